What follows belongs to an exercise in optimizing a design on an open flow for small area, a short achievable clock period and few clock cycles; a production flow would make more cautious choices.
The RTL was checked by simulation tests, not by an equivalence proof against the original design.
The runs stand in the order in which they began. Some may have run side by side, so a run need not build on the results above it, and the first need not be the original design.
Some runs may be left out. An edit can pass the tests and still lose a function that they never use.

--- design/flow/config.mk ---
export PLATFORM = sky130hd
export DESIGN_NAME = hart
export DESIGN_NICKNAME = hart
export VERILOG_FILES = /design/flow/design.v
export SDC_FILE = /design/flow/constraint.sdc
export NUM_CORES = 4
export LEC_CHECK = 0
export CAP_MARGIN = 20
export CORE_MARGIN = 2
export CORE_UTILIZATION = 40
export SLEW_MARGIN = 20
--- design/flow/constraint.sdc ---
create_clock -name core_clock -period 6.0 [get_ports {i_clk}]
set_input_delay 1.2000 -clock core_clock [delete_from_list [all_inputs] [get_ports {i_clk}]]
set_output_delay 1.2000 -clock core_clock [all_outputs]
set_load 0.01 [all_outputs]
--- design/flow/design.v ---
package hart_pkg;
    typedef logic [32-1:0] word_t;
    typedef logic [4:0] reg_addr_t;
    typedef enum logic [6:0] {
        OP_LUI    = 7'b0110111,
        OP_AUIPC  = 7'b0010111,
        OP_IMM    = 7'b0010011,
        OP_REG    = 7'b0110011,
        OP_LOAD   = 7'b0000011,
        OP_STORE  = 7'b0100011,
        OP_SYSTEM = 7'b1110011
    } opcode_t;
    localparam word_t EBREAK_INST = 32'h0010_0073;
    typedef enum logic [3:0] {
        ALU_ADD, ALU_SUB, ALU_SLL, ALU_SLT, ALU_SLTU, ALU_XOR,
        ALU_SRL, ALU_SRA, ALU_OR, ALU_AND, ALU_PASS_B
    } alu_op_t;
    typedef enum logic [1:0] {
        FWD_NONE,
        FWD_EX_MEM,
        FWD_MEM_WB
    } fwd_sel_t;
    typedef struct packed {
        alu_op_t alu_op;
        logic    use_imm;
        logic    use_pc;
        logic    mem_read;
        logic    mem_write;
        logic    rd_wen;
        logic    trap;
        logic    halt;
    } ctrl_t;
    typedef struct packed {
        word_t     inst;
        word_t     pc;
        word_t     next_pc;
        reg_addr_t rs1_raddr;
        reg_addr_t rs2_raddr;
        word_t     rs1_rdata;
        word_t     rs2_rdata;
        reg_addr_t rd_waddr;
        word_t     rd_wdata;
        logic      trap;
        logic      halt;
    } retire_t;
    typedef struct packed {
        ctrl_t     ctrl;
        word_t     inst;
        word_t     pc;
        reg_addr_t rs1_raddr;
        reg_addr_t rs2_raddr;
        word_t     rs1_rdata;
        word_t     rs2_rdata;
        reg_addr_t rd_waddr;
        word_t     imm;
        fwd_sel_t  fwd_rs1;
        fwd_sel_t  fwd_rs2;
    } de_ex_t;
    typedef struct packed {
        retire_t retire;
        logic    mem_read;
        logic    mem_write;
        logic    rd_wen;
        word_t   result;
        word_t   store_data;
    } ex_mem_t;
    typedef retire_t mem_wb_t;
endpackage
`timescale 1ns/10ps
module stage_reg #(
    parameter int WIDTH = 1
) (
    input  logic     i_clk,
    input  logic     i_rst_n,
    input  logic     i_valid,
    input  logic [WIDTH-1:0] i_data,
    output logic     o_valid,
    output logic [WIDTH-1:0] o_data
);
    always_ff @(posedge i_clk) begin
        if (!i_rst_n) begin
            o_valid <= 1'b0;
        end else begin
            o_valid <= i_valid;
        end
    end
    always_ff @(posedge i_clk) begin
        o_data <= i_data;
    end
endmodule
`timescale 1ns/10ps
module fetch #(
    parameter logic [32-1:0] RESET_ADDR = 32'h0000_0000
) (
    input  logic  i_clk,
    input  logic  i_rst_n,
    input  logic  i_hold,
    input  logic  i_halt,
    input  hart_pkg::word_t i_imem_rdata,
    output hart_pkg::word_t o_imem_raddr,
    output logic  o_valid,
    output hart_pkg::word_t o_inst,
    output hart_pkg::word_t o_pc
);
    hart_pkg::word_t pc;
    logic  halted;
    assign o_imem_raddr = pc;
    always_ff @(posedge i_clk) begin
        if (!i_rst_n) begin
            pc      <= RESET_ADDR;
            o_valid <= 1'b0;
            halted  <= 1'b0;
        end else if (i_halt || halted) begin
            halted  <= 1'b1;
            o_valid <= 1'b0;
        end else if (!i_hold) begin
            pc      <= pc + 32'(4);
            o_valid <= 1'b1;
        end
    end
    always_ff @(posedge i_clk) begin
        if (!i_hold) begin
            o_inst <= i_imem_rdata;
            o_pc   <= pc;
        end
    end
endmodule
`timescale 1ns/10ps
module decode (
    input  logic      i_valid,
    input  hart_pkg::word_t     i_inst,
    input  hart_pkg::word_t     i_pc,
    input  hart_pkg::word_t     i_rs1_rdata,
    input  hart_pkg::word_t     i_rs2_rdata,
    input  logic      i_ex_load,
    input  hart_pkg::reg_addr_t i_ex_rd,
    input  hart_pkg::reg_addr_t i_ex_mem_rd,
    input  logic      i_ex_mem_rd_wen,
    input  hart_pkg::reg_addr_t i_mem_wb_rd,
    input  logic      i_mem_wb_rd_wen,
    output hart_pkg::reg_addr_t o_rs1_raddr,
    output hart_pkg::reg_addr_t o_rs2_raddr,
    output hart_pkg::de_ex_t    o_de_ex,
    output logic      o_de_ex_valid,
    output logic      o_hold,
    output logic      o_halt
);
    logic [2:0] f3;
    logic [6:0] f7;
    logic       alt;
    hart_pkg::alu_op_t    f3_op;
    hart_pkg::ctrl_t      ctrl;
    hart_pkg::word_t      imm;
    logic       rs1_used;
    logic       rs2_used;
    hart_pkg::fwd_sel_t fwd_rs1;
    hart_pkg::fwd_sel_t fwd_rs2;
    assign f3 = i_inst[14:12];
    assign f7 = i_inst[31:25];
    assign alt = i_inst[30] && (i_inst[6:0] == hart_pkg::OP_REG || f3 == 3'b101);
    always_comb begin
        case (f3)
            3'b000:  f3_op = alt ? hart_pkg::ALU_SUB : hart_pkg::ALU_ADD;
            3'b001:  f3_op = hart_pkg::ALU_SLL;
            3'b010:  f3_op = hart_pkg::ALU_SLT;
            3'b011:  f3_op = hart_pkg::ALU_SLTU;
            3'b100:  f3_op = hart_pkg::ALU_XOR;
            3'b101:  f3_op = alt ? hart_pkg::ALU_SRA : hart_pkg::ALU_SRL;
            3'b110:  f3_op = hart_pkg::ALU_OR;
            default: f3_op = hart_pkg::ALU_AND;
        endcase
    end
    always_comb begin
        ctrl        = '0;
        ctrl.alu_op = hart_pkg::ALU_ADD;
        imm         = {{20{i_inst[31]}}, i_inst[31:20]};
        rs1_used    = 1'b0;
        rs2_used    = 1'b0;
        case (i_inst[6:0])
            hart_pkg::OP_LUI, hart_pkg::OP_AUIPC: begin
                ctrl.alu_op  = (i_inst[6:0] == hart_pkg::OP_LUI) ? hart_pkg::ALU_PASS_B : hart_pkg::ALU_ADD;
                ctrl.use_pc  = (i_inst[6:0] == hart_pkg::OP_AUIPC);
                ctrl.use_imm = 1'b1;
                ctrl.rd_wen  = 1'b1;
                imm          = {i_inst[31:12], 12'b0};
            end
            hart_pkg::OP_IMM: begin
                ctrl.alu_op  = f3_op;
                ctrl.use_imm = 1'b1;
                ctrl.rd_wen  = 1'b1;
                rs1_used     = 1'b1;
                ctrl.trap    = (f3 == 3'b001 && f7 != 7'b0) ||
                               (f3 == 3'b101 && f7 != 7'b0 && f7 != 7'b0100000);
            end
            hart_pkg::OP_REG: begin
                ctrl.alu_op = f3_op;
                ctrl.rd_wen = 1'b1;
                rs1_used    = 1'b1;
                rs2_used    = 1'b1;
                ctrl.trap   = f7 != 7'b0 &&
                              !(f7 == 7'b0100000 && (f3 == 3'b000 || f3 == 3'b101));
            end
            hart_pkg::OP_LOAD: begin
                ctrl.use_imm  = 1'b1;
                ctrl.mem_read = 1'b1;
                ctrl.rd_wen   = 1'b1;
                rs1_used      = 1'b1;
                ctrl.trap     = f3 != 3'b010;
            end
            hart_pkg::OP_STORE: begin
                ctrl.use_imm   = 1'b1;
                ctrl.mem_write = 1'b1;
                rs1_used       = 1'b1;
                rs2_used       = 1'b1;
                imm            = {{20{i_inst[31]}}, i_inst[31:25], i_inst[11:7]};
                ctrl.trap      = f3 != 3'b010;
            end
            hart_pkg::OP_SYSTEM: begin
                ctrl.halt = (i_inst == hart_pkg::EBREAK_INST);
                ctrl.trap = !ctrl.halt;
            end
            default: ctrl.trap = 1'b1;
        endcase
        if (ctrl.trap) begin
            ctrl.rd_wen    = 1'b0;
            ctrl.mem_read  = 1'b0;
            ctrl.mem_write = 1'b0;
            rs1_used       = 1'b0;
            rs2_used       = 1'b0;
        end
    end
    assign o_rs1_raddr = rs1_used ? i_inst[19:15] : '0;
    assign o_rs2_raddr = rs2_used ? i_inst[24:20] : '0;
    assign fwd_rs1 = (o_rs1_raddr != '0 && i_ex_mem_rd_wen && o_rs1_raddr == i_ex_mem_rd) ? hart_pkg::FWD_EX_MEM :
                     (o_rs1_raddr != '0 && i_mem_wb_rd_wen && o_rs1_raddr == i_mem_wb_rd) ? hart_pkg::FWD_MEM_WB :
                                                                                         hart_pkg::FWD_NONE;
    assign fwd_rs2 = (o_rs2_raddr != '0 && i_ex_mem_rd_wen && o_rs2_raddr == i_ex_mem_rd) ? hart_pkg::FWD_EX_MEM :
                     (o_rs2_raddr != '0 && i_mem_wb_rd_wen && o_rs2_raddr == i_mem_wb_rd) ? hart_pkg::FWD_MEM_WB :
                                                                                         hart_pkg::FWD_NONE;
    assign o_hold = i_valid && i_ex_load && i_ex_rd != '0 &&
                    (o_rs1_raddr == i_ex_rd || o_rs2_raddr == i_ex_rd);
    assign o_halt        = i_valid && ctrl.halt;
    assign o_de_ex_valid = i_valid && !o_hold;
    always_comb begin
        o_de_ex.ctrl      = ctrl;
        o_de_ex.inst      = i_inst;
        o_de_ex.pc        = i_pc;
        o_de_ex.rs1_raddr = o_rs1_raddr;
        o_de_ex.rs2_raddr = o_rs2_raddr;
        o_de_ex.rs1_rdata = i_rs1_rdata;
        o_de_ex.rs2_rdata = i_rs2_rdata;
        o_de_ex.rd_waddr  = i_inst[11:7];
        o_de_ex.imm       = imm;
        o_de_ex.fwd_rs1   = fwd_rs1;
        o_de_ex.fwd_rs2   = fwd_rs2;
    end
endmodule
`timescale 1ns/10ps
module regfile (
    input  logic      i_clk,
    input  hart_pkg::reg_addr_t i_rs1_raddr,
    input  hart_pkg::reg_addr_t i_rs2_raddr,
    input  logic      i_rd_wen,
    input  hart_pkg::reg_addr_t i_rd_waddr,
    input  hart_pkg::word_t     i_rd_wdata,
    output hart_pkg::word_t     o_rs1_rdata,
    output hart_pkg::word_t     o_rs2_rdata
);
    hart_pkg::word_t regs [32];
    always_ff @(posedge i_clk) begin
        if (i_rd_wen && i_rd_waddr != '0) begin
            regs[i_rd_waddr] <= i_rd_wdata;
        end
    end
    assign o_rs1_rdata = (i_rs1_raddr == '0) ? '0 :
                         (i_rd_wen && i_rd_waddr == i_rs1_raddr) ? i_rd_wdata :
                                                                   regs[i_rs1_raddr];
    assign o_rs2_rdata = (i_rs2_raddr == '0) ? '0 :
                         (i_rd_wen && i_rd_waddr == i_rs2_raddr) ? i_rd_wdata :
                                                                   regs[i_rs2_raddr];
endmodule
`timescale 1ns/10ps
module execute (
    input  hart_pkg::de_ex_t  i_de_ex,
    input  hart_pkg::word_t   i_ex_mem_result,
    input  hart_pkg::word_t   i_mem_wb_rd_wdata,
    output hart_pkg::ex_mem_t o_ex_mem
);
    hart_pkg::word_t rs1_val;
    hart_pkg::word_t rs2_val;
    hart_pkg::word_t src_a;
    hart_pkg::word_t src_b;
    hart_pkg::word_t result;
    logic  misaligned;
    logic  trap;
    assign rs1_val = (i_de_ex.fwd_rs1 == hart_pkg::FWD_EX_MEM) ? i_ex_mem_result :
                     (i_de_ex.fwd_rs1 == hart_pkg::FWD_MEM_WB) ? i_mem_wb_rd_wdata :
                                                                 i_de_ex.rs1_rdata;
    assign rs2_val = (i_de_ex.fwd_rs2 == hart_pkg::FWD_EX_MEM) ? i_ex_mem_result :
                     (i_de_ex.fwd_rs2 == hart_pkg::FWD_MEM_WB) ? i_mem_wb_rd_wdata :
                                                                 i_de_ex.rs2_rdata;
    assign src_a   = i_de_ex.ctrl.use_pc ? i_de_ex.pc : rs1_val;
    assign src_b   = i_de_ex.ctrl.use_imm ? i_de_ex.imm : rs2_val;
    always_comb begin
        case (i_de_ex.ctrl.alu_op)
            hart_pkg::ALU_SUB:    result = src_a - src_b;
            hart_pkg::ALU_SLL:    result = src_a << src_b[4:0];
            hart_pkg::ALU_SLT:    result = 32'($signed(src_a) < $signed(src_b));
            hart_pkg::ALU_SLTU:   result = 32'(src_a < src_b);
            hart_pkg::ALU_XOR:    result = src_a ^ src_b;
            hart_pkg::ALU_SRL:    result = src_a >> src_b[4:0];
            hart_pkg::ALU_SRA:    result = 32'($signed(src_a) >>> src_b[4:0]);
            hart_pkg::ALU_OR:     result = src_a | src_b;
            hart_pkg::ALU_AND:    result = src_a & src_b;
            hart_pkg::ALU_PASS_B: result = src_b;
            default:    result = src_a + src_b;
        endcase
    end
    assign misaligned = (i_de_ex.ctrl.mem_read || i_de_ex.ctrl.mem_write) &&
                        result[1:0] != 2'b00;
    assign trap       = i_de_ex.ctrl.trap || misaligned;
    always_comb begin
        o_ex_mem.retire.inst      = i_de_ex.inst;
        o_ex_mem.retire.pc        = i_de_ex.pc;
        o_ex_mem.retire.next_pc   = i_de_ex.pc + 32'(4);
        o_ex_mem.retire.rs1_raddr = i_de_ex.rs1_raddr;
        o_ex_mem.retire.rs2_raddr = i_de_ex.rs2_raddr;
        o_ex_mem.retire.rs1_rdata = rs1_val;
        o_ex_mem.retire.rs2_rdata = rs2_val;
        o_ex_mem.retire.rd_waddr  = i_de_ex.rd_waddr;
        o_ex_mem.retire.rd_wdata  = result;
        o_ex_mem.retire.trap      = trap;
        o_ex_mem.retire.halt      = i_de_ex.ctrl.halt;
        o_ex_mem.mem_read         = i_de_ex.ctrl.mem_read && !misaligned;
        o_ex_mem.mem_write        = i_de_ex.ctrl.mem_write && !misaligned;
        o_ex_mem.rd_wen           = i_de_ex.ctrl.rd_wen && !misaligned;
        o_ex_mem.result           = result;
        o_ex_mem.store_data       = rs2_val;
    end
endmodule
`timescale 1ns/10ps
module mem_access (
    input  hart_pkg::ex_mem_t i_ex_mem,
    input  logic    i_valid,
    input  hart_pkg::word_t   i_dmem_rdata,
    output hart_pkg::word_t   o_dmem_addr,
    output logic    o_dmem_ren,
    output logic    o_dmem_wen,
    output hart_pkg::word_t   o_dmem_wdata,
    output hart_pkg::mem_wb_t o_mem_wb
);
    assign o_dmem_addr  = i_ex_mem.result;
    assign o_dmem_wdata = i_ex_mem.store_data;
    assign o_dmem_ren = i_valid && i_ex_mem.mem_read;
    assign o_dmem_wen = i_valid && i_ex_mem.mem_write;
    always_comb begin
        o_mem_wb = i_ex_mem.retire;
        if (!i_ex_mem.rd_wen) begin
            o_mem_wb.rd_waddr = '0;
            o_mem_wb.rd_wdata = '0;
        end else if (i_ex_mem.mem_read) begin
            o_mem_wb.rd_wdata = i_dmem_rdata;
        end else begin
            o_mem_wb.rd_wdata = i_ex_mem.result;
        end
    end
endmodule
`timescale 1ns/10ps
module hart #(
    parameter logic [32-1:0] RESET_ADDR = 32'h0000_0000
) (
    input  logic      i_clk,
    input  logic      i_rst_n,
    output hart_pkg::word_t     o_imem_raddr,
    input  hart_pkg::word_t     i_imem_rdata,
    output hart_pkg::word_t     o_dmem_addr,
    output logic      o_dmem_ren,
    output logic      o_dmem_wen,
    output hart_pkg::word_t     o_dmem_wdata,
    input  hart_pkg::word_t     i_dmem_rdata,
    output logic      o_retire_valid,
    output hart_pkg::word_t     o_retire_inst,
    output logic      o_retire_trap,
    output logic      o_retire_halt,
    output hart_pkg::reg_addr_t o_retire_rs1_raddr,
    output hart_pkg::reg_addr_t o_retire_rs2_raddr,
    output hart_pkg::word_t     o_retire_rs1_rdata,
    output hart_pkg::word_t     o_retire_rs2_rdata,
    output hart_pkg::reg_addr_t o_retire_rd_waddr,
    output hart_pkg::word_t     o_retire_rd_wdata,
    output hart_pkg::word_t     o_retire_pc,
    output hart_pkg::word_t     o_retire_next_pc
);
    logic      fe_valid;
    hart_pkg::word_t     fe_inst;
    hart_pkg::word_t     fe_pc;
    logic      de_hold;
    logic      de_halt;
    hart_pkg::reg_addr_t rs1_raddr;
    hart_pkg::reg_addr_t rs2_raddr;
    hart_pkg::word_t     rs1_rdata;
    hart_pkg::word_t     rs2_rdata;
    hart_pkg::de_ex_t    de_ex_d;
    hart_pkg::de_ex_t    de_ex_q;
    logic      de_ex_valid_d;
    logic      de_ex_valid_q;
    hart_pkg::ex_mem_t   ex_mem_d;
    hart_pkg::ex_mem_t   ex_mem_q;
    logic      ex_mem_valid;
    hart_pkg::mem_wb_t   mem_wb_d;
    hart_pkg::mem_wb_t   mem_wb_q;
    logic      mem_wb_valid;
    fetch #(.RESET_ADDR(RESET_ADDR)) fetch_i (
        .i_clk(i_clk), .i_rst_n(i_rst_n), .i_hold(de_hold), .i_halt(de_halt),
        .i_imem_rdata(i_imem_rdata), .o_imem_raddr(o_imem_raddr),
        .o_valid(fe_valid), .o_inst(fe_inst), .o_pc(fe_pc)
    );
    decode decode_i (
        .i_valid(fe_valid), .i_inst(fe_inst), .i_pc(fe_pc),
        .i_rs1_rdata(rs1_rdata), .i_rs2_rdata(rs2_rdata),
        .i_ex_load(de_ex_valid_q & de_ex_q.ctrl.mem_read), .i_ex_rd(de_ex_q.rd_waddr),
        .i_ex_mem_rd(ex_mem_d.retire.rd_waddr),
        .i_ex_mem_rd_wen(de_ex_valid_q & ex_mem_d.rd_wen),
        .i_mem_wb_rd(mem_wb_d.rd_waddr), .i_mem_wb_rd_wen(ex_mem_valid),
        .o_rs1_raddr(rs1_raddr), .o_rs2_raddr(rs2_raddr), .o_de_ex(de_ex_d),
        .o_de_ex_valid(de_ex_valid_d), .o_hold(de_hold), .o_halt(de_halt)
    );
    regfile regfile_i (
        .i_clk(i_clk), .i_rs1_raddr(rs1_raddr), .i_rs2_raddr(rs2_raddr),
        .i_rd_wen(mem_wb_valid), .i_rd_waddr(mem_wb_q.rd_waddr),
        .i_rd_wdata(mem_wb_q.rd_wdata),
        .o_rs1_rdata(rs1_rdata), .o_rs2_rdata(rs2_rdata)
    );
    stage_reg #(.WIDTH($bits(de_ex_d))) de_ex_reg_i (
        .i_clk(i_clk), .i_rst_n(i_rst_n), .i_valid(de_ex_valid_d), .i_data(de_ex_d),
        .o_valid(de_ex_valid_q), .o_data(de_ex_q)
    );
    execute execute_i (
        .i_de_ex(de_ex_q), .i_ex_mem_result(ex_mem_q.result),
        .i_mem_wb_rd_wdata(mem_wb_q.rd_wdata), .o_ex_mem(ex_mem_d)
    );
    stage_reg #(.WIDTH($bits(ex_mem_d))) ex_mem_reg_i (
        .i_clk(i_clk), .i_rst_n(i_rst_n), .i_valid(de_ex_valid_q), .i_data(ex_mem_d),
        .o_valid(ex_mem_valid), .o_data(ex_mem_q)
    );
    mem_access mem_access_i (
        .i_ex_mem(ex_mem_q), .i_valid(ex_mem_valid), .i_dmem_rdata(i_dmem_rdata),
        .o_dmem_addr(o_dmem_addr), .o_dmem_ren(o_dmem_ren), .o_dmem_wen(o_dmem_wen),
        .o_dmem_wdata(o_dmem_wdata), .o_mem_wb(mem_wb_d)
    );
    stage_reg #(.WIDTH($bits(mem_wb_d))) mem_wb_reg_i (
        .i_clk(i_clk), .i_rst_n(i_rst_n), .i_valid(ex_mem_valid), .i_data(mem_wb_d),
        .o_valid(mem_wb_valid), .o_data(mem_wb_q)
    );
    assign o_retire_valid     = mem_wb_valid;
    assign o_retire_inst      = mem_wb_q.inst;
    assign o_retire_trap      = mem_wb_q.trap;
    assign o_retire_halt      = mem_wb_q.halt;
    assign o_retire_rs1_raddr = mem_wb_q.rs1_raddr;
    assign o_retire_rs2_raddr = mem_wb_q.rs2_raddr;
    assign o_retire_rs1_rdata = mem_wb_q.rs1_rdata;
    assign o_retire_rs2_rdata = mem_wb_q.rs2_rdata;
    assign o_retire_rd_waddr  = mem_wb_q.rd_waddr;
    assign o_retire_rd_wdata  = mem_wb_q.rd_wdata;
    assign o_retire_pc        = mem_wb_q.pc;
    assign o_retire_next_pc   = mem_wb_q.next_pc;
endmodule
--- design/flow/run.sh ---
#!/bin/bash
# synth_recipe.tcl (not shown) runs the flow's synth.tcl, then flattens the netlist and writes it again
# the make line also repeats each setting of config.mk as NAME=value (left out here)
make -C /OpenROAD-flow-scripts/flow DESIGN_CONFIG=/design/flow/config.mk WORK_HOME=/design/flow/orfs CLKGATE_MAP_FILE= SYNTH_SCRIPT=/design/flow/synth_recipe.tcl finish
==> results of run 1 <==
-- worst paths after layout --
path / slack, ns / end / start
worst max-delay path: 0.31 / de_ex_reg_i.o_data[3] / de_ex_reg_i.o_data[1]
worst min-delay path: 0.30 / ex_mem_reg_i.o_data[260] / de_ex_reg_i.o_data[163]
worst max register to register: 0.31 / de_ex_reg_i.o_data[3] / de_ex_reg_i.o_data[1]
worst min register to register: 0.30 / ex_mem_reg_i.o_data[260] / de_ex_reg_i.o_data[163]
-- per-layer routing --
metal | vias up | global-route usage [%] | share of wire [%]
li1 | 27011 | - | -
met1 | 32307 | 43.6 | 35
met2 | 4820 | 57.2 | 45
met3 | 1192 | 9.07 | 10
met4 | 20 | 29.4 | 9.6
met5 | - | 0 | 0.050
-- kinds of logic after synthesis --
kind of cell               after synthesis  share of synthesized area, %
adders and majority gates              101                          1.66
muxes                                  363                          4.92
AOI/OAI and AO/OA                     1847                          17.0
other                                    1                       0.00487
buffers and inverters                  765                          4.25
and+or+nand+nor                       2074                          12.4
xor gates and xnor gates                90                          1.02
DFF                                   1711                          58.7
-- stage by stage --
step | hold WS [ns] | util, % | cell area [um^2] | std cells
global route | 0.321 | 47.7 | 91000 | 9932
detailed placement | 0.312 | 44.5 | 84700 | 9584
finish | 0.301 | 47.7 | 91000 | 9939
global placement | 0.310 | 44.3 | 84500 | 9574
floorplan | 0.310 | - | 77100 | 6989
CTS | 0.303 | 47.7 | 90900 | 9925
-- Yosys cell counts (all sizes together), types with 130 or more instances --
cell type	count
nor2	284
mux2i	278
buf	194
a31oi	130
nand3	313
clkbuf	410
o22ai	237
inv	159
nand2	970
o221ai	395
dfxtp	625
a21oi	389
o21ai	147
edfxtp	1086
-- state kept, by name, summed over array words and instances (netlist names) --
register              count
fetch_i.o_pc             30
mem_wb_reg_i.o_data     205
fetch_i.o_valid           1
mem_wb_reg_i.o_valid      1
fetch_i.pc               30
fetch_i.o_inst           32
de_ex_reg_i.o_data      182
ex_mem_reg_i.o_data     203
ex_mem_reg_i.o_valid      1
fetch_i.halted            1
regfile_i.regs         1024
de_ex_reg_i.o_valid       1
-- cells in the final DEF (no fill, tap or decap), types with 249 or more instances in the layout --
master           count
edfxtp_1          1086
nand2_1            961
dfxtp_1            620
o221ai_1           395
a21oi_1            386
clkdlybuf4s50_1    367
nand3_1            311
buf_4              280
mux2i_1            271
nor2_1             249
-- worst register-to-register path, delay by kind of cell, from the launching register on --
family / cells / cell delay, ns
compound gates: 10 / 2.69
fa+ha+maj: 1 / 0.43
buf+inv: 3 / 0.68
flops: 1 / 0.63
mux: 1 / 0.40
simple gates: 3 / 0.79
-- layout make-up --
cell class                 instances  area [um^2]
antenna                           12         30.0
clock buffer                     263         5170
clock inverter                    78         1000
fill                           17145        99600
inverter                         161          644
multi-input combinational       4513        29200
sequential                      1711        45100
tap                             2511         3140
timing repair buffer             690         6690
==> results.cfg, run 1 <==
[clocking]
cts.sinks = 1711
cts_resized = 0
root_buffer = clkbuf_16
clk_pin_slew_worst_paths_ns = 0.06
cts_tree = done
cts_buffers = 180
clock_path_buffers = 3
clock_latency_ns = 0.87
postCtsSetupBuffers = 0
cts_hold_buf = 0
htree_levels = 4

[sta]
max_slew_margin_pct = 17.8
period_share_pct = 94.9
grt_setup_unrepaired = false
clock_skew_ns = 0.0624
setup_violations = 0
tightest_slew_ns = 1.23
fmax_mhz = 176
hold_violations = 0
period_needed_ns = 5.69
layout_setup_ws_ns = 0.309
final.setup.tns_ns = 0
maxSlewViolCount = 0

[worst_setup_path]
crit_cells = 18
max_stage_delay_ns = 0.63
cpMostUsedCell = a21oi_1
critPathArrivalTime_ns = 6.45
cp_slowest_cell = dfxtp_4
cp_top_family = compound AO/OA/AOI/OAI gates
cp.required_ns = 6.76
worstRegToRegCells = 18
crit_fanout = 36
endpoint_kind = register
cp-start-kind = register
cp.buffers_inverters = 3
worst-setup-path-type = register to register
crit_chain = buf_12, mux2_2, o21ai_0, buf_4, nor2_1, a21oi_1, ha_1, o21ai_0, a21oi_1, o21a_1, or3b_2, and2_1, a211o_1, a21oi_1, a21o_1, o41a_1, buf_4, o211a_1

[place]
pre_cts_ws_ns = 0.429
dpl.hpwl_mm = 251
portBuffers = 367
place.gp.congestion = 1.05

[yosys]
syn-cell-area_um2 = 76900
syn-mean-instance-area_um2 = 11.1
synthFlopType = edfxtp_1
synth_edf_count = 1086
synth.distinct_cells = 94
ys_ff_latch = 1711
yosys.area.top_type = edfxtp_1
seq_area_frac_synth_pct = 58.7
yosysWarnings = 8
synthCells = 6952
synth_top_area_share_pct = 42.4
yosys-top-cells-area = edfxtp_1 (42%), dfxtp_1 (16%), nand2_1 (4.7%), o221ai_1 (4.5%), mux2i_1 (3.5%)
synth_async_sr_flop_share_pct = 0

[job]
max_cap_violations = 0

[routing]
wl_per_cell_um = 37.7
viasPerCell = 6.58
wirelength_mm = 374
drc = 0
detail_route.first_pass.iterations = 8
dr_total_vias = 65350
final_antenna_net_count = 0
drtIter0Drc = 9643

[floorplanning]
initial_core_util_pct = 40.4
die_w_um = 443
die_y_um = 443
die-area_um2 = 196000
fp.coreArea_um2 = 191000
fp-row-count = 160
io_pins = 374

[global_routing]
grt_usage_pct = 36.8
grt_pass1_vias = 61698
grt_max_degree = 156
antenna_found_initial = 32
grt_pass1_wl_mm = 505
grt-ovfl-total = 0

[status]
run_status = timing/DRC/antenna clean

[cells_and_area]
drive_gt1_share_pct = 11.4
area.growth.synth_to_final_pct = 18.3
fin_nets = 7424

[hold_path]
min_path_type = register to register
hold_depth = 0
Testbench counts, summed over its fixed seeds: cycles 36,128.
Power of run 1 is not shown: the default activity estimate is doubtful for this run.
==> run 2: changes to the inputs <==
==> design/flow/design.v (replaced) <==
`timescale 1ns/10ps
module hart #(
    parameter logic [32-1:0] RESET_ADDR = 32'h0000_0000
) (
    input  logic        i_clk,
    input  logic        i_rst_n,
    output logic [31:0] o_imem_raddr,
    input  logic [31:0] i_imem_rdata,
    output logic [31:0] o_dmem_addr,
    output logic        o_dmem_ren,
    output logic        o_dmem_wen,
    output logic [31:0] o_dmem_wdata,
    input  logic [31:0] i_dmem_rdata,
    output logic        o_retire_valid,
    output logic [31:0] o_retire_inst,
    output logic        o_retire_trap,
    output logic        o_retire_halt,
    output logic [4:0]  o_retire_rs1_raddr,
    output logic [4:0]  o_retire_rs2_raddr,
    output logic [31:0] o_retire_rs1_rdata,
    output logic [31:0] o_retire_rs2_rdata,
    output logic [4:0]  o_retire_rd_waddr,
    output logic [31:0] o_retire_rd_wdata,
    output logic [31:0] o_retire_pc,
    output logic [31:0] o_retire_next_pc
);
    logic [31:2] pc;         
    logic [31:2] m_npc;      
    logic [31:2] m_pc;       
    logic        halted;     
    logic        ex_valid;
    logic [31:0] ex_inst;
    logic [31:0] ex_a;       
    logic [31:0] ex_b;       
    logic        ex_use1;
    logic        ex_use2;
    logic        ex_wen;     
    logic        ex_load;
    logic        ex_store;
    logic        ex_ill;
    logic        ex_halt;
    logic        ex_r_add;   
    logic        ex_sll;
    logic        ex_r_sr;    
    logic        ex_sra;
    logic        ex_r_slt;
    logic        ex_r_sltu;
    logic        ex_r_xor;
    logic        ex_r_or;
    logic        ex_r_and;
    logic        ex_sub;     
    logic [31:0] ex_badd;    
    logic        ex_fc_ld, ex_fc_alu;   
    logic        ex_fa_ld, ex_fa_alu;
    logic        ex_fb_ld, ex_fb_alu;
    logic        m_valid;
    logic [31:0] m_inst;
    logic [31:0] m_result;   
    logic [31:0] m_rs1;
    logic [31:0] m_rs2;      
    logic        m_use1;
    logic        m_use2;
    logic        m_wen;
    logic        m_ren;      
    logic        m_wen_st;   
    logic        m_trap;
    logic        m_halt;
    logic        m_rd_ld;    
    logic        m_rd_alu;   
    logic [31:0] regs [1:32-1];
    logic [4:0]  m_rd;
    logic        m_we;
    logic [31:0] m_wdata;
    assign m_rd    = m_inst[11:7];
    assign m_we    = m_valid & m_wen & (m_rd != 5'd0);
    assign m_wdata = m_ren ? i_dmem_rdata : m_result;
    always_ff @(posedge i_clk) begin
        for (int i = 1; i < 32; i++) begin
            if (m_we && m_rd == 5'(i)) regs[i] <= m_wdata;
        end
    end
    assign o_dmem_addr  = m_result;
    assign o_dmem_ren   = m_ren;
    assign o_dmem_wen   = m_wen_st;
    assign o_dmem_wdata = m_rs2;
    assign o_retire_valid     = m_valid;
    assign o_retire_inst      = m_inst;
    assign o_retire_trap      = m_trap;
    assign o_retire_halt      = m_halt;
    assign o_retire_rs1_raddr = m_use1 ? m_inst[19:15] : 5'd0;
    assign o_retire_rs2_raddr = m_use2 ? m_inst[24:20] : 5'd0;
    assign o_retire_rs1_rdata = m_use1 ? m_rs1 : 32'd0;
    assign o_retire_rs2_rdata = m_use2 ? m_rs2 : 32'd0;
    assign o_retire_rd_waddr  = m_wen ? m_rd : 5'd0;
    assign o_retire_rd_wdata  = ({32{m_rd_ld}} & i_dmem_rdata) | ({32{m_rd_alu}} & m_result);
    assign o_retire_pc        = {m_pc, 2'b00};
    assign o_retire_next_pc   = {m_npc, 2'b00};
    logic [31:0] e_a;
    logic [31:0] e_b;
    logic [31:0] e_bx;
    logic [31:0] e_sum;
    logic        e_lt;
    logic        e_ltu;
    logic [31:0] e_sh_in;
    logic [31:0] e_sh_out;
    logic [31:0] e_sh_rev;
    logic        e_fill;
    logic [31:0] e_result;
    logic        e_mis;
    assign e_a = ex_fa_ld ? i_dmem_rdata : ex_fa_alu ? m_result : ex_a;
    assign e_b = ex_fb_ld ? i_dmem_rdata : ex_fb_alu ? m_result : ex_b;
    assign e_bx = ex_fc_ld  ? (i_dmem_rdata ^ {32{ex_sub}}) :
                  ex_fc_alu ? (m_result ^ {32{ex_sub}}) : ex_badd;
    always_comb begin
        logic [31:0] p0, g, p, gn, pn;
        p0 = e_a ^ e_bx;
        g  = e_a & e_bx;
        g[0] = g[0] | (p0[0] & ex_sub);
        p  = p0;
        for (int d = 1; d < 32; d = d * 2) begin
            for (int i = 0; i < 32; i++) begin
                if (i >= d) begin
                    gn[i] = g[i] | (p[i] & g[i - d]);
                    pn[i] = p[i] & p[i - d];
                end else begin
                    gn[i] = g[i];
                    pn[i] = p[i];
                end
            end
            g = gn;
            p = pn;
        end
        e_sum = p0 ^ {g[30:0], ex_sub};
    end
    assign e_lt  = (e_a[31] ^ e_b[31]) ? e_a[31] : e_sum[31];
    assign e_ltu = (e_a[31] ^ e_b[31]) ? e_b[31] : e_sum[31];
    always_comb begin
        for (int i = 0; i < 32; i++) begin
            e_sh_in[i] = ex_sll ? e_a[31 - i] : e_a[i];
        end
    end
    assign e_fill   = ex_sra & e_a[31];
    assign e_sh_out = 32'($signed({e_fill, e_sh_in}) >>> e_b[4:0]);
    always_comb begin
        for (int i = 0; i < 32; i++) e_sh_rev[i] = e_sh_out[31 - i];
    end
    assign e_result = ({32{ex_r_add}} & e_sum) |
                      ({32{ex_sll}}   & e_sh_rev) |
                      ({32{ex_r_sr}}  & e_sh_out) |
                      ({32{ex_r_xor}} & (e_a ^ e_b)) |
                      ({32{ex_r_or}}  & (e_a | e_b)) |
                      ({32{ex_r_and}} & (e_a & e_b)) |
                      {31'b0, (ex_r_slt & e_lt) | (ex_r_sltu & e_ltu)};
    assign e_mis = (ex_load | ex_store) & (e_sum[1:0] != 2'b00);
    always_ff @(posedge i_clk) begin
        m_inst   <= ex_inst;
        m_result <= e_result;
        m_rs1    <= e_a;
        m_rs2    <= e_b;
        m_use1   <= ex_use1;
        m_use2   <= ex_use2;
        m_wen    <= ex_wen & ~e_mis;
        m_trap   <= ex_ill | e_mis;
        m_halt   <= ex_halt;
        m_rd_ld  <= ex_load & ~e_mis;
        m_rd_alu <= ex_wen & ~ex_load;
        ex_fa_ld  <= d_f1 & ex_load & ~e_mis;
        ex_fa_alu <= d_f1 & ex_wen & ~ex_load;
        ex_fb_ld  <= d_f2 & ex_load & ~e_mis;
        ex_fb_alu <= d_f2 & ex_wen & ~ex_load;
        ex_fc_ld  <= d_f2 & is_op & ex_load & ~e_mis;
        ex_fc_alu <= d_f2 & is_op & ex_wen & ~ex_load;
    end
    logic [31:0] inst;
    logic [6:0]  op;
    logic [2:0]  f3;
    logic [6:0]  f7;
    logic        is_lui, is_auipc, is_opimm, is_op, is_load, is_store, is_ebreak;
    logic        legal;
    logic [4:0]  rs1, rs2;
    logic [31:0] rf [32];
    logic [31:0] r1, r2;
    logic [31:0] imm;
    logic        ex_wr;
    logic        d_f1, d_f2;
    logic        d_sub;
    logic [31:0] imm_s;
    assign inst = i_imem_rdata;
    assign op   = inst[6:0];
    assign f3   = inst[14:12];
    assign f7   = inst[31:25];
    assign rs1  = inst[19:15];
    assign rs2  = inst[24:20];
    assign is_lui    = op == 7'b0110111;
    assign is_auipc  = op == 7'b0010111;
    assign is_opimm  = op == 7'b0010011 &&
                       !((f3 == 3'b001 && f7 != 7'b0) ||
                         (f3 == 3'b101 && f7 != 7'b0 && f7 != 7'b0100000));
    assign is_op     = op == 7'b0110011 &&
                       !(f7 != 7'b0 && !(f7 == 7'b0100000 && (f3 == 3'b000 || f3 == 3'b101)));
    assign is_load   = op == 7'b0000011 && f3 == 3'b010;
    assign is_store  = op == 7'b0100011 && f3 == 3'b010;
    assign is_ebreak = inst == 32'h0010_0073;
    assign legal     = is_lui | is_auipc | is_opimm | is_op | is_load | is_store | is_ebreak;
    assign rf[0] = 32'd0;
    for (genvar i = 1; i < 32; i++) begin : g_rf
        assign rf[i] = regs[i];
    end
    assign r1 = (m_we && m_rd == rs1) ? m_wdata : rf[rs1];
    assign r2 = (m_we && m_rd == rs2) ? m_wdata : rf[rs2];
    assign imm_s = {{20{inst[31]}}, inst[31:25], inst[11:7]};
    assign d_sub = (is_opimm | is_op) &&
                   (f3 == 3'b010 || f3 == 3'b011 || (f3 == 3'b000 && is_op && inst[30]));
    assign imm = (is_lui | is_auipc) ? {inst[31:12], 12'b0} : {{20{inst[31]}}, inst[31:20]};
    assign o_imem_raddr = {pc, 2'b00};
    assign ex_wr = ex_valid & ex_wen & (ex_inst[11:7] != 5'd0);
    assign d_f1  = ex_wr & (is_opimm | is_op | is_load | is_store) & (rs1 == ex_inst[11:7]);
    assign d_f2  = ex_wr & (is_op | is_store) & (rs2 == ex_inst[11:7]);
    always_ff @(posedge i_clk) begin
        if (!i_rst_n) begin
            pc       <= RESET_ADDR[31:2];
            halted   <= 1'b0;
            ex_valid <= 1'b0;
            m_valid  <= 1'b0;
            m_ren    <= 1'b0;
            m_wen_st <= 1'b0;
        end else begin
            pc       <= pc + 30'd1;
            halted   <= halted | is_ebreak;
            ex_valid <= ~halted;
            m_valid  <= ex_valid;
            m_ren    <= ex_valid & ex_load & ~e_mis;
            m_wen_st <= ex_valid & ex_store & ~e_mis;
        end
    end
    always_ff @(posedge i_clk) begin
        m_npc <= pc;
        m_pc  <= m_npc;
    end
    always_ff @(posedge i_clk) begin
        ex_inst  <= inst;
        ex_a     <= is_lui ? 32'd0 : is_auipc ? {pc, 2'b00} : r1;
        ex_b     <= (is_op | is_store) ? r2 : imm;
        ex_badd  <= (is_store ? imm_s : is_op ? r2 : imm) ^ {32{d_sub}};
        ex_use1  <= is_opimm | is_op | is_load | is_store;
        ex_use2  <= is_op | is_store;
        ex_wen   <= is_lui | is_auipc | is_opimm | is_op | is_load;
        ex_load  <= is_load;
        ex_store <= is_store;
        ex_ill   <= ~legal;
        ex_halt  <= is_ebreak;
        ex_r_add  <= !(is_opimm | is_op) || f3 == 3'b000;
        ex_sll    <= (is_opimm | is_op) && f3 == 3'b001;
        ex_r_sr   <= (is_opimm | is_op) && f3 == 3'b101;
        ex_sra    <= (is_opimm | is_op) && f3 == 3'b101 && inst[30];
        ex_r_slt  <= (is_opimm | is_op) && f3 == 3'b010;
        ex_r_sltu <= (is_opimm | is_op) && f3 == 3'b011;
        ex_r_xor  <= (is_opimm | is_op) && f3 == 3'b100;
        ex_r_or   <= (is_opimm | is_op) && f3 == 3'b110;
        ex_r_and  <= (is_opimm | is_op) && f3 == 3'b111;
        ex_sub   <= d_sub;
    end
endmodule
==> design/flow/flow/run.sh (new file) <==
#!/bin/bash
# Layout flow: the standard ORFS flow (standard.sh, unchanged synthesis and
# steps), except that the port buffers buffer_ports inserts at placement are
# sky130_fd_sc_hd__buf_2 cells rather than the library's default choice.
# make's full output goes to flow_make.log; each ORFS step keeps its own log
# under orfs/logs/.
set -euo pipefail
bash standard.sh "BUFFER_PORTS_ARGS=-buffer_cell sky130_fd_sc_hd__buf_2" finish > flow_make.log 2>&1
==> design/flow/standard.sh (new file) <==
#!/bin/bash
# synth_recipe.tcl (not shown) runs the flow's synth.tcl, then flattens the netlist and writes it again
# the make line also repeats each setting of config.mk as NAME=value (left out here)
make -C /OpenROAD-flow-scripts/flow DESIGN_CONFIG=/design/flow/config.mk WORK_HOME=/design/flow/orfs CLKGATE_MAP_FILE= SYNTH_SCRIPT=/design/flow/synth_recipe.tcl "${@:-finish}"
--- a/design/flow/config.mk
+++ b/design/flow/config.mk
@@ -8,4 +8,5 @@
 export CAP_MARGIN = 20
 export CORE_MARGIN = 2
 export CORE_UTILIZATION = 40
+export SETUP_SLACK_MARGIN = 2.8
 export SLEW_MARGIN = 20
removed: design/flow/run.sh
==> run 2 against run 1 <==
  * Sequential share of layout area down 1.1 points
  * Clock-buffer cell count is 76 lower
  * Synthesized cell count shrank 28%
==> results.cfg, run 2 <==
[global_routing]
grt-busiest-layer = met2
grt_pass1_vias = 53082
use_met3_pct = 21.7
use_met2_pct = 57.6
met1_usage_pct = 46.8
grt_max_degree = 47
grt_pass1_wl_mm = 449
grt_usage_pct = 41.4
grt-ovfl-total = 0
antenna_found_initial = 26

[cells_and_area]
area.growth.synth_to_final_pct = 24.6
nFillCells = 13296
largest_register_ffs = 992
final_cell_mix = edfxtp_1 (992), a22oi_1 (433), buf_4 (409)
regMostFlops = regs
drive_gt1_share_pct = 27.6
final_common_cell = edfxtp_1
fin_nets = 5846
stdcell_count = 7857

[yosys]
synth_most_common_cell = edfxtp_1
syn-mean-instance-area_um2 = 12.3
synth.distinct_cells = 87
synth_edf_count = 992
ys_ff_latch = 1373
synth.top_cells.by_count = edfxtp_1 (992), a22oi_1 (436), nand2_1 (396)
yosys.area.top_type = edfxtp_1
synth_top_area_share_pct = 48.1
synthFlopType = edfxtp_1
syn-cell-area_um2 = 62000
seq_area_frac_synth_pct = 60.4
synthCells = 5019
yosysWarnings = 3
yosys-top-cells-area = edfxtp_1 (48%), dfxtp_1 (12%), a22oi_1 (5.3%), a221oi_1 (4.0%), a22o_1 (3.8%)
synth_async_sr_flop_share_pct = 0

[clocking]
htree_levels = 4
root_buffer = clkbuf_16
cts.sinks = 1373
clock_path_buffers = 3
cts_tree = done
clk_pin_slew_worst_paths_ns = 0.07
clock_latency_ns = 0.83
cts_buffers = 139

[routing]
final_antenna_net_count = 0
wirelength_mm = 340
drc = 0
detail_route.first_pass.iterations = 14
drtIter0Drc = 14295
wl_per_cell_um = 43.3
viasPerCell = 7.50
dr_total_vias = 58903

[job]
max_cap_violations = 0

[sta]
fmax_mhz = 272
max_slew_margin_pct = 16.1
final.setup.tns_ns = 0
period_share_pct = 61.3
maxSlewViolCount = 0
period_needed_ns = 3.68
layout_setup_ws_ns = 2.32
tightest_slew_ns = 1.26
clock_skew_ns = 0.0386
grt_setup_unrepaired = true
setup_violations = 0
hold_violations = 0

[place]
dpl.hpwl_mm = 212
portBuffers = 367
place_inst = 7294
pre_cts_ws_ns = 1.09
place.gp.congestion = 1.06

[worst_setup_path]
cp-start-kind = register
crit_fanout = 10
timing.rr.end = m_result[24]
critPathArrivalTime_ns = 4.38
worstRegToRegCells = 13
crit_end = m_result[24]
worst-setup-path-type = register to register
cp-startpoint = ex_sub
r2r_slack_ns = 2.32
cp.required_ns = 6.70
r2r_start = ex_sub
endpoint_kind = register

[floorplanning]
die_y_um = 398
io_pins = 374
fp-row-count = 144
fp.coreArea_um2 = 154000
die_w_um = 398
die-area_um2 = 158000
initial_core_util_pct = 40.3

[status]
run_status = timing/DRC/antenna clean

[hold_path]
min_path_type = register to register
-- run 2: cell types whose count changed in the layout (fill, tap and decap cells not counted), moves of 255 or more --
cell	before	now
a21oi_1	386	110
a22oi_1	47	433
buf_2	0	361
clkdlybuf4s50_1	367	0
dfxtp_1	620	365
nand2_1	961	390
o221ai_1	395	5
-- run 2: worst max-delay path, cell delays in order, from the launching register on --
cell,delay [ns]
dfxtp_2,0.42
clkinvlp_4,0.35
a221oi_1,0.38
o22a_1,0.28
ha_4,0.25
a21oi_1,0.17
o21ai_2,0.10
a2111o_1,0.40
o21ai_4,0.31
o21ai_4,0.15
buf_4,0.18
o21ai_1,0.13
o31ai_2,0.09
a221o_1,0.35
-- run 2: worst min path at each step --
stage,startpoint,endpoint,slack (ns),depth (start not counted)
floorplan,ex_halt,m_halt,0.31,0
global placement,ex_inst[26],m_inst[26],0.31,0
detailed placement,ex_use2,m_use2,0.31,0
CTS,ex_inst[22],m_inst[22],0.32,0
global route,ex_use2,m_use2,0.33,0
finish,ex_use2,m_use2,0.31,0
-- run 2: cell families after synthesis --
family | synth area share [%]
flip-flops | 60.4
AND/OR/NAND/NOR | 8.59
adder cells (fa/ha/maj) | 2.00
buffers and inverters | 3.12
other | 0.00605
AO/OA/AOI/OAI | 20.7
multiplexers | 3.71
XOR/XNOR | 1.47
-- run 2: timing repair --
item / CTS / global route
hold buffers: 0 / 0
resized for setup: 334 / 145
endpoints found under the hold margin: 0 / 0
setup buffers: 211 / 73
cloned: 3 / 0
pin swaps: 100 / 73
setup endpoints to repair: 578 / 286
-- run 2: cell type report --
class                      count  area [um^2]  share of cell area [%]
tap                         2044         2560                    3.31
antenna                       22         55.1                  0.0713
timing repair buffer         906         7170                    9.28
sequential                  1373        37500                    48.5
multi-input combinational   3182        25100                    32.5
timing repair inverter         1         7.51                 0.00972
clock buffer                 187         3840                    4.97
inverter                      79          377                   0.488
clock inverter                63          622                   0.805
-- run 2: stage by stage --
step	instance area, um^2	utilization [%]	hold slack [ns]
after floorplan	62300	-	0.310
after global placement	67800	44.1	0.310
after detailed placement	68000	44.2	0.312
after CTS	75800	49.3	0.322
after global routing	77200	50.2	0.329
final	77200	50.2	0.313
-- run 2: metal layers --
| layer | vias to the layer above | wire length (um) |
|---|---|---|
| li1 | 21474 | - |
| met1 | 27888 | 106000 |
| met2 | 7065 | 134000 |
| met3 | 2432 | 60600 |
| met4 | 44 | 38500 |
| met5 | - | 1220 |
Testbench counts for the RTL of run 2, summed over its fixed seeds: cycles 34,640.
Power of run 2 is not shown: the default activity estimate is doubtful for this run.
==> run 3: changes to the inputs <==
--- a/design/flow/design.v
+++ b/design/flow/design.v
@@ -49,8 +49,6 @@
     logic        ex_r_or;
     logic        ex_r_and;
     logic        ex_sub;     
-    logic [31:0] ex_badd;    
-    logic        ex_fc_ld, ex_fc_alu;   
     logic        ex_fa_ld, ex_fa_alu;
     logic        ex_fb_ld, ex_fb_alu;
     logic        m_valid;
@@ -97,6 +95,8 @@
     assign o_retire_next_pc   = {m_npc, 2'b00};
     logic [31:0] e_a;
     logic [31:0] e_b;
+    logic [31:0] e_imm_s;
+    logic [31:0] e_bsrc;
     logic [31:0] e_bx;
     logic [31:0] e_sum;
     logic        e_lt;
@@ -109,8 +109,9 @@
     logic        e_mis;
     assign e_a = ex_fa_ld ? i_dmem_rdata : ex_fa_alu ? m_result : ex_a;
     assign e_b = ex_fb_ld ? i_dmem_rdata : ex_fb_alu ? m_result : ex_b;
-    assign e_bx = ex_fc_ld  ? (i_dmem_rdata ^ {32{ex_sub}}) :
-                  ex_fc_alu ? (m_result ^ {32{ex_sub}}) : ex_badd;
+    assign e_imm_s = {{20{ex_inst[31]}}, ex_inst[31:25], ex_inst[11:7]};
+    assign e_bsrc  = ex_store ? e_imm_s : e_b;
+    assign e_bx    = ex_sub ? ~e_bsrc : e_bsrc;
     always_comb begin
         logic [31:0] p0, g, p, gn, pn;
         p0 = e_a ^ e_bx;
@@ -168,8 +169,6 @@
         ex_fa_alu <= d_f1 & ex_wen & ~ex_load;
         ex_fb_ld  <= d_f2 & ex_load & ~e_mis;
         ex_fb_alu <= d_f2 & ex_wen & ~ex_load;
-        ex_fc_ld  <= d_f2 & is_op & ex_load & ~e_mis;
-        ex_fc_alu <= d_f2 & is_op & ex_wen & ~ex_load;
     end
     logic [31:0] inst;
     logic [6:0]  op;
@@ -183,8 +182,6 @@
     logic [31:0] imm;
     logic        ex_wr;
     logic        d_f1, d_f2;
-    logic        d_sub;
-    logic [31:0] imm_s;
     assign inst = i_imem_rdata;
     assign op   = inst[6:0];
     assign f3   = inst[14:12];
@@ -208,9 +205,6 @@
     end
     assign r1 = (m_we && m_rd == rs1) ? m_wdata : rf[rs1];
     assign r2 = (m_we && m_rd == rs2) ? m_wdata : rf[rs2];
-    assign imm_s = {{20{inst[31]}}, inst[31:25], inst[11:7]};
-    assign d_sub = (is_opimm | is_op) &&
-                   (f3 == 3'b010 || f3 == 3'b011 || (f3 == 3'b000 && is_op && inst[30]));
     assign imm = (is_lui | is_auipc) ? {inst[31:12], 12'b0} : {{20{inst[31]}}, inst[31:20]};
     assign o_imem_raddr = {pc, 2'b00};
     assign ex_wr = ex_valid & ex_wen & (ex_inst[11:7] != 5'd0);
@@ -241,7 +235,6 @@
         ex_inst  <= inst;
         ex_a     <= is_lui ? 32'd0 : is_auipc ? {pc, 2'b00} : r1;
         ex_b     <= (is_op | is_store) ? r2 : imm;
-        ex_badd  <= (is_store ? imm_s : is_op ? r2 : imm) ^ {32{d_sub}};
         ex_use1  <= is_opimm | is_op | is_load | is_store;
         ex_use2  <= is_op | is_store;
         ex_wen   <= is_lui | is_auipc | is_opimm | is_op | is_load;
@@ -258,6 +251,7 @@
         ex_r_xor  <= (is_opimm | is_op) && f3 == 3'b100;
         ex_r_or   <= (is_opimm | is_op) && f3 == 3'b110;
         ex_r_and  <= (is_opimm | is_op) && f3 == 3'b111;
-        ex_sub   <= d_sub;
+        ex_sub   <= (is_opimm | is_op) &&
+                    (f3 == 3'b010 || f3 == 3'b011 || (f3 == 3'b000 && is_op && inst[30]));
     end
 endmodule
--- a/design/flow/config.mk
+++ b/design/flow/config.mk
@@ -6,6 +6,7 @@
 export NUM_CORES = 4
 export LEC_CHECK = 0
 export CAP_MARGIN = 20
+export CELL_PAD_IN_SITES_DETAIL_PLACEMENT = 1
 export CORE_MARGIN = 2
 export CORE_UTILIZATION = 40
 export SETUP_SLACK_MARGIN = 2.8
==> run 3 against run 2 <==
  * Setup slack got worse by 0.25 ns
  * Sequential share of layout area up 0.56 points
  * Die area is 3.3% lower
  * Via count fell by 0.58%
  * Clock-buffer cell count is 9 lower
==> results.cfg, run 3 <==
[yosys]
seq_area_frac_synth_pct = 61.3
synth.distinct_cells = 77
syn-cell-area_um2 = 59900
ys_ff_latch = 1339
yosys.area.top_type = edfxtp_1
syn-mean-instance-area_um2 = 12.7
yosysWarnings = 3
synth.top_cells.by_count = edfxtp_1 (992), a22o_1 (359), dfxtp_1 (347)
synth_most_common_cell = edfxtp_1
synth_async_sr_flop_share_pct = 0
synth_edf_count = 992
synth_top_area_share_pct = 49.7
yosys-top-cells-area = edfxtp_1 (50%), dfxtp_1 (12%), a22o_1 (5.2%), a221oi_1 (4.9%), a22oi_1 (3.2%)
synthFlopType = edfxtp_1
synthCells = 4715

[worst_setup_path]
critPathArrivalTime_ns = 4.64
cp-start-kind = register
r2r_slack_ns = 2.07
r2r_start = ex_fb_alu
worstRegToRegCells = 17
cp_slowest_cell = dfxtp_4
worst-setup-path-type = register to register
cpMostUsedCell = buf_6
crit_chain = buf_12, buf_6, buf_8, mux2i_4, a211oi_4, mux2i_2, fa_2, nor2b_4, o31a_1, o2111ai_4, buf_6, a21o_1, nand2_2, a31o_4, a2111oi_4, mux2i_1, a2111o_1
cp_top_family = compound AO/OA/AOI/OAI gates
max_stage_delay_ns = 0.36
endpoint_kind = register
cp.required_ns = 6.71
cp.buffers_inverters = 4
timing.rr.end = m_result[24]
crit_fanout = 6

[hold_path]
hold_depth = 0
worstHoldEndpoint = m_inst[16]
min_path_type = register to register
worstHoldStart = ex_inst[16]

[clocking]
cts_buffers = 139
cts.sinks = 1339
clk_pin_slew_worst_paths_ns = 0.07
clock_path_buffers = 3
htree_levels = 4
cts_tree = done
cts_hold_buf = 0
root_buffer = clkbuf_16
clock_latency_ns = 0.82

[cells_and_area]
area.growth.synth_to_final_pct = 25.2
regMostFlops = regs
final_common_cell = edfxtp_1
final_cell_mix = edfxtp_1 (992), buf_4 (410), buf_2 (362)
drive_gt1_share_pct = 28.2
largest_register_ffs = 992
fin_nets = 5564

[sta]
clock_skew_ns = 0.0348
setup_violations = 0
grt_setup_unrepaired = true
hold_violations = 0
tightest_slew_ns = 1.29
final.setup.tns_ns = 0
period_needed_ns = 3.93
fmax_mhz = 254
maxSlewViolCount = 0
max_slew_margin_pct = 14.2
layout_setup_ws_ns = 2.07
period_share_pct = 65.5

[place]
place.gp.congestion = 1.05
pre_cts_ws_ns = 0.955
portBuffers = 367
dpl.hpwl_mm = 206

[routing]
final_antenna_net_count = 0
wl_per_cell_um = 45.7
wirelength_mm = 341
viasPerCell = 7.84
drtIter0Drc = 14453
drc = 0
detail_route.first_pass.iterations = 21
dr_total_vias = 58559

[job]
max_cap_violations = 0

[global_routing]
antenna_found_initial = 27
grt-ovfl-total = 0
grt_max_degree = 51
grt_pass1_vias = 55099
grt_usage_pct = 42.7
grt_pass1_wl_mm = 452

[floorplanning]
io_pins = 374
die-area_um2 = 153000
initial_core_util_pct = 40.1
die_y_um = 391
fp-row-count = 142
fp.coreArea_um2 = 149000
die_w_um = 391

[status]
run_status = timing/DRC/antenna clean
-- run 3: cell count changes after synthesis, moves of 30 or more --
cell      change
a21oi_1      +33
a221oi_1     +57
a22o_1       +88
a22oi_1     -183
dfxtp_1      -34
mux2i_1      +35
nand2_1     -163
nand3_1      +40
o211ai_1     -42
o21ai_0      +48
o22a_1       -30
-- run 3: per-layer routing --
metal / global-route usage [%] / routed length [um] / vias up
li1: - / - / 20449
met3: 22.9 / 62100 / 2648
met2: 58.6 / 132000 / 7219
met4: 36.3 / 40700 / 50
met1: 48.0 / 106000 / 28193
met5: 2.71 / 917 / -
-- run 3: through the flow --
stage                     area, um^2  hold slack (ns)  std cells  utilization [%]
after global placement         65600            0.311       6892             43.9
final                          75000            0.327       7470             50.2
after global routing           75000            0.336       7458             50.2
after CTS                      73200            0.327       7356             49.1
after floorplan                60200            0.310       4720                -
after detailed placement       65600            0.313       6895             44.0
-- run 3: final cells by class --
| class | instances | area [um^2] |
|---|---|---|
| clock buffers | 178 | 3790 |
| well taps | 1944 | 2430 |
| clock inverters | 78 | 737 |
| flip-flops and latches | 1339 | 36800 |
| inverters | 85 | 370 |
| repair buffers | 888 | 6940 |
| repair inverters | 3 | 30.0 |
| fillers | 15045 | 74300 |
| multi-input cells | 2940 | 23800 |
| diodes | 15 | 37.5 |
-- run 3: timing repair --
item                       in CTS  in global routing
setup endpoints to repair     786                357
pin swaps                     101                 87
hold endpoints to repair        0                  0
gates cloned                   10                  2
gates resized for setup       263                182
setup buffers                 195                 97
-- run 3: worst max path at each step --
stage	startpoint	to	slack, ns	depth (start not counted)
floorplan	i_dmem_rdata[1]	m_result[30]	1.76	19
global placement	i_dmem_rdata[1]	m_result[30]	0.96	17
detailed placement	i_imem_rdata[20]	ex_b[12]	0.95	10
CTS	ex_fb_alu	m_result[30]	2.14	19
global route	ex_fb_alu	m_result[30]	1.99	15
finish	ex_fb_alu	m_result[24]	2.07	17
-- run 3: logic make-up after synthesis --
group	synth area share (%)
flip-flops	61.3
adder cells (fa/ha/maj)	2.14
AO/OA/AOI/OAI	20.0
AND/OR/NAND/NOR	7.75
other	0.00626
multiplexers	4.32
buffers and inverters	3.01
XOR/XNOR	1.45
Testbench counts for the RTL of run 3, summed over its fixed seeds: cycles 34,640.
Power of run 3 is not shown: the default activity estimate is doubtful for this run.
==> run 4: changes to the inputs <==
==> design/flow/design.v: back to that of run 2 <==
--- a/design/flow/config.mk
+++ b/design/flow/config.mk
@@ -6,8 +6,10 @@
 export NUM_CORES = 4
 export LEC_CHECK = 0
 export CAP_MARGIN = 20
-export CELL_PAD_IN_SITES_DETAIL_PLACEMENT = 1
 export CORE_MARGIN = 2
 export CORE_UTILIZATION = 40
+export CTS_BUF_LIST = sky130_fd_sc_hd__clkbuf_16
+export CTS_CLUSTER_DIAMETER = 60
+export CTS_CLUSTER_SIZE = 30
 export SETUP_SLACK_MARGIN = 2.8
 export SLEW_MARGIN = 20
==> run 4 against run 3 <==
  * Register-to-register slack better by 0.25 ns
  * Cell count is 4.3% higher
  * Die area is 3.4% higher
  * Flip-flop and latch count is 34 higher
  * Wire length is 0.78% lower
  * Critical endpoint unchanged
  * Largest cell class unchanged
  * Critical path depth is 4 lower
==> results.cfg, run 4 <==
[worst_setup_path]
worst-setup-path-type = register to register
cp_top_family = compound AO/OA/AOI/OAI gates
worstRegToRegCells = 13
crit_fanout = 10
max_stage_delay_ns = 0.41
crit_cells = 13
crit_chain = clkinvlp_4, a221oi_1, o22a_1, ha_4, a21oi_1, o21ai_2, a2111o_1, o21ai_4, o21ai_4, buf_4, o21ai_2, o31ai_2, a221o_1
cp.buffers_inverters = 2
cp_slowest_cell = dfxtp_4
critPathArrivalTime_ns = 4.31
cp.required_ns = 6.63
cp-start-kind = register
endpoint_kind = register

[sta]
maxSlewViolCount = 0
period_needed_ns = 3.68
grt_setup_unrepaired = true
final.setup.tns_ns = 0
max_slew_margin_pct = 19.0
fmax_mhz = 272
period_share_pct = 61.3
tightest_slew_ns = 1.21
clock_skew_ns = 0.0785
hold_violations = 0
setup_violations = 0

[clocking]
htree_levels = 3
clock_path_buffers = 3
cts_tree = done
root_buffer = clkbuf_16
clk_pin_slew_worst_paths_ns = 0.09
cts_buffers = 101
cts_hold_buf = 0
clock_latency_ns = 0.82
cts.sinks = 1373

[routing]
wirelength_mm = 339
viasPerCell = 7.53
final_antenna_net_count = 0
drc = 0
dr_total_vias = 58640
detail_route.first_pass.iterations = 17
drtIter0Drc = 14049
wl_per_cell_um = 43.5

[global_routing]
grt_pass1_vias = 52234
grt_max_degree = 47
grt-ovfl-total = 0
grt_usage_pct = 41.0
antenna_found_initial = 24
grt_pass1_wl_mm = 445

[cells_and_area]
regMostFlops = regs
fin_nets = 5799
drive_gt1_share_pct = 27.7
area.growth.synth_to_final_pct = 23.7
final_common_cell = edfxtp_1
final_cell_mix = edfxtp_1 (992), a22oi_1 (432), buf_4 (397)
largest_register_ffs = 992
nFillCells = 13291

[yosys]
synth.top_cells.by_count = edfxtp_1 (992), a22oi_1 (436), nand2_1 (396)
synthFlopType = edfxtp_1
yosys-top-cells-area = edfxtp_1 (48%), dfxtp_1 (12%), a22oi_1 (5.3%), a221oi_1 (4.0%), a22o_1 (3.8%)
synth_async_sr_flop_share_pct = 0
synth.distinct_cells = 87
seq_area_frac_synth_pct = 60.4
yosysWarnings = 3
syn-cell-area_um2 = 62000
synth_most_common_cell = edfxtp_1
yosys.area.top_type = edfxtp_1
syn-mean-instance-area_um2 = 12.3
synth_edf_count = 992
synth_top_area_share_pct = 48.1
synthCells = 5019
ys_ff_latch = 1373

[status]
run_status = timing/DRC/antenna clean

[floorplanning]
io_pins = 374
fp-row-count = 144
fp.coreArea_um2 = 154000
die-area_um2 = 158000
die_w_um = 398
die_y_um = 398
initial_core_util_pct = 40.3

[place]
place.gp.congestion = 1.06
dpl.hpwl_mm = 212
portBuffers = 367

[job]
max_cap_violations = 0

[hold_path]
min_path_type = register to register
hold_depth = 0
[run 4: cell types whose count changed in the layout (fill, tap and decap cells not counted), sizes merged, moves of 30 or more]
cell,change
a22o,-88
o21ai,-49
mux2i,-34
dfxtp,+34
nand3,-40
o211ai,+42
a21oi,-32
clkbuf,-73
nand2,+163
o22a,+30
a221oi,-55
a22oi,+183
[run 4: worst reg2reg max path, cell delays in order, from the launching register on]
cell	delay, ns
dfxtp_4	0.41
clkinvlp_4	0.32
a221oi_1	0.37
o22a_1	0.28
ha_4	0.25
a21oi_1	0.17
o21ai_2	0.11
a2111o_1	0.40
o21ai_4	0.30
o21ai_4	0.15
buf_4	0.19
o21ai_2	0.13
o31ai_2	0.08
a221o_1	0.35
[run 4: routing by layer]
metal	track usage, %	vias to the layer above	share of wire (%)
li1	-	21388	-
met1	47.0	27972	32
met2	57.6	6952	39
met3	20.7	2292	18
met4	31.6	36	11
met5	4.30	-	0.29
[run 4: kinds of logic (layout without fill, tap and decap cells)]
kind of cell / Yosys count / count (layout) / synth area share, %
buf+inv: 470 / 1166 / 3.12
simple gates: 1111 / 1113 / 8.59
fa+ha+maj: 98 / 98 / 2.00
flops: 1373 / 1373 / 60.4
xor+xnor: 104 / 104 / 1.47
compound gates: 1677 / 1677 / 20.7
other cells: 1 / 32 / 0.00605
mux: 185 / 185 / 3.71
[run 4: area by class of cell]
class,count,area (um^2),area share (%)
multi-input combinational,3183,25200,32.9
inverter,79,377,0.492
clock inverter,85,1260,1.65
antenna,26,65.1,0.0849
clock buffer,105,2630,3.43
timing repair inverter,3,21.3,0.0278
timing repair buffer,894,7060,9.21
tap,2044,2560,3.34
sequential,1373,37500,48.9
[run 4: through the flow]
| stage | cell area [um^2] | utilization (%) | hold slack, ns | setup slack [ns] | instances |
|---|---|---|---|---|---|
| floorplan | 62300 | - | 0.310 | 2.22 | 5024 |
| global placement | 67800 | 44.1 | 0.310 | 1.09 | 7288 |
| detailed placement | 68000 | 44.2 | 0.312 | 1.09 | 7294 |
| CTS | 75100 | 48.8 | 0.328 | 2.38 | 7695 |
| global route | 76600 | 49.8 | 0.335 | 2.29 | 7771 |
| finish | 76600 | 49.8 | 0.328 | 2.32 | 7792 |
[run 4: path summary, 6_finish.rpt]
path / from / endpoint / slack, ns
setup reg to reg: ex_sub / m_result[24] / 2.32
hold reg to reg: ex_use2 / m_use2 / 0.33
hold / removal: ex_use2 / m_use2 / 0.33
setup / recovery: ex_sub / m_result[24] / 2.32
[run 4: repair_timing]
action	CTS	global route
pin swaps	108	76
endpoints found under the setup margin	595	310
setup buffers	207	66
cloned	4	3
resized for setup	359	142
Testbench counts for the RTL of run 4, summed over its fixed seeds: cycles 34,640.
Power of run 4 is not shown: the default activity estimate is doubtful for this run.
==> run 5: changes to the inputs <==
--- a/design/flow/design.v
+++ b/design/flow/design.v
@@ -50,9 +50,9 @@
     logic        ex_r_and;
     logic        ex_sub;     
     logic [31:0] ex_badd;    
-    logic        ex_fc_ld, ex_fc_alu;   
-    logic        ex_fa_ld, ex_fa_alu;
-    logic        ex_fb_ld, ex_fb_alu;
+    logic        ex_fc_ldp, ex_fc_ldn, ex_fc_alup, ex_fc_alun, ex_fc_no;
+    logic        ex_fa_ld, ex_fa_alu, ex_fa_no;
+    logic        ex_fb_ld, ex_fb_alu, ex_fb_no;
     logic        m_valid;
     logic [31:0] m_inst;
     logic [31:0] m_result;   
@@ -107,10 +107,13 @@
     logic        e_fill;
     logic [31:0] e_result;
     logic        e_mis;
-    assign e_a = ex_fa_ld ? i_dmem_rdata : ex_fa_alu ? m_result : ex_a;
-    assign e_b = ex_fb_ld ? i_dmem_rdata : ex_fb_alu ? m_result : ex_b;
-    assign e_bx = ex_fc_ld  ? (i_dmem_rdata ^ {32{ex_sub}}) :
-                  ex_fc_alu ? (m_result ^ {32{ex_sub}}) : ex_badd;
+    assign e_a = ({32{ex_fa_ld}} & i_dmem_rdata) | ({32{ex_fa_alu}} & m_result) |
+                 ({32{ex_fa_no}} & ex_a);
+    assign e_b = ({32{ex_fb_ld}} & i_dmem_rdata) | ({32{ex_fb_alu}} & m_result) |
+                 ({32{ex_fb_no}} & ex_b);
+    assign e_bx = ({32{ex_fc_ldp}}  &  i_dmem_rdata) | ({32{ex_fc_ldn}}  & ~i_dmem_rdata) |
+                  ({32{ex_fc_alup}} &  m_result)     | ({32{ex_fc_alun}} & ~m_result) |
+                  ({32{ex_fc_no}}   &  ex_badd);
     always_comb begin
         logic [31:0] p0, g, p, gn, pn;
         p0 = e_a ^ e_bx;
@@ -164,12 +167,17 @@
         m_halt   <= ex_halt;
         m_rd_ld  <= ex_load & ~e_mis;
         m_rd_alu <= ex_wen & ~ex_load;
-        ex_fa_ld  <= d_f1 & ex_load & ~e_mis;
-        ex_fa_alu <= d_f1 & ex_wen & ~ex_load;
-        ex_fb_ld  <= d_f2 & ex_load & ~e_mis;
-        ex_fb_alu <= d_f2 & ex_wen & ~ex_load;
-        ex_fc_ld  <= d_f2 & is_op & ex_load & ~e_mis;
-        ex_fc_alu <= d_f2 & is_op & ex_wen & ~ex_load;
+        ex_fa_ld   <= d_f1 & ex_load & ~e_mis;
+        ex_fa_alu  <= d_f1 & ~ex_load;
+        ex_fa_no   <= ~(d_f1 & (~ex_load | ~e_mis));
+        ex_fb_ld   <= d_f2 & ex_load & ~e_mis;
+        ex_fb_alu  <= d_f2 & ~ex_load;
+        ex_fb_no   <= ~(d_f2 & (~ex_load | ~e_mis));
+        ex_fc_ldp  <= d_f2 & is_op & ex_load & ~e_mis & ~d_sub;
+        ex_fc_ldn  <= d_f2 & is_op & ex_load & ~e_mis & d_sub;
+        ex_fc_alup <= d_f2 & is_op & ~ex_load & ~d_sub;
+        ex_fc_alun <= d_f2 & is_op & ~ex_load & d_sub;
+        ex_fc_no   <= ~(d_f2 & is_op & (~ex_load | ~e_mis));
     end
     logic [31:0] inst;
     logic [6:0]  op;
==> run 5 against run 4 <==
  * Still clean
  * Cell count increased by 1.2%
  * Critical path depth increased by 8
  * Synthesized area is 0.67% lower
==> results.cfg, run 5 <==
[cells_and_area]
nFillCells = 13223
drive_gt1_share_pct = 27.1
regMostFlops = regs
final_common_cell = edfxtp_1
final_cell_mix = edfxtp_1 (992), a22oi_1 (735), buf_4 (444)
area.growth.synth_to_final_pct = 24.8
fin_area_um2 = 76800
fin_nets = 5911
largest_register_ffs = 992

[yosys]
synthCells = 5053
yosysWarnings = 3
synth_async_sr_flop_share_pct = 0
yosys-top-cells-area = edfxtp_1 (48%), dfxtp_1 (13%), a22oi_1 (9.0%), nand2_1 (2.7%), a222oi_1 (2.0%)
synth_xor_area_share_pct = 1.48
syn-cell-area_um2 = 61500
synth.distinct_cells = 76
syn-mean-instance-area_um2 = 12.2
yosys.area.top_type = edfxtp_1
synth-compound-area-share_pct = 19.4
synth.top_cells.by_count = edfxtp_1 (992), a22oi_1 (736), nand2_1 (440)
synth_mux_area_share_pct = 3.94
synth-simple-area-share_pct = 9.13
synth_top_area_share_pct = 48.4
synth_edf_count = 992
seq_area_frac_synth_pct = 61.0
synth_most_common_cell = edfxtp_1
synth_comb_area_leader = compound AO/OA/AOI/OAI gates
synthFlopType = edfxtp_1
ys_ff_latch = 1378
synth_fa_ha_area_share_pct = 2.00

[floorplanning]
fp-row-count = 143
die-area_um2 = 157000
die_y_um = 396
io_pins = 374
initial_core_util_pct = 40.4
die_w_um = 396
fp.coreArea_um2 = 152000

[global_routing]
grt-ovfl-total = 0
grt_usage_pct = 40.6
grt_max_degree = 45
antenna_found_initial = 25
grt_pass1_vias = 52671
grt_pass1_wl_mm = 441

[place]
dpl_cell_area_um2 = 67900
portBuffers = 367
dpl.hpwl_mm = 204
place.gp.congestion = 1.00

[routing]
drtIter0Drc = 13016
wirelength_mm = 331
viasPerCell = 7.27
drc = 0
dr_total_vias = 57315
detail_route.first_pass.iterations = 11
wl_per_cell_um = 42.0
final_antenna_net_count = 0

[sta]
maxSlewViolCount = 0
tightest_slew_ns = 1.26
max_slew_margin_pct = 16.1
period_share_pct = 68.0
fmax_mhz = 245
setup_violations = 0
final.setup.tns_ns = 0
hold_violations = 0
grt_setup_unrepaired = true
clock_skew_ns = 0.0520
period_needed_ns = 4.08

[job]
max_cap_violations = 0

[worst_setup_path]
worst-setup-path-type = input port to register
cp.required_ns = 6.65
crit_fanout = 6
endpoint_kind = register
cp-start-kind = input port
critPathArrivalTime_ns = 4.73

[clocking]
clock_path_buffers = 3
cts_buffers = 106
cts_tree = done
clk_pin_slew_worst_paths_ns = 0.09
htree_levels = 3
cts.sinks = 1378
cts_hold_buf = 0
root_buffer = clkbuf_16
clock_latency_ns = 0.82

[status]
run_status = timing/DRC/antenna clean

[hold_path]
min_path_type = register to register
-- run 5: cells by family after synthesis --
group	count (synthesis)
compound gates	1626
xor+xnor	104
fa+ha+maj	97
buf+inv	467
flops	1378
mux	198
other cells	1
simple gates	1182
-- run 5: per-layer routing --
layer  vias to the layer above  wire, um  global-route usage (%)
met1                     27598    107000                    47.6
met5                         -       441                    1.45
met4                        29     32900                    30.5
met3                      1922     55700                    18.6
met2                      6359    135000                    58.0
li1                      21407         -                       -
-- run 5: through the flow --
step	setup WS, ns	utilization (%)	std cells	hold WS (ns)
after floorplan	1.30	-	5058	0.310
after global placement	0.592	44.5	7363	0.310
after detailed placement	0.614	44.6	7368	0.312
after CTS	1.97	49.9	7844	0.328
after global routing	1.82	50.4	7874	0.327
final	1.92	50.4	7889	0.331
-- run 5: cell type report --
cell class,instances,area [um^2],area share [%]
inverters,86,353,0.459
diodes,17,42.5,0.0554
repair buffers,962,8010,10.4
well taps,2030,2540,3.31
multi-input cells,3214,24300,31.6
clock buffers,108,2700,3.52
clock inverters,94,1370,1.78
flip-flops and latches,1378,37500,48.9
-- run 5: worst paths after layout --
kind	start	endpoint	slack (ns)	cells after the start
max	i_dmem_rdata[0]	m_result[27]	1.92	21
min	ex_inst[21]	m_inst[21]	0.33	0
min reg2reg	ex_inst[21]	m_inst[21]	0.33	0
max reg2reg	m_result[0]	m_result[20]	1.98	16
-- run 5: what timing repair did --
item,4_1_cts,5_1_grt
setup endpoints to repair,511,317
endpoints found under the hold margin,0,0
pin swaps,129,60
setup buffers,264,27
cloned,10,1
gates resized for setup,280,123
-- run 5: critical path, cell delays in order --
cell and delay, ns:
buf_8 0.11, buf_4 0.13, buf_6 0.11, buf_6 0.10
buf_6 0.10, buf_6 0.10, buf_6 0.10, a222oi_1 0.34
buf_4 0.22, buf_6 0.10, buf_6 0.09, buf_12 0.15
buf_16 0.14, buf_12 0.13, mux2i_2 0.08, mux4_2 0.54
mux2i_2 0.18, o22ai_2 0.12, a31o_1 0.26, a221oi_2 0.29
nand3_1 0.12
Testbench counts for the RTL of run 5, summed over its fixed seeds: cycles 34,640.
Power of run 5 is not shown: the default activity estimate is doubtful for this run.
==> run 6: changes to the inputs <==
==> design/flow/design.v: back to that of run 2 <==
--- a/design/flow/config.mk
+++ b/design/flow/config.mk
@@ -7,9 +7,9 @@
 export LEC_CHECK = 0
 export CAP_MARGIN = 20
 export CORE_MARGIN = 2
-export CORE_UTILIZATION = 40
+export CORE_UTILIZATION = 45
 export CTS_BUF_LIST = sky130_fd_sc_hd__clkbuf_16
 export CTS_CLUSTER_DIAMETER = 60
 export CTS_CLUSTER_SIZE = 30
-export SETUP_SLACK_MARGIN = 2.8
+export SETUP_SLACK_MARGIN = 2.5
 export SLEW_MARGIN = 20
==> run 6 against run 5 <==
  * Die area shrank 10%
  * Critical path depth fell by 3
  * Cell count fell by 5.5%
  * Clock-buffer cell count unchanged
  * Highest routed layer unchanged
  * Core utilization grew 4.2 points
  * Register-to-register slack improved by 0.27 ns
  * Wire length is 1.1% higher
  * Synthesized cell count fell by 0.67%
==> results.cfg, run 6 <==
[yosys]
synth_fa_ha_area_share_pct = 2.00
syn-mean-instance-area_um2 = 12.3
synth.top_cells.by_count = edfxtp_1 (992), a22oi_1 (436), nand2_1 (396)
synth_comb_area_leader = compound AO/OA/AOI/OAI gates
synth_async_sr_flop_share_pct = 0
synth-compound-area-share_pct = 20.7
synthFlopType = edfxtp_1
synth_mux_area_share_pct = 3.71
synth_edf_count = 992
synth_top_area_share_pct = 48.1
seq_area_frac_synth_pct = 60.4
yosys.area.top_type = edfxtp_1
ys_ff_latch = 1373
synth_xor_area_share_pct = 1.47
synthCells = 5019
synth_most_common_cell = edfxtp_1
yosys-top-cells-area = edfxtp_1 (48%), dfxtp_1 (12%), a22oi_1 (5.3%), a221oi_1 (4.0%), a22o_1 (3.8%)
synth.distinct_cells = 87
syn-cell-area_um2 = 62000
synth-simple-area-share_pct = 8.59
yosysWarnings = 3

[clocking]
cts.sinks = 1373
clk_pin_slew_worst_paths_ns = 0.10
htree_levels = 3
cts_hold_buf = 0
clock_latency_ns = 0.83
cts_buffers = 105
cts_tree = done
root_buffer = clkbuf_16
clock_path_buffers = 3

[worst_setup_path]
cp-start-kind = register
max_stage_delay_ns = 0.42
worst-setup-path-type = register to register
cp.buffers_inverters = 4
crit_fanout = 12
cp_top_family = compound AO/OA/AOI/OAI gates
crit_chain = clkinv_8, buf_12, o22ai_1, nor2_1, o22ai_2, fa_2, buf_6, fa_2, nand2b_4, a21oi_4, o21ai_2, a21oi_2, or2_4, buf_4, a31oi_2, xnor2_2, nand2_1, nand4_1
cp_slowest_cell = dfxtp_4
cpMostUsedCell = fa_2
endpoint_kind = register
critPathArrivalTime_ns = 4.45
cp.required_ns = 6.69
r2r_slack_ns = 2.25

[floorplanning]
die_w_um = 375
die-area_um2 = 141000
fp.coreArea_um2 = 137000
io_pins = 374
die_y_um = 375
initial_core_util_pct = 45.2
fp-row-count = 136

[routing]
dr_total_vias = 57950
detail_route.first_pass.iterations = 22
final_antenna_net_count = 0
wl_per_cell_um = 44.9
wirelength_mm = 335
drtIter0Drc = 13925
drc = 0
viasPerCell = 7.77

[sta]
grt_setup_unrepaired = true
clock_skew_ns = 0.0751
final.setup.tns_ns = 0
tightest_slew_ns = 1.28
period_needed_ns = 3.75
period_share_pct = 62.6
maxSlewViolCount = 0
setup_violations = 0
fmax_mhz = 266
hold_violations = 0
max_slew_margin_pct = 14.3
hold_ws_ns = 0.315

[cells_and_area]
final_cell_mix = edfxtp_1 (992), a22oi_1 (434), nand2_1 (392)
regMostFlops = regs
area.growth.synth_to_final_pct = 20.8
final_common_cell = edfxtp_1
fin_nets = 5714
drive_gt1_share_pct = 24.9
stdcell_count = 7459
largest_register_ffs = 992

[global_routing]
grt_max_degree = 60
grt-ovfl-total = 0
grt_usage_pct = 45.7
grt_pass1_wl_mm = 442
grt_pass1_vias = 52296
antenna_found_initial = 18

[place]
dpl.hpwl_mm = 205
place_inst = 7018
portBuffers = 367
place.gp.congestion = 1.07

[status]
run_status = timing/DRC/antenna clean

[job]
max_cap_violations = 0

[hold_path]
min_path_type = register to register
==> run 6: cell count changes after synthesis, sizes merged, moves of 43 or more <==
cell,before,now
a21oi,224,145
a221o,87,15
a221oi,25,282
a222oi,123,64
a22o,121,271
a22oi,736,436
nand2,440,396
nand3,184,89
nand4,39,105
nor2,155,218
nor3,82,39
o21a,9,65
o21ai,183,137
==> run 6: stage by stage <==
| stage | instance area, um^2 | setup slack [ns] | utilization [%] |
|---|---|---|---|
| after floorplan | 62100 | 2.22 | - |
| after global placement | 67300 | 1.16 | 49.1 |
| after detailed placement | 67400 | 1.13 | 49.2 |
| after CTS | 73500 | 2.36 | 53.6 |
| after global routing | 74800 | 2.20 | 54.6 |
| final | 74800 | 2.25 | 54.6 |
==> run 6: path summary, 6_finish.rpt <==
check,end,from,cells past startpoint
hold / removal,m_inst[14],ex_inst[14],0
setup reg to reg,m_result[18],ex_fc_ld,18
hold reg to reg,m_inst[14],ex_inst[14],0
setup / recovery,m_result[18],ex_fc_ld,18
==> run 6: logic make-up (layout without fill, tap and decap cells) <==
group,Yosys count,in the layout
multiplexers,185,185
other,1,28
AND/OR/NAND/NOR,1111,1114
AO/OA/AOI/OAI,1677,1678
adder cells (fa/ha/maj),98,98
buffers and inverters,470,1085
flip-flops,1373,1373
XOR/XNOR,104,104
==> run 6: layer usage <==
| layer | vias up | wire (um) | global-route usage (%) |
|---|---|---|---|
| li1 | 21214 | - | - |
| met1 | 27669 | 108000 | 53.2 |
| met2 | 6784 | 131000 | 63.3 |
| met3 | 2253 | 57600 | 22.6 |
| met4 | 30 | 36800 | 36.3 |
| met5 | - | 735 | 1.34 |
==> run 6: cell type report <==
cell class / instances / area, um^2
repair inverters: 2 / 12.5
flip-flops and latches: 1373 / 37500
clock buffers: 108 / 2700
repair buffers: 804 / 6320
clock inverters: 92 / 1190
well taps: 1794 / 2240
fillers: 11443 / 62100
multi-input cells: 3185 / 24500
diodes: 22 / 55.1
inverters: 79 / 378
==> run 6: timing repair <==
| action | in CTS | in global routing |
|---|---|---|
| endpoints found under the setup margin | 224 | 383 |
| pin swaps | 46 | 65 |
| gates cloned | 7 | 2 |
| gates resized for setup | 166 | 160 |
| setup buffers | 141 | 67 |
Testbench counts for the RTL of run 6, summed over its fixed seeds: cycles 34,640.
Power of run 6 is not shown: the default activity estimate is doubtful for this run.
==> run 7: changes to the inputs <==
--- a/design/flow/config.mk
+++ b/design/flow/config.mk
@@ -7,9 +7,9 @@
 export LEC_CHECK = 0
 export CAP_MARGIN = 20
 export CORE_MARGIN = 2
-export CORE_UTILIZATION = 45
+export CORE_UTILIZATION = 50
 export CTS_BUF_LIST = sky130_fd_sc_hd__clkbuf_16
 export CTS_CLUSTER_DIAMETER = 60
 export CTS_CLUSTER_SIZE = 30
-export SETUP_SLACK_MARGIN = 2.5
+export SETUP_SLACK_MARGIN = 2.8
 export SLEW_MARGIN = 20
==> run 7 against run 6 <==
  * Sequential share of layout area shrank 0.90 points
  * Critical endpoint is now m_result[27]
  * Non-clock buffer count increased by 87
  * First-iteration DRC count fell by 5.0%
  * Via count hardly changed
  * Fmax up 3.3%
  * Design area is 1.8% higher
  * Synthesized cell count stayed put
  * Global-route usage grew 5.6 points
  * Flip-flop and latch count did not move
==> results.cfg, run 7 <==
[routing]
final_antenna_net_count = 0
wl_met2_mm = 132
viasPerCell = 7.82
wirelength_mm = 335
wl_met1_mm = 105
wl_per_cell_um = 45.2
wl_met3_mm = 56.6
dr_total_vias = 57940
detail_route.first_pass.iterations = 13
drc = 0
routed.top_layer = met5
drtIter0Drc = 13225

[yosys]
synth_comb_area_leader = compound AO/OA/AOI/OAI gates
synthCells = 5019
synth_xor_area_share_pct = 1.47
synth-compound-area-share_pct = 20.7
synth-simple-area-share_pct = 8.59
synth_async_sr_flop_share_pct = 0
synth_mux_area_share_pct = 3.71
yosys.area.top_type = edfxtp_1
seq_area_frac_synth_pct = 60.4
synth_edf_count = 992
synth_most_common_cell = edfxtp_1
synth_top_area_share_pct = 48.1
synth.top_cells.by_count = edfxtp_1 (992), a22oi_1 (436), nand2_1 (396)
synth.distinct_cells = 87
synth_fa_ha_area_share_pct = 2.00
yosys-top-cells-area = edfxtp_1 (48%), dfxtp_1 (12%), a22oi_1 (5.3%), a221oi_1 (4.0%), a22o_1 (3.8%)
ys_ff_latch = 1373
syn-mean-instance-area_um2 = 12.3
syn-cell-area_um2 = 62000
synthFlopType = edfxtp_1
yosysWarnings = 3

[floorplanning]
initial_core_util_pct = 50.2
die-area_um2 = 127000
die_w_um = 356
fp-row-count = 129
die_y_um = 356
fp.coreArea_um2 = 123000
io_pins = 374

[worst_setup_path]
cp_slowest_cell = dfxtp_4
endpoint_kind = register
crit_fanout = 7
critPathArrivalTime_ns = 4.29
cp.required_ns = 6.66
cp-start-kind = register
crit_chain = buf_12, clkinvlp_4, buf_6, buf_12, o22ai_1, nor2_1, o22a_2, ha_4, o211a_1, o31ai_4, a211oi_2, o21bai_2, nand2_2, o31ai_4, buf_6, nand2_1, xor2_1, a221o_1
cp_top_family = compound AO/OA/AOI/OAI gates
worst-setup-path-type = register to register
max_stage_delay_ns = 0.42
cp.buffers_inverters = 5

[clocking]
htree_levels = 3
root_buffer = clkbuf_16
cts_tree = done
cts_hold_buf = 0
clock_path_buffers = 3
cts_buffers = 111
clk_pin_slew_worst_paths_ns = 0.08
cts.sinks = 1373
clock_latency_ns = 0.85

[sta]
setup_violations = 0
period_needed_ns = 3.63
period_share_pct = 60.5
tightest_slew_ns = 1.37
clock_skew_ns = 0.0689
hold_violations = 0
grt_setup_unrepaired = true
fmax_mhz = 275
maxSlewViolCount = 0
final.setup.tns_ns = 0
max_slew_margin_pct = 8.55

[cells_and_area]
regMostFlops = regs
drive_gt1_share_pct = 27.9
nFillCells = 9740
area.growth.synth_to_final_pct = 23.0
fin_nets = 5806
final_cell_mix = edfxtp_1 (992), a22oi_1 (434), buf_4 (411)
final_common_cell = edfxtp_1
largest_register_ffs = 992

[global_routing]
grt_pass1_vias = 52543
grt_pass1_wl_mm = 442
grt_max_degree = 57
antenna_found_initial = 33
grt_usage_pct = 51.2
grt-ovfl-total = 0

[job]
max_cap_violations = 0

[place]
dpl.hpwl_mm = 206
portBuffers = 367
place.gp.congestion = 1.04

[status]
run_status = timing/DRC/antenna clean

[hold_path]
min_path_type = register to register
run 7: cell counts after synthesis:
No cell type changed its count.
run 7: timing repair:
item / CTS / global route
endpoints found under the setup margin: 619 / 210
setup buffers: 215 / 56
pin swaps: 114 / 71
gates resized for setup: 371 / 124
cloned: 10 / 2
run 7: final cells by class:
cell class              instances  area [um^2]  share of cell area [%]
diodes                         28         70.1                  0.0919
clock buffers                 111         2780                    3.64
clock inverters               100         1400                    1.84
inverters                      79          384                   0.504
multi-input cells            3184        25200                    33.0
flip-flops and latches       1373        37500                    49.1
well taps                    1637         2050                    2.69
repair buffers                891         6880                    9.03
repair inverters                2         15.0                  0.0197
run 7: path summary, 6_finish.rpt:
| kind | from | endpoint | slack, ns | depth (start not counted) |
|---|---|---|---|---|
| worst max-delay path | ex_fc_ld | m_result[27] | 2.37 | 18 |
| worst max register to register | ex_fc_ld | m_result[27] | 2.37 | 18 |
| worst min register to register | ex_inst[16] | m_inst[16] | 0.32 | 0 |
| worst min-delay path | ex_inst[16] | m_inst[16] | 0.32 | 0 |
run 7: routing by layer:
metal  global-route usage, %  vias up
li1                        -    21400
met1                    58.4    27608
met3                    24.7     2250
met2                    71.4     6656
met4                    44.1       26
met5                    3.62        -
run 7: cell families (layout without fill, tap and decap cells):
family	count (synthesis)	in the layout
other	1	34
AO/OA/AOI/OAI	1677	1677
multiplexers	185	185
adder cells (fa/ha/maj)	98	98
buffers and inverters	470	1183
flip-flops	1373	1373
AND/OR/NAND/NOR	1111	1114
XOR/XNOR	104	104
run 7: metrics by stage:
step / cells / hold WS, ns / util (%) / setup slack [ns] / cell area, um^2
after floorplan: 5024 / 0.310 / - / 2.22 / 62300
after global placement: 6881 / 0.310 / 54.5 / 0.865 / 67200
after detailed placement: 6882 / 0.312 / 54.5 / 0.804 / 67300
after CTS: 7318 / 0.298 / 60.8 / 2.41 / 75000
after global routing: 7382 / 0.312 / 61.8 / 2.31 / 76200
final: 7405 / 0.319 / 61.8 / 2.37 / 76200
Power of run 7 is not shown: the default activity estimate is doubtful for this run.
==> run 8: changes to the inputs <==
--- a/design/flow/config.mk
+++ b/design/flow/config.mk
@@ -7,7 +7,7 @@
 export LEC_CHECK = 0
 export CAP_MARGIN = 20
 export CORE_MARGIN = 2
-export CORE_UTILIZATION = 50
+export CORE_UTILIZATION = 55
 export CTS_BUF_LIST = sky130_fd_sc_hd__clkbuf_16
 export CTS_CLUSTER_DIAMETER = 60
 export CTS_CLUSTER_SIZE = 30
==> run 8 against run 7 <==
  * Critical path depth stayed put
  * Clock-buffer cell count is 6 lower
  * Setup slack better by 0.074 ns
  * Synthesized cell count stayed put
  * Via count is 1.4% higher
  * Fmax is 2.1% higher
  * Flip-flop and latch count stayed put
  * Clock skew is 0.017 ns higher
  * Global-route usage is 3.6 points higher
  * Register-to-register slack better by 0.07 ns
  * Wire length is 2.3% lower
==> results.cfg, run 8 <==
[worst_setup_path]
cp-startpoint = ex_fc_ld
cp.required_ns = 6.66
crit_chain = buf_6, clkinvlp_4, buf_6, buf_4, o22ai_2, nor2_1, o22a_1, ha_4, and3_4, a311oi_4, a2bb2oi_2, nand2_2, o31ai_4, buf_4, buf_6, mux2i_2, nand2_1, nand4_1
r2r_start = ex_fc_ld
r2r_slack_ns = 2.44
crit_end = m_result[29]
cp.buffers_inverters = 6
cp_top_family = compound AO/OA/AOI/OAI gates
critPathArrivalTime_ns = 4.22
cp_slowest_cell = dfxtp_4
timing.rr.end = m_result[29]
max_stage_delay_ns = 0.40
crit_cells = 18
worstRegToRegCells = 18
cp-start-kind = register
endpoint_kind = register
crit_fanout = 6
worst-setup-path-type = register to register
cpMostUsedCell = buf_6

[sta]
period_share_pct = 59.3
grt_setup_unrepaired = true
fmax_mhz = 281
max_slew_margin_pct = 12.7
hold_violations = 0
maxSlewViolCount = 0
setup_violations = 0
clock_skew_ns = 0.0860
final.setup.tns_ns = 0
tightest_slew_ns = 1.31
period_needed_ns = 3.56
hold_ws_ns = 0.332

[global_routing]
antenna_found_initial = 35
grt_pass1_vias = 52833
grt_pass1_wl_mm = 436
grt-ovfl-total = 0
grt_max_degree = 57
grt_usage_pct = 54.9

[routing]
dr_total_vias = 58753
viasPerCell = 8.11
wirelength_mm = 327
wl_per_cell_um = 45.1
drtIter0Drc = 14777
detail_route.first_pass.iterations = 14
drc = 0
final_antenna_net_count = 0

[yosys]
synth_edf_count = 992
seq_area_frac_synth_pct = 60.4
synth_most_common_cell = edfxtp_1
yosys.area.top_type = edfxtp_1
ys_ff_latch = 1373
synthCells = 5019
syn-mean-instance-area_um2 = 12.3
synth.distinct_cells = 87
synth_async_sr_flop_share_pct = 0
yosysWarnings = 3
synth_top_area_share_pct = 48.1
yosys-top-cells-area = edfxtp_1 (48%), dfxtp_1 (12%), a22oi_1 (5.3%), a221oi_1 (4.0%), a22o_1 (3.8%)
synth.top_cells.by_count = edfxtp_1 (992), a22oi_1 (436), nand2_1 (396)
syn-cell-area_um2 = 62000
synthFlopType = edfxtp_1

[clocking]
clk_pin_slew_worst_paths_ns = 0.09
htree_levels = 3
cts_tree = done
cts_hold_buf = 0
clock_path_buffers = 3
cts.sinks = 1373
root_buffer = clkbuf_16
clock_latency_ns = 0.81
cts_buffers = 102

[cells_and_area]
fin_nets = 5805
largest_register_ffs = 992
drive_gt1_share_pct = 27.3
area.growth.synth_to_final_pct = 21.7
final_cell_mix = edfxtp_1 (992), a22oi_1 (434), buf_4 (427)
final_common_cell = edfxtp_1
regMostFlops = regs

[place]
portBuffers = 367
place.gp.congestion = 1.07
dpl.hpwl_mm = 195

[floorplanning]
die_w_um = 340
initial_core_util_pct = 55.3
io_pins = 374
fp.coreArea_um2 = 112000
fp-row-count = 123
die_y_um = 340
die-area_um2 = 115000

[hold_path]
min_path_type = register to register

[job]
max_cap_violations = 0

[status]
run_status = timing/DRC/antenna clean
==> run 8: cell counts after synthesis <==
No cell type changed its count.
==> run 8: how the worst min path moves through the flow <==
| stage | start | to | cells after the start |
|---|---|---|---|
| after detailed placement | ex_inst[20] | m_inst[20] | 0 |
| final | ex_inst[16] | m_inst[16] | 0 |
| after global routing | ex_inst[0] | m_inst[0] | 0 |
| after floorplan | ex_halt | m_halt | 0 |
| after CTS | ex_inst[20] | m_inst[20] | 0 |
| after global placement | ex_inst[17] | m_inst[17] | 0 |
==> run 8: final cells by class <==
| class | instances | area [um^2] |
|---|---|---|
| multi-input combinational | 3190 | 25000 |
| inverter | 79 | 389 |
| timing repair inverter | 2 | 16.3 |
| timing repair buffer | 893 | 6780 |
| clock inverter | 86 | 1190 |
| sequential | 1373 | 37400 |
| antenna | 20 | 50.0 |
| tap | 1500 | 1880 |
| clock buffer | 105 | 2630 |
| fill | 8245 | 36600 |
==> run 8: what timing repair did <==
item / in CTS / in global routing
setup buffers: 226 / 88
setup endpoints to repair: 502 / 304
gates resized for setup: 326 / 126
cloned: 12 / 3
pin swaps: 104 / 74
==> run 8: per-stage QoR <==
stage	utilization, %	std cells	setup slack (ns)	instance area, um^2
global placement	59.6	6703	0.761	66700
finish	67.3	7248	2.44	75400
floorplan	-	5024	2.22	62300
CTS	66.0	7136	2.47	74000
detailed placement	59.6	6707	0.975	66800
global route	67.3	7235	2.33	75400
==> run 8: logic make-up (layout without fill, tap and decap cells) <==
logic type / Yosys count / count (layout) / share of synthesized area [%]
AO/OA/AOI/OAI: 1677 / 1677 / 20.7
flip-flops: 1373 / 1373 / 60.4
buffers and inverters: 470 / 1165 / 3.12
multiplexers: 185 / 185 / 3.71
XOR/XNOR: 104 / 104 / 1.47
AND/OR/NAND/NOR: 1111 / 1120 / 8.59
adder cells (fa/ha/maj): 98 / 98 / 2.00
other: 1 / 26 / 0.00605
==> run 8: worst reg2reg max path, stage by stage (launching register included) <==
cell and delay, ns:
dfxtp_4 0.40, buf_6 0.14, clkinvlp_4 0.12, buf_6 0.16, buf_4 0.14, o22ai_2 0.13
nor2_1 0.06, o22a_1 0.22, ha_4 0.28, and3_4 0.19, a311oi_4 0.35, a2bb2oi_2 0.24
nand2_2 0.12, o31ai_4 0.29, buf_4 0.16, buf_6 0.11, mux2i_2 0.20, nand2_1 0.07
nand4_1 0.09
==> run 8: layer usage <==
metal	wire [um]	global-route usage, %
met1	99200	61.7
met2	128000	75.5
met3	59300	29.8
met4	39600	45.9
met5	1310	5.27
Power of run 8 is not shown: the default activity estimate is doubtful for this run.
==> run 9: changes to the inputs <==
--- a/design/flow/config.mk
+++ b/design/flow/config.mk
@@ -7,9 +7,9 @@
 export LEC_CHECK = 0
 export CAP_MARGIN = 20
 export CORE_MARGIN = 2
-export CORE_UTILIZATION = 55
+export CORE_UTILIZATION = 50
 export CTS_BUF_LIST = sky130_fd_sc_hd__clkbuf_16
 export CTS_CLUSTER_DIAMETER = 60
 export CTS_CLUSTER_SIZE = 30
-export SETUP_SLACK_MARGIN = 2.8
+export SETUP_SLACK_MARGIN = 2.6
 export SLEW_MARGIN = 20
==> run 9 against run 8 <==
  * Critical endpoint is now m_result[26]
  * Clock-buffer cell count grew 8
  * Setup slack lost 0.087 ns
  * Fmax shrank 2.4%
  * Wire length grew 2.4%
  * First-iteration DRC count shrank 13%
  * Synthesized area is the same
  * Global-route usage shrank 3.6 points
  * Die area grew 9.9%
  * Critical path depth shrank 4
  * Cell count grew 0.98%
==> results.cfg, run 9 <==
[sta]
maxSlewViolCount = 0
final.setup.tns_ns = 0
period_share_pct = 60.7
period_needed_ns = 3.64
grt_setup_unrepaired = true
setup_violations = 0
hold_violations = 0
clock_skew_ns = 0.0467
max_slew_margin_pct = 13.7
fmax_mhz = 274
tightest_slew_ns = 1.29

[floorplanning]
die_w_um = 356
die-area_um2 = 127000
fp-row-count = 129
fp.coreArea_um2 = 123000
io_pins = 374
initial_core_util_pct = 50.2
die_y_um = 356

[global_routing]
grt_pass1_vias = 52266
grt-ovfl-total = 0
grt_pass1_wl_mm = 442
grt_max_degree = 40
antenna_found_initial = 21
grt_usage_pct = 51.3

[cells_and_area]
drive_gt1_share_pct = 25.8
stdcell_count = 7319
nFillCells = 9768
final_common_cell = edfxtp_1
final-seq-area_um2 = 37500
regMostFlops = regs
final_cell_mix = edfxtp_1 (992), a22oi_1 (434), nand2_1 (391)
utilization_pct = 61.0
fin_nets = 5736
largest_register_ffs = 992
area.growth.synth_to_final_pct = 21.3
multi_input_area_um2 = 24700

[yosys]
synth.distinct_cells = 87
ys_ff_latch = 1373
synthCells = 5019
synthFlopType = edfxtp_1
syn-mean-instance-area_um2 = 12.3
synth_edf_count = 992
yosys.area.top_type = edfxtp_1
synth_top_area_share_pct = 48.1
yosys-top-cells-area = edfxtp_1 (48%), dfxtp_1 (12%), a22oi_1 (5.3%), a221oi_1 (4.0%), a22o_1 (3.8%)
yosysWarnings = 3
synth_most_common_cell = edfxtp_1
syn-cell-area_um2 = 62000
synth.top_cells.by_count = edfxtp_1 (992), a22oi_1 (436), nand2_1 (396)
seq_area_frac_synth_pct = 60.4
synth_async_sr_flop_share_pct = 0

[hold_path]
min_path_type = register to register
hold_depth = 0

[clocking]
cts_hold_buf = 0
clk_pin_slew_worst_paths_ns = 0.09
clock_path_buffers = 3
cts_buffers = 110
clock_latency_ns = 0.79
root_buffer = clkbuf_16
htree_levels = 3
cts_tree = done
cts.sinks = 1373

[routing]
detail_route.first_pass.iterations = 13
wirelength_mm = 335
drc = 0
drtIter0Drc = 12788
final_antenna_net_count = 0
wl_per_cell_um = 45.8
dr_total_vias = 57096
viasPerCell = 7.80

[worst_setup_path]
endpoint_kind = register
cp.required_ns = 6.64
cp-start-kind = register
worstRegToRegCells = 14
worst-setup-path-type = register to register
crit_fanout = 32
critPathArrivalTime_ns = 4.29

[job]
max_cap_violations = 0

[place]
place_inst = 6874
place.gp.congestion = 1.06
dpl.hpwl_mm = 208
portBuffers = 367

[status]
run_status = timing/DRC/antenna clean
## run 9: cell counts after synthesis
No cell type changed its count.
## run 9: cell type report
class                      count  area share (%)
inverter                      79           0.471
tap                         1637            2.72
sequential                  1373            49.8
antenna                       14          0.0466
clock inverter                95            1.83
multi-input combinational   3183            32.9
clock buffer                 113            3.76
timing repair buffer         825            8.42
## run 9: cells by family (layout without fill, tap and decap cells)
kind of cell | count (synthesis) | in the layout | share of synthesized area, %
AND/OR/NAND/NOR | 1111 | 1113 | 8.59
adder cells (fa/ha/maj) | 98 | 98 | 2.00
buffers and inverters | 470 | 1112 | 3.12
flip-flops | 1373 | 1373 | 60.4
AO/OA/AOI/OAI | 1677 | 1677 | 20.7
multiplexers | 185 | 185 | 3.71
other | 1 | 20 | 0.00605
XOR/XNOR | 104 | 104 | 1.47
## run 9: final timing paths
check / start / end / slack (ns)
min: ex_inst[0] / m_inst[0] / 0.33
max reg2reg: ex_fc_ld / m_result[26] / 2.36
max: ex_fc_ld / m_result[26] / 2.36
min reg2reg: ex_inst[0] / m_inst[0] / 0.33
## run 9: through the flow
step           worst slack (ns)  hold slack [ns]  instance area (um^2)
6_report                   2.36            0.327                 75200
5_1_grt                    2.32            0.329                 75100
4_1_cts                    2.39            0.328                 74100
3_5_place_dp               1.24            0.312                 67300
3_3_place_gp               1.27            0.310                 67200
2_1_floorplan              2.22            0.310                 62200
## run 9: critical path: stages (launching register included)
cell	delay (ns)
dfxtp_4	0.38
buf_6	0.23
a221oi_4	0.33
o22ai_2	0.15
fa_2	0.44
fa_2	0.37
nand2b_4	0.17
a21oi_4	0.21
o21ai_4	0.09
a21oi_4	0.22
o21ai_4	0.13
o21ai_4	0.26
a21oi_2	0.09
xnor2_1	0.13
a221o_1	0.30
## run 9: layer usage
| metal | wire [um] | track usage, % |
|---|---|---|
| met4 | 38900 | 44.4 |
| met5 | 622 | 0 |
| met3 | 55600 | 22.7 |
| met1 | 106000 | 59.6 |
| met2 | 134000 | 71.9 |
## run 9: timing repair
item	CTS	global route
resized for setup	233	159
cloned	3	1
endpoints found under the setup margin	403	151
setup buffers	171	47
pin swaps	69	90
Power of run 9 is not shown: the default activity estimate is doubtful for this run.

==> separate check: timing with driven ports <==
How much do the figures lean on ideal ports? The routed layouts below were timed once more, with nothing changed but the port constraints.
Step 1 sets driving cells, clkbuf_16 on the clock port and buf_2 on the other inputs (assumed; they add their load-dependent delay and slew).
Step 2 times the ports against the registers' clock, not the clock port: input delays grow and output delays shrink by t, the midpoint of the rising clock arrivals with the driver on.
a / b / c = no drivers / after step 1 / after step 2; a / b = the first two.
run	shift t [ns]	setup slack, ns	hold slack, ns
run 1	0.930	0.309 / 0.309 / 0.309	0.301 / 0.301 / 0.301
run 2	0.894	2.323 / 2.323 / 1.589	0.313 / 0.313 / 0.313
run 3	0.883	2.068 / 2.068 / 1.438	0.327 / 0.327 / 0.327
run 4	0.861	2.320 / 2.320 / 1.572	0.328 / 0.328 / 0.328
run 5	0.871	1.921 / 1.961 / 1.090	0.331 / 0.331 / 0.331
run 6	0.874	2.247 / 2.247 / 1.472	0.315 / 0.315 / 0.315
run 7	0.886	2.368 / 2.368 / 1.646	0.319 / 0.319 / 0.319
run 8	0.848	2.442 / 2.442 / 1.721	0.332 / 0.332 / 0.332
run 9	0.839	2.355 / 2.355 / 1.636	0.327 / 0.327 / 0.327
After both steps setup and hold are still met in every run listed. For run 5, which loses most, drivers alone change the setup slack by +0.040 ns; drivers and shift together by -0.831 ns.
